Source: an optimization exercise on an open RTL-to-GDS flow (aim: small area, a short achievable clock period and few clock cycles per item). Production flows keep margins and buffers that such runs may drop. Function was checked by simulation only, so behaviour that the tests miss may differ from the original. Runs are listed by start time; runs that overlapped did not see each other's results, and the first one shown may already differ from the original design. The series may have gaps, and a smaller design here may also do less where the tests do not look. Power is estimated from default activity; no workload was simulated.

## design/flow/design.v

```verilog
package oppe_pkg;
    typedef struct packed {
        logic [31:0] price;
        logic        last_step;
        logic        clear_totals;
    } t_in_item;
    typedef struct packed {
        logic [41:0] path_payoff;
        logic [10:0] path_entries;
        logic [62:0] total_payoff;
        logic [39:0] total_entries;
    } t_out_item;
    localparam logic [2:0] CFG_KIND    = 3'd0;
    localparam logic [2:0] CFG_STYLE   = 3'd1;
    localparam logic [2:0] CFG_MODE    = 3'd2;
    localparam logic [2:0] CFG_STRIKE  = 3'd3;
    localparam logic [2:0] CFG_BARRIER = 3'd4;
    localparam logic [2:0] CFG_DISC    = 3'd5;
    localparam logic [2:0] MODE_PLAIN = 3'd0;
    localparam logic [2:0] MODE_AS_FP = 3'd1;
    localparam logic [2:0] MODE_AS_FS = 3'd2;
    localparam logic [2:0] MODE_BA_UI = 3'd3;
    localparam logic [2:0] MODE_BA_UO = 3'd4;
    localparam logic [2:0] MODE_BA_DI = 3'd5;
    localparam logic [2:0] MODE_BA_DO = 3'd6;
    localparam logic STYLE_EU = 1'b0;
    localparam logic STYLE_AM = 1'b1;
    localparam logic KIND_CALL = 1'b0;
    localparam logic KIND_PUT  = 1'b1;
    localparam logic [41:0] M42 = {42{1'b1}};
    localparam logic [62:0] M63 = {63{1'b1}};
    localparam logic [39:0] M40 = {40{1'b1}};
    localparam logic [31:0] ONE_Q131 = 32'h8000_0000;
endpackage
module oppe_divider #(
    parameter int CW = 11
) (
    input  logic          i_clk,
    input  logic          i_rst_n,
    input  logic          i_start,
    input  logic [41:0]   i_num,
    input  logic [CW-1:0] i_den,
    output logic          o_done,
    output logic [41:0]   o_quo
);
    localparam int NB = 42;
    localparam logic [5:0] LASTBIT = 6'(NB - 1);
    logic [41:0]   r_quo;
    logic [CW:0]   r_rem;
    logic [5:0]    r_bit;
    logic          r_busy;
    logic          r_done;
    logic [CW:0]   w_sh;
    logic [CW:0]   w_den;
    assign w_den = {1'b0, i_den};
    assign w_sh  = {r_rem[CW-1:0], r_quo[41]};
    always_ff @(posedge i_clk) begin
        if (!i_rst_n) begin
            r_busy <= 1'b0;
            r_done <= 1'b0;
        end else begin
            r_done <= 1'b0;
            if (i_start) begin
                r_busy <= 1'b1;
                r_bit  <= LASTBIT;
            end else if (r_busy) begin
                if (r_bit == '0) begin
                    r_busy <= 1'b0;
                    r_done <= 1'b1;
                end
                r_bit <= r_bit - 6'd1;
            end
        end
    end
    always_ff @(posedge i_clk) begin
        if (i_start) begin
            r_quo <= i_num;
            r_rem <= '0;
        end else if (r_busy) begin
            if (w_sh >= w_den) begin
                r_rem <= w_sh - w_den;
                r_quo <= {r_quo[40:0], 1'b1};
            end else begin
                r_rem <= w_sh;
                r_quo <= {r_quo[40:0], 1'b0};
            end
        end
    end
    assign o_done = r_done;
    assign o_quo  = r_quo;
endmodule
module option_path_payoff_engine_top #(
    parameter int MAX_STEPS = 1024
) (
    input  logic        i_clk,
    input  logic        i_rst_n,
    input  logic        i_in_valid,
    output logic        o_in_stall,
    input  logic [31:0] i_in_price,
    input  logic        i_in_last,
    input  logic        i_in_clear,
    output logic        o_out_valid,
    input  logic        i_out_stall,
    output logic [41:0] o_path_payoff,
    output logic [10:0] o_path_entries,
    output logic [62:0] o_total_payoff,
    output logic [39:0] o_total_entries,
    input  logic        i_cfg_we,
    input  logic [2:0]  i_cfg_index,
    input  logic [31:0] i_cfg_data
);
    localparam int CW = $clog2(MAX_STEPS + 1);
    localparam logic [CW-1:0] LIM = CW'(MAX_STEPS);
    localparam logic [2:0] S_IDLE = 3'd0;
    localparam logic [2:0] S_DISC = 3'd1;
    localparam logic [2:0] S_DIV  = 3'd2;
    localparam logic [2:0] S_GAIN = 3'd3;
    localparam logic [2:0] S_ACC  = 3'd4;
    localparam logic [2:0] S_FIN  = 3'd5;
    localparam logic [2:0] S_DUPD = 3'd6;
    logic        r_kind, r_style;
    logic [2:0]  r_mode;
    logic [31:0] r_strike, r_barrier, r_sdisc;
    logic [2:0]    r_state;
    logic [CW-1:0] r_cnt;
    logic [41:0]   r_sum;
    logic [31:0]   r_disc;
    logic          r_crossed;
    logic [41:0]   r_pacc;
    logic [62:0]   r_tot;
    logic [39:0]   r_tent;
    logic [31:0]   r_price;
    logic          r_last;
    logic [31:0]   r_avg;
    logic [41:0]   r_dgain;
    logic          r_ovalid;
    oppe_pkg::t_out_item     r_out;
    logic [31:0] w_ma, w_mb;
    logic [63:0] r_prod;
    logic [32:0] w_mq;
    logic        w_div_start, w_div_done;
    logic [41:0] w_quo;
    logic [31:0] w_gain;
    logic        w_in_mode, w_out_mode, w_end;
    logic [42:0] w_psum, w_pacc;
    logic [41:0] w_pnew;
    logic [41:0] w_val;
    logic [63:0] w_tsum;
    logic [40:0] w_esum;
    logic [39:0] w_ent;
    logic        w_fin_hold, w_load;
    assign w_in_mode  = (r_mode == oppe_pkg::MODE_BA_UI) || (r_mode == oppe_pkg::MODE_BA_DI);
    assign w_out_mode = (r_mode == oppe_pkg::MODE_BA_UO) || (r_mode == oppe_pkg::MODE_BA_DO);
    always_comb begin
        case (r_mode)
            oppe_pkg::MODE_AS_FP: w_gain = r_kind ? ((r_avg > r_price) ? r_avg - r_price : '0)
                                        : ((r_price > r_avg) ? r_price - r_avg : '0);
            oppe_pkg::MODE_AS_FS: w_gain = r_kind ? ((r_strike > r_avg) ? r_strike - r_avg : '0)
                                        : ((r_avg > r_strike) ? r_avg - r_strike : '0);
            default:    w_gain = r_kind ? ((r_strike > r_price) ? r_strike - r_price : '0)
                                        : ((r_price > r_strike) ? r_price - r_strike : '0);
        endcase
    end
    assign w_ma = (r_state == S_DISC) ? r_disc : w_gain;
    assign w_mb = (r_state == S_DISC) ? r_sdisc : r_disc;
    assign w_mq = r_prod[63:31];
    assign w_div_start = (r_state == S_DISC);
    oppe_divider #(.CW(CW)) u_div (
        .i_clk   (i_clk),
        .i_rst_n (i_rst_n),
        .i_start (w_div_start),
        .i_num   (r_sum),
        .i_den   (r_cnt),
        .o_done  (w_div_done),
        .o_quo   (w_quo)
    );
    assign w_end  = r_last || (r_cnt >= LIM);
    assign w_pacc = {1'b0, r_pacc} + {1'b0, r_dgain};
    assign w_pnew = (r_style == oppe_pkg::STYLE_AM && (!w_in_mode || r_crossed))
                  ? (w_pacc[42] ? oppe_pkg::M42 : w_pacc[41:0]) : r_pacc;
    always_comb begin
        if (r_style == oppe_pkg::STYLE_EU) begin
            if (w_in_mode)       w_val = r_crossed ? r_dgain : '0;
            else if (w_out_mode) w_val = r_crossed ? '0 : r_dgain;
            else                 w_val = r_dgain;
            w_ent = 40'd1;
        end else begin
            w_val = (w_out_mode && r_crossed) ? '0 : w_pnew;
            w_ent = 40'(r_cnt);
        end
    end
    assign w_tsum = {1'b0, r_tot} + {22'd0, w_val};
    assign w_esum = {1'b0, r_tent} + {1'b0, w_ent};
    assign w_psum = {1'b0, r_sum} + {11'd0, i_in_price};
    assign w_fin_hold = w_end && r_ovalid && i_out_stall;
    assign w_load     = (r_state == S_FIN) && w_end && !w_fin_hold;
    always_ff @(posedge i_clk) begin
        r_prod <= w_ma * w_mb;
    end
    always_ff @(posedge i_clk) begin
        if (!i_rst_n) begin
            r_kind <= 1'b0; r_style <= oppe_pkg::STYLE_EU; r_mode <= oppe_pkg::MODE_PLAIN;
            r_strike <= '0; r_barrier <= '0; r_sdisc <= oppe_pkg::ONE_Q131;
        end else if (i_cfg_we) begin
            unique case (i_cfg_index)
                oppe_pkg::CFG_KIND:    r_kind    <= i_cfg_data[0];
                oppe_pkg::CFG_STYLE:   r_style   <= i_cfg_data[0];
                oppe_pkg::CFG_MODE:    r_mode    <= i_cfg_data[2:0];
                oppe_pkg::CFG_STRIKE:  r_strike  <= i_cfg_data;
                oppe_pkg::CFG_BARRIER: r_barrier <= i_cfg_data;
                oppe_pkg::CFG_DISC:    r_sdisc   <= i_cfg_data;
                default: ;
            endcase
        end
    end
    always_ff @(posedge i_clk) begin
        if (!i_rst_n) begin
            r_state <= S_IDLE; r_cnt <= '0; r_sum <= '0; r_disc <= oppe_pkg::ONE_Q131;
            r_crossed <= 1'b0; r_pacc <= '0; r_tot <= '0; r_tent <= '0;
            r_ovalid <= 1'b0;
        end else begin
            if (w_load)                        r_ovalid <= 1'b1;
            else if (r_ovalid && !i_out_stall) r_ovalid <= 1'b0;
            unique case (r_state)
                S_IDLE: begin
                    if (i_in_valid && !o_in_stall) begin
                        if (i_in_clear) begin
                            r_tot <= '0; r_tent <= '0;
                        end
                        r_price <= i_in_price;
                        r_last  <= i_in_last;
                        r_cnt   <= r_cnt + CW'(1);
                        r_sum   <= w_psum[42] ? oppe_pkg::M42 : w_psum[41:0];
                        if ((r_mode == oppe_pkg::MODE_BA_UI || r_mode == oppe_pkg::MODE_BA_UO)
                                && i_in_price >= r_barrier)
                            r_crossed <= 1'b1;
                        if ((r_mode == oppe_pkg::MODE_BA_DI || r_mode == oppe_pkg::MODE_BA_DO)
                                && i_in_price <= r_barrier)
                            r_crossed <= 1'b1;
                        r_state <= S_DISC;
                    end
                end
                S_DISC: r_state <= S_DUPD;
                S_DUPD: begin
                    r_disc  <= (w_mq[32]) ? '1 : w_mq[31:0];
                    r_state <= S_DIV;
                end
                S_DIV: begin
                    if (w_div_done) begin
                        r_avg   <= (w_quo[41:32] != '0) ? '1 : w_quo[31:0];
                        r_state <= S_GAIN;
                    end
                end
                S_GAIN: r_state <= S_ACC;
                S_ACC: begin
                    r_dgain <= 42'(r_prod[63:31]);
                    r_state <= S_FIN;
                end
                S_FIN: begin
                    if (!w_fin_hold) begin
                        if (w_end) begin
                            r_out.path_payoff   <= w_val;
                            r_out.path_entries  <= 11'(w_ent);
                            r_out.total_payoff  <= w_tsum[63] ? oppe_pkg::M63 : w_tsum[62:0];
                            r_out.total_entries <= w_esum[40] ? oppe_pkg::M40 : w_esum[39:0];
                            r_tot  <= w_tsum[63] ? oppe_pkg::M63 : w_tsum[62:0];
                            r_tent <= w_esum[40] ? oppe_pkg::M40 : w_esum[39:0];
                            r_cnt <= '0; r_sum <= '0; r_disc <= oppe_pkg::ONE_Q131;
                            r_crossed <= 1'b0; r_pacc <= '0;
                        end else begin
                            r_pacc <= w_pnew;
                        end
                        r_state <= S_IDLE;
                    end
                end
                default: r_state <= S_IDLE;
            endcase
        end
    end
    assign o_in_stall  = (r_state != S_IDLE);
    assign o_out_valid = r_ovalid;
    assign o_path_payoff   = r_out.path_payoff;
    assign o_path_entries  = r_out.path_entries;
    assign o_total_payoff  = r_out.total_payoff;
    assign o_total_entries = r_out.total_entries;
endmodule
```

## design/flow/run.sh

```bash
#!/bin/bash
# synth_recipe.tcl (not shown) runs the flow's synth.tcl, then flattens the netlist and writes it again
# the make line also repeats each setting of config.mk as NAME=value (left out here)
make -C /OpenROAD-flow-scripts/flow DESIGN_CONFIG=/design/flow/config.mk WORK_HOME=/design/flow/orfs CLKGATE_MAP_FILE= SYNTH_SCRIPT=/design/flow/synth_recipe.tcl finish
```

## design/flow/config.mk

```make
export PLATFORM = sky130hd
export DESIGN_NAME = option_path_payoff_engine_top
export DESIGN_NICKNAME = option_path_payoff_engine_top
export VERILOG_FILES = /design/flow/design.v
export SDC_FILE = /design/flow/constraint.sdc
export NUM_CORES = 4
export LEC_CHECK = 0
export CAP_MARGIN = 20
export CORE_MARGIN = 2
export CORE_UTILIZATION = 40
export SLEW_MARGIN = 20
```

## design/flow/constraint.sdc

```tcl
create_clock -name core_clock -period 13.0 [get_ports {i_clk}]
set_input_delay 2.6000 -clock core_clock [delete_from_list [all_inputs] [get_ports {i_clk}]]
set_output_delay 2.6000 -clock core_clock [all_outputs]
set_load 0.01 [all_outputs]
```

==> summary.txt, run 1 <==
later-pin clock latency in the skew report 0.72 ns; Die Y 445 microns; GPL Wtd Cong 1.02; period utilisation layout 97.0%; CP Launch Type flip-flop; Final setup viols 0; Routed Antenna Nets 0; CP arrival 13.22 ns; area delta synth->final 11.5%; largest delay contributor family on the critical path compound AO/OA/AOI/OAI gates; max-cap violation count 0; Critical path buffers and inverters 6; clk_skew 0.0486 ns; crit-path max FO 10; via count of the first global-routing pass 68.4k; hold crit path type reg2reg; FF-to-FF End r_prod[59]; Clock Sinks 684; Max Fclk 0.0793 GHz; Placed Cells 11.7k; Die Span X 445 microns; final hold violation count 0; Clock transition at path regs 0.07 ns; Filler Cells Inserted 19.0k; TritonCTS Buffers 80; syn nets 10.7k; synthesized flop and latch total 684; Setup crit start r_price[9]; Slew @ Worst Pin 1.12 ns; Critical Path RT 13.61 ns; ys async rst share 0%; Gates resized, CTS repair 0; Max clock buf depth 3; initial drt markers 7228; Vias/cell 5.84; Clock Root Buffer clkbuf_16; I/O pin cnt 232; total wire length 306000 microns; shortest period the worst path allows 12.61 ns; ranking of synthesized cells by area fa_1, edfxtp_1, ha_1; drt first pass iters 6; synthesized area per cell 8.55 sq um; initial core utilization 40.4%; initial antenna violation count 12; post-synth top area share 23.3%; RSZ-0062 raised after global routing no; share of layout cells above drive strength 1 6.49%; Peak VDD IR 0.0954 mV; max incr delay on CP 0.67 ns; DP Wirelength 240000 microns; I/O Buffers 231; die area 198000 sq um; Cell Rows 161; post-synthesis cell area 77900 sq um; Rel. slew slack 23.4%; Non-Filler Instances 11.8k; H-tree depth 3; Final #Nets 10.8k; Synth Flop Type dfxtp_1; register area share after synthesis 21.5%; leakage power 38.9 nW; R2R depth 39; Post-Synthesis Cells 9107; R2R Setup Slk 0.39 ns; post-CTS setup buffers 0; largest area contributor in the netlist fa_1; largest net degree at the start of global routing 149; first-pass GRT wire length 452000 microns; CTS tree done; Pins Over Slew Limit 0; Worst R2R Start r_price[9]; Warnings, synthesis 2; Overflow after GRT 0; # DRC 0; TNS Setup 0 ns; status no timing/DRC/antenna violations; routed via count 69.0k; most frequent CP cell fa_1; Netlist cell types 96; CP Capture Type flip-flop; CP Depth 39; routed len/inst 25.9 microns; Post-synth EDFFs 302; Worst path slowest cell a21oi_1; GRT Util Overall 30.4%; crit path to r_prod[59]; hold_buf cts 0; power density cells 90.1 nW/um^2; CORE AREA 193000 sq um; kind of critical path reg2reg
area by class of cell:
| class | instances | area (sq um) | share of cell area [%] |
|---|---|---|---|
| multi-input combinational | 6670 | 54900 | 63.2 |
| sequential | 684 | 16700 | 19.2 |
| inverter | 1257 | 4730 | 5.45 |
| timing repair buffer | 519 | 4610 | 5.31 |
| tap | 2526 | 3160 | 3.64 |
| clock buffer | 103 | 2180 | 2.51 |
| clock inverter | 47 | 541 | 0.622 |
| antenna | 9 | 22.5 | 0.0259 |
Yosys cell counts (116+ instances only):
cell      count
and2_1      174
o21ai_0     322
nor2_1      708
ha_1        616
fa_1        906
edfxtp_1    302
nand2_1    1166
nand3_1     181
inv_1      1254
a21oi_1     646
clkbuf_1    404
xnor2_1     116
dfxtp_1     382
a21o_1      234
per-layer routing:
layer	up-vias	GRT usage, %	part of all wire [%]
met3	557	6.86	9.7
met1	34400	41.6	42
met4	6	12.5	4.8
li1	30700	-	-
met2	3370	46.5	43
met5	-	0	0.010
state kept, by name, indices dropped and copies added (netlist names), 33 cells and up:
register / count
r_out: 156
r_tot: 63
r_pacc: 42
r_sum: 42
u_div.r_quo: 42
r_tent: 40
r_dgain: 33
r_prod: 33
worst min path at each step:
stage	start	to	slack [ns]	depth (start not counted)
after floorplan	r_prod[62]	r_dgain[31]	0.41	0
after global placement	r_tot[51]	r_tot[51]	0.44	2
after detailed placement	r_barrier[6]	r_barrier[6]	0.45	2
after CTS	r_barrier[6]	r_barrier[6]	0.45	2
after global routing	r_barrier[15]	r_barrier[15]	0.48	2
final	r_barrier[10]	r_barrier[10]	0.45	2
where the power goes:
part | internal [W] | total [W] | switching [W]
Clock | 0.00133 | 0.00236 | 0.00103
Combinational | 0.00101 | 0.00291 | 0.00190
Sequential | 0.00240 | 0.00256 | 0.000155
Total | 0.00474 | 0.00783 | 0.00309
worst reg2reg max path: cells and delay by family, from the launching register on:
| family | cells | cell delay, ns |
|---|---|---|
| fa+ha+maj | 10 | 5.00 |
| xor+xnor | 1 | 0.13 |
| simple gates | 3 | 0.67 |
| compound gates | 19 | 5.71 |
| buf+inv | 6 | 0.65 |
| flops | 1 | 0.38 |
kinds of logic (layout without fill, tap and decap cells):
family	after synthesis	in the layout	share of synthesized area, %
flip-flops	684	684	21.5
AND/OR/NAND/NOR	2819	2819	16.3
AO/OA/AOI/OAI	2089	2089	17.7
adder cells (fa/ha/maj)	1522	1522	33.2
XOR/XNOR	188	188	2.11
other	0	9	0
multiplexers	52	52	0.678
buffers and inverters	1753	1926	8.55
placed cells by master (no fill, tap or decap), types with 48 or more instances in the layout:
master / n
o221ai_1: 56
xor2_1: 72
nand3_1: 179
o21bai_1: 71
dfxtp_1: 382
clkdlybuf4s50_1: 231
o31ai_1: 68
edfxtp_1: 302
nor3_1: 112
nor2_1: 699
fa_1: 906
a21o_1: 234
ha_1: 616
and2_1: 173
and3_1: 70
o211ai_1: 97
a211oi_1: 67
o21ai_0: 316
clkbuf_16: 80
buf_4: 277
or2_2: 65
a21oi_1: 641
a22o_1: 53
nor2b_1: 48
nand4_1: 75
nand2_1: 1166
inv_1: 1253
xnor2_1: 116
nand2b_1: 95
through the flow:
stage,cell area (sq um),utilization [%],hold slack (ns),power (W),setup slack (ns)
floorplan,77900,-,0.409,0.00419,2.76
global placement,84100,43.6,0.437,0.00540,0.692
finish,86900,45.0,0.455,0.00783,0.391
detailed placement,84100,43.6,0.447,0.00542,0.707
global route,86900,45.0,0.481,0.00817,0.0277
CTS,86800,45.0,0.454,0.00781,0.705
Testbench counts, summed over its fixed seeds: cycles 653,120, steps 13,604.
==> run 2, diff against run 1 <==
==> design/flow/design.v (replaced) <==
package oppe_pkg;
    typedef struct packed {
        logic [31:0] price;
        logic        last_step;
        logic        clear_totals;
    } t_in_item;
    typedef struct packed {
        logic [41:0] path_payoff;
        logic [10:0] path_entries;
        logic [62:0] total_payoff;
        logic [39:0] total_entries;
    } t_out_item;
    localparam logic [2:0] CFG_KIND    = 3'd0;
    localparam logic [2:0] CFG_STYLE   = 3'd1;
    localparam logic [2:0] CFG_MODE    = 3'd2;
    localparam logic [2:0] CFG_STRIKE  = 3'd3;
    localparam logic [2:0] CFG_BARRIER = 3'd4;
    localparam logic [2:0] CFG_DISC    = 3'd5;
    localparam logic [2:0] MODE_PLAIN = 3'd0;
    localparam logic [2:0] MODE_AS_FP = 3'd1;
    localparam logic [2:0] MODE_AS_FS = 3'd2;
    localparam logic [2:0] MODE_BA_UI = 3'd3;
    localparam logic [2:0] MODE_BA_UO = 3'd4;
    localparam logic [2:0] MODE_BA_DI = 3'd5;
    localparam logic [2:0] MODE_BA_DO = 3'd6;
    localparam logic STYLE_EU = 1'b0;
    localparam logic STYLE_AM = 1'b1;
    localparam logic KIND_CALL = 1'b0;
    localparam logic KIND_PUT  = 1'b1;
    localparam logic [41:0] M42 = {42{1'b1}};
    localparam logic [62:0] M63 = {63{1'b1}};
    localparam logic [39:0] M40 = {40{1'b1}};
    localparam logic [31:0] ONE_Q131 = 32'h8000_0000;
endpackage
module oppe_divider #(
    parameter int CW  = 11,
    parameter int PW  = 1,
    parameter int NST = 6
) (
    input  logic          i_clk,
    input  logic          i_rst_n,
    input  logic          i_adv,
    input  logic          i_valid,
    input  logic [41:0]   i_num,
    input  logic [CW-1:0] i_den,
    input  logic [PW-1:0] i_pass,
    output logic          o_valid,
    output logic [31:0]   o_quo,
    output logic [PW-1:0] o_pass
);
    function automatic int iters(input int s);
        iters = (32 * (s + 1)) / NST - (32 * s) / NST;
    endfunction
    logic [CW-2:0] w_rem  [NST];
    logic [31:0]   w_bits [NST];
    logic [CW-1:0] w_den  [NST];
    logic [PW-1:0] w_pass [NST];
    logic          w_vld  [NST];
    logic [CW-2:0] r_rem  [1:NST];
    logic [31:0]   r_bits [1:NST];
    logic [CW-1:0] r_den  [1:NST];
    logic [PW-1:0] r_pass [1:NST];
    logic          r_vld  [1:NST];
    assign w_rem[0]  = i_num[32 +: CW-1];
    assign w_bits[0] = i_num[31:0];
    assign w_den[0]  = i_den;
    assign w_pass[0] = i_pass;
    assign w_vld[0]  = i_valid;
    for (genvar s = 0; s < NST; s++) begin : g_st
        logic [CW-2:0] rem_in, rem_out;
        logic [31:0]   bits_in, bits_out;
        logic [CW-1:0] den;
        assign rem_in  = w_rem[s];
        assign bits_in = w_bits[s];
        assign den     = w_den[s];
        if (s > 0) begin : g_in
            assign w_rem[s]  = r_rem[s];
            assign w_bits[s] = r_bits[s];
            assign w_den[s]  = r_den[s];
            assign w_pass[s] = r_pass[s];
            assign w_vld[s]  = r_vld[s];
        end
        always_comb begin
            logic [CW-1:0] sh;
            logic [CW:0]   df;
            rem_out  = rem_in;
            bits_out = bits_in;
            for (int i = 0; i < iters(s); i++) begin
                sh = {rem_out, bits_out[31]};
                df = {1'b0, sh} - {1'b0, den};
                bits_out = {bits_out[30:0], ~df[CW]};
                rem_out  = df[CW] ? sh[CW-2:0] : df[CW-2:0];
            end
        end
        always_ff @(posedge i_clk) begin
            if (!i_rst_n) r_vld[s+1] <= 1'b0;
            else if (i_adv) r_vld[s+1] <= w_vld[s];
        end
        always_ff @(posedge i_clk) begin
            if (i_adv) begin
                r_bits[s+1] <= bits_out;
                if (s + 1 < NST) r_rem[s+1] <= rem_out;
                r_den[s+1]  <= w_den[s];
                r_pass[s+1] <= w_pass[s];
            end
        end
    end
    assign o_valid = r_vld[NST];
    assign o_quo   = r_bits[NST];
    assign o_pass  = r_pass[NST];
endmodule
module option_path_payoff_engine_top #(
    parameter int MAX_STEPS = 1024,
    parameter int DIV_ST    = 6
) (
    input  logic        i_clk,
    input  logic        i_rst_n,
    input  logic        i_in_valid,
    output logic        o_in_stall,
    input  logic [31:0] i_in_price,
    input  logic        i_in_last,
    input  logic        i_in_clear,
    output logic        o_out_valid,
    input  logic        i_out_stall,
    output logic [41:0] o_path_payoff,
    output logic [10:0] o_path_entries,
    output logic [62:0] o_total_payoff,
    output logic [39:0] o_total_entries,
    input  logic        i_cfg_we,
    input  logic [2:0]  i_cfg_index,
    input  logic [31:0] i_cfg_data
);
    localparam int CW = $clog2(MAX_STEPS + 1);
    localparam logic [CW-1:0] LIM1 = CW'(MAX_STEPS - 1);
    logic        r_kind, r_style;
    logic [2:0]  r_mode;
    logic [31:0] r_strike, r_barrier, r_sdisc;
    always_ff @(posedge i_clk) begin
        if (!i_rst_n) begin
            r_kind <= 1'b0; r_style <= oppe_pkg::STYLE_EU; r_mode <= oppe_pkg::MODE_PLAIN;
            r_strike <= '0; r_barrier <= '0; r_sdisc <= oppe_pkg::ONE_Q131;
        end else if (i_cfg_we) begin
            unique case (i_cfg_index)
                oppe_pkg::CFG_KIND:    r_kind    <= i_cfg_data[0];
                oppe_pkg::CFG_STYLE:   r_style   <= i_cfg_data[0];
                oppe_pkg::CFG_MODE:    r_mode    <= i_cfg_data[2:0];
                oppe_pkg::CFG_STRIKE:  r_strike  <= i_cfg_data;
                oppe_pkg::CFG_BARRIER: r_barrier <= i_cfg_data;
                oppe_pkg::CFG_DISC:    r_sdisc   <= i_cfg_data;
                default: ;
            endcase
        end
    end
    logic w_up, w_dn, w_in_mode, w_out_mode, w_as_fp, w_as_fs;
    assign w_up       = (r_mode == oppe_pkg::MODE_BA_UI) || (r_mode == oppe_pkg::MODE_BA_UO);
    assign w_dn       = (r_mode == oppe_pkg::MODE_BA_DI) || (r_mode == oppe_pkg::MODE_BA_DO);
    assign w_in_mode  = (r_mode == oppe_pkg::MODE_BA_UI) || (r_mode == oppe_pkg::MODE_BA_DI);
    assign w_out_mode = (r_mode == oppe_pkg::MODE_BA_UO) || (r_mode == oppe_pkg::MODE_BA_DO);
    assign w_as_fp    = (r_mode == oppe_pkg::MODE_AS_FP);
    assign w_as_fs    = (r_mode == oppe_pkg::MODE_AS_FS);
    logic r_ovalid;
    logic w_adv, w_take;
    assign w_adv  = !(r_ovalid && i_out_stall);
    assign w_take = i_in_valid && w_adv;
    assign o_in_stall = !w_adv;
    logic          r_first;           
    logic [CW-1:0] r_cnt;
    logic [41:0]   r_sum;
    logic          r_crossed;
    logic          w_cross, w_end;
    assign w_cross = (w_up && i_in_price >= r_barrier) || (w_dn && i_in_price <= r_barrier);
    assign w_end   = i_in_last || (!r_first && r_cnt == LIM1);
    always_ff @(posedge i_clk) begin
        if (!i_rst_n) begin
            r_first <= 1'b1;
        end else if (w_take) begin
            r_first   <= w_end;
            r_cnt     <= r_first ? CW'(1) : r_cnt + CW'(1);
            r_sum     <= (r_first ? 42'd0 : r_sum) + {10'd0, i_in_price};
            r_crossed <= (r_crossed && !r_first) || w_cross;
        end
    end
    localparam int PW = 36;
    logic          r_a_vld;
    logic [PW-1:0] r_a_pass;
    always_ff @(posedge i_clk) begin
        if (!i_rst_n) r_a_vld <= 1'b0;
        else if (w_adv) r_a_vld <= w_take;
    end
    always_ff @(posedge i_clk) begin
        if (w_take) r_a_pass <= {i_in_price, r_first, w_end, i_in_clear,
                                 (r_crossed && !r_first) || w_cross};
    end
    logic          w_d_vld;
    logic [31:0]   w_avg;
    logic [PW-1:0] w_d_pass;
    oppe_divider #(.CW(CW), .PW(PW), .NST(DIV_ST)) u_div (
        .i_clk   (i_clk),
        .i_rst_n (i_rst_n),
        .i_adv   (w_adv),
        .i_valid (r_a_vld),
        .i_num   (r_sum),
        .i_den   (r_cnt),
        .i_pass  (r_a_pass),
        .o_valid (w_d_vld),
        .o_quo   (w_avg),
        .o_pass  (w_d_pass)
    );
    logic [31:0] w_price, w_ga, w_gb;
    logic        w_pfirst;
    logic [32:0] w_gdif;
    logic [31:0] w_gain;
    logic [63:0] w_dprod;
    logic [31:0] r_disc;
    logic        r_g_vld;
    logic [31:0] r_gain;
    logic [2:0]  r_g_flags;    
    assign w_price  = w_d_pass[35:4];
    assign w_pfirst = w_d_pass[3];
    assign w_ga   = w_as_fs ? w_avg : w_price;
    assign w_gb   = w_as_fp ? w_avg : r_strike;
    assign w_gdif = r_kind ? ({1'b0, w_gb} - {1'b0, w_ga}) : ({1'b0, w_ga} - {1'b0, w_gb});
    assign w_gain = w_gdif[32] ? 32'd0 : w_gdif[31:0];
    assign w_dprod = r_disc * r_sdisc;
    always_ff @(posedge i_clk) begin
        if (!i_rst_n) r_g_vld <= 1'b0;
        else if (w_adv) r_g_vld <= w_d_vld;
    end
    always_ff @(posedge i_clk) begin
        if (w_adv) begin
            r_gain    <= w_gain;
            r_g_flags <= w_d_pass[2:0];
        end
        if (w_adv && w_d_vld)
            r_disc <= w_pfirst ? r_sdisc : (w_dprod[63] ? 32'hFFFF_FFFF : w_dprod[62:31]);
    end
    logic [63:0] w_gprod;
    logic        r_m_vld;
    logic [32:0] r_dgain;
    logic [2:0]  r_m_flags;
    assign w_gprod = r_gain * r_disc;
    always_ff @(posedge i_clk) begin
        if (!i_rst_n) r_m_vld <= 1'b0;
        else if (w_adv) r_m_vld <= r_g_vld;
    end
    always_ff @(posedge i_clk) begin
        if (w_adv) begin
            r_dgain   <= w_gprod[63:31];
            r_m_flags <= r_g_flags;
        end
    end
    logic [41:0]   r_pacc;
    logic [CW-1:0] r_fcnt;
    logic          r_clrp;
    logic [41:0]   r_opay;
    logic [10:0]   r_oent;
    logic [62:0]   r_tot;
    logic [39:0]   r_tent;
    logic          w_fend, w_fclr, w_fx, w_clr;
    logic [42:0]   w_pacc;
    logic [41:0]   w_pnew, w_val;
    logic [10:0]   w_ent;
    logic [63:0]   w_tsum;
    logic [40:0]   w_esum;
    assign w_fend = r_m_flags[2];
    assign w_fclr = r_m_flags[1];
    assign w_fx   = r_m_flags[0];
    assign w_clr  = r_clrp || w_fclr;
    assign w_pacc = {1'b0, r_pacc} + {10'd0, r_dgain};
    assign w_pnew = (r_style == oppe_pkg::STYLE_AM && (!w_in_mode || w_fx))
                  ? (w_pacc[42] ? oppe_pkg::M42 : w_pacc[41:0]) : r_pacc;
    always_comb begin
        if (r_style == oppe_pkg::STYLE_EU) begin
            if (w_in_mode)       w_val = w_fx ? 42'(r_dgain) : '0;
            else if (w_out_mode) w_val = w_fx ? '0 : 42'(r_dgain);
            else                 w_val = 42'(r_dgain);
            w_ent = 11'd1;
        end else begin
            w_val = (w_out_mode && w_fx) ? '0 : w_pnew;
            w_ent = r_fcnt + 11'd1;
        end
    end
    assign w_tsum = {1'b0, (w_clr ? 63'd0 : r_tot)} + {22'd0, w_val};
    assign w_esum = {1'b0, (w_clr ? 40'd0 : r_tent)} + {29'd0, w_ent};
    always_ff @(posedge i_clk) begin
        if (!i_rst_n) begin
            r_ovalid <= 1'b0;
            r_pacc   <= '0;
            r_fcnt   <= '0;
            r_clrp   <= 1'b0;
            r_tot    <= '0;
            r_tent   <= '0;
        end else if (w_adv) begin
            r_ovalid <= r_m_vld && w_fend;
            if (r_m_vld) begin
                if (w_fend) begin
                    r_pacc <= '0;
                    r_fcnt <= '0;
                    r_clrp <= 1'b0;
                    r_tot  <= w_tsum[63] ? oppe_pkg::M63 : w_tsum[62:0];
                    r_tent <= w_esum[40] ? oppe_pkg::M40 : w_esum[39:0];
                end else begin
                    r_pacc <= w_pnew;
                    r_fcnt <= r_fcnt + CW'(1);
                    r_clrp <= w_clr;
                end
            end
        end
    end
    always_ff @(posedge i_clk) begin
        if (w_adv && r_m_vld && w_fend) begin
            r_opay <= w_val;
            r_oent <= w_ent;
        end
    end
    assign o_out_valid     = r_ovalid;
    assign o_path_payoff   = r_opay;
    assign o_path_entries  = r_oent;
    assign o_total_payoff  = r_tot;
    assign o_total_entries = r_tent;
endmodule
==> run 2 against run 1 <==
  * Utilization is 1.4 points lower
  * Register-to-register slack better by 0.43 ns
  * Critical path type unchanged
  * Routed wire length is 17% higher
  * Cell area is 61% higher
  * Still clean
  * Sequential share of layout area is 0.94 points higher
  * First-iteration DRC count is 2.1% lower
  * Synthesized cell count is 52% higher
  * Global-route usage is 8.2 points lower
  * Final cell count is 54% higher
  * Maximum frequency is 3.5% higher
  * Area after synthesis is 65% higher
  * Worst setup slack better by 0.43 ns
==> summary.txt, run 2 <==
register area share after synthesis 21.9% (was 21.5%); Cell Rows 208 (was 161); Die Y 571 microns (was 445 microns); shortest period the worst path allows 12.18 ns (was 12.61 ns); later-pin clock latency in the skew report 0.77 ns (was 0.72 ns); hold_buf cts 0 (unchanged); Filler Cells Inserted 31.3k (was 19.0k); routed via count 96.0k (was 69.0k); top flop regs u_div.r_pass: 216 flops, u_div.r_bits: 192 flops, r_tot: 63 flops (was r_out: 156 flops, r_tot: 63 flops); Pins Over Slew Limit 0 (unchanged); WL met2 166000 microns (was 133000 microns); most common cell after layout, fill and taps aside inv_1 (unchanged); largest area contributor in the netlist fa_1 (unchanged); GPL Wtd Cong 0.906 (was 1.02); Synth top cells by count inv_1, nand2_1, fa_1, ha_1, edfxtp_1 (was inv_1, nand2_1, fa_1, nor2_1, a21oi_1); # DRC 0 (unchanged); Post-synth EDFFs 759 (was 302); largest family of logic cells by synthesized area adder cells (unchanged); period utilisation layout 93.7% (was 97.0%); Top reg by flops u_div.r_pass (was r_out); I/O pin cnt 232 (unchanged); Netlist cell types 103 (was 96); uppermost routed layer met4 (was met5); area delta synth->final 8.59% (was 11.5%); Rel. slew slack 13.8% (was 23.4%); synthesized flop and latch total 1028 (was 684); Synth Flop Type edfxtp_1 (was dfxtp_1); Simple-Gate Fraction of Synth Area 14.4% (was 16.3%); CTS tree done (unchanged); DR WL met3 21000 microns (was 29600 microns); H-tree depth 3 (unchanged); I/O Buffers 231 (unchanged); Critical Path RT 13.50 ns (was 13.61 ns); post-synthesis mux area share 1.75% (was 0.678%); initial core utilization 40.1% (was 40.4%); most frequent cells in the layout inv_1, nand2_1, fa_1 (unchanged); initial antenna violation count 15 (was 12); register area 28200 sq um (was 16700 sq um); most common cell in the netlist inv_1 (unchanged); clk_skew 0.0627 ns (was 0.0486 ns); CORE AREA 320000 sq um (was 193000 sq um); max-cap violation count 0 (unchanged); crit-path max FO 15 (was 10); DP Worst Slack 0.0695 ns (was 0.707 ns); Final #Nets 16.8k (was 10.8k); largest net degree at the start of global routing 172 (was 149); Post-Synthesis Cells 13.9k (was 9107); Max clock buf depth 3 (unchanged); via count of the first global-routing pass 96.9k (was 68.4k); status no timing/DRC/antenna violations (unchanged); max incr delay on CP 0.50 ns (was 0.67 ns); most frequent CP cell inv_1 (was fa_1); drt first pass iters 6 (unchanged); post-synthesis adder-cell area fraction 39.0% (was 33.2%); ranking of synthesized cells by area fa_1, edfxtp_1, ha_1 (unchanged); syn nets 16.9k (was 10.7k); Warnings, synthesis 12 (was 2); Clock transition at path regs 0.06 ns (was 0.07 ns); Vias/cell 5.28 (was 5.84); post-synthesis compound-gate area fraction 11.0% (was 17.7%); DP Wirelength 274000 microns (was 240000 microns); max FFs per register 216 (was 156); post-synth top area share 28.4% (was 23.3%); initial drt markers 7079 (was 7228); first-pass GRT wire length 569000 microns (was 452000 microns); CP arrival 12.68 ns (was 13.22 ns); R2R Setup Slk 0.82 ns (was 0.39 ns); Clock Sinks 1028 (was 684); die area 326000 sq um (was 198000 sq um); CP Capture Type flip-flop (unchanged); GRT Util Overall 22.3% (was 30.4%); Met1 Wirelength 164000 microns (was 129000 microns); Final setup viols 0 (unchanged); Max Fclk 0.0821 GHz (was 0.0793 GHz); share of layout cells above drive strength 1 4.85% (was 6.49%); routed len/inst 19.7 microns (was 25.9 microns); CP Launch Type flip-flop (unchanged); Worst path slowest cell edfxtp_1 (was a21oi_1); worst setup margin 0.823 ns (was 0.391 ns); post-synthesis cell area 129000 sq um (was 77900 sq um); hold crit path type reg2reg (unchanged); final hold violation count 0 (unchanged); kind of critical path reg2reg (unchanged); synthesized area per cell 9.27 sq um (was 8.55 sq um); Slew @ Worst Pin 1.28 ns (was 1.12 ns); area share of xor/xnor cells in the synthesized design 3.01% (was 2.11%); Overflow after GRT 0 (unchanged); Die Span X 571 microns (was 445 microns); TritonCTS Buffers 108 (was 80); area taken by multi-input logic gates 89100 sq um (was 54900 sq um); Routed Antenna Nets 0 (unchanged); ys async rst share 0% (unchanged); Clock Root Buffer clkbuf_16 (unchanged); total wire length 358000 microns (was 306000 microns)
==> run 2: changes by cell type after synthesis, moves of 120 or more <==
| cell | previous run | this run |
|---|---|---|
| and2_1 | 174 | 570 |
| clkbuf_1 | 404 | 610 |
| edfxtp_1 | 302 | 759 |
| fa_1 | 906 | 1827 |
| ha_1 | 616 | 1087 |
| inv_1 | 1254 | 2344 |
| nand2_1 | 1166 | 2264 |
| nor2_1 | 708 | 422 |
| nor2b_1 | 49 | 169 |
| o21ai_0 | 322 | 483 |
| xnor2_1 | 116 | 279 |
==> run 2: path summary, 6_finish.rpt <==
check | from | to | cells after the start
worst min register to register | u_div.r_pass[4][29] | u_div.r_pass[5][29] | 0
worst max register to register | r_cnt[2] | u_div.r_rem[1][7] | 51
worst min-delay path | u_div.r_pass[4][29] | u_div.r_pass[5][29] | 0
worst max-delay path | r_cnt[2] | u_div.r_rem[1][7] | 51
==> run 2: cell families after synthesis <==
logic type	count (synthesis)
XOR/XNOR	442
adder cells (fa/ha/maj)	2914
AND/OR/NAND/NOR	4071
buffers and inverters	3039
flip-flops	1028
multiplexers	210
AO/OA/AOI/OAI	2169
==> run 2: final cells by class <==
type                            instances  share of cell area, %
Sequential cell                      1028                   20.2
Timing Repair Buffer                  480                   3.09
Inverter                             2355                   6.34
Tap cell                             4305                   3.86
Multi-Input combinational cell       9806                   63.8
Antenna cell                           13                 0.0233
Clock buffer                          135                   2.07
Clock inverter                         67                  0.597
==> run 2: critical path, delay by kind of cell, from the launching register on <==
| family | cells | cell delay [ns] |
|---|---|---|
| mux | 4 | 1.33 |
| simple gates | 8 | 1.58 |
| buf+inv | 10 | 1.49 |
| compound gates | 24 | 5.58 |
| flops | 1 | 0.50 |
| fa+ha+maj | 5 | 1.40 |
==> run 2: routing by layer <==
| layer | track usage, % | vias up |
|---|---|---|
| li1 | - | 44400 |
| met1 | 31.9 | 48600 |
| met2 | 36.1 | 2571 |
| met3 | 2.73 | 387 |
| met4 | 4.61 | 0 |
| met5 | 0 | - |
==> run 2: timing repair <==
item,CTS,global route
setup endpoints to repair,1,52
pin swaps,0,3
endpoints found under the hold margin,0,0
setup buffers,0,18
gates resized for setup,1,32
==> run 2: per-stage QoR <==
stage	instance area, sq um	util [%]	std cells	TNS (ns)	hold slack, ns
after CTS	139000	43.5	18200	0	0.407
after global routing	140000	43.6	18200	-0.0645	0.400
after global placement	136000	42.3	18000	-0.0256	0.400
after detailed placement	136000	42.3	18000	0	0.405
final	140000	43.6	18200	0	0.407
after floorplan	129000	-	13900	0	0.400
Testbench counts for the RTL of run 2, summed over its fixed seeds: cycles 14,884, steps 13,604.
Power of run 2 is not shown: default switching activity piles up to over one toggle a cycle in this logic, so the estimate is an artifact.
==> run 3, diff against run 2 <==
--- a/design/flow/design.v
+++ b/design/flow/design.v
@@ -37,3 +37,3 @@
     parameter int PW  = 1,
-    parameter int NST = 6
+    parameter int NST = 4
 ) (
@@ -45,2 +45,3 @@
     input  logic [CW-1:0] i_den,
+    input  logic [CW:0]   i_den3,
     input  logic [PW-1:0] i_pass,
@@ -50,4 +51,4 @@
 );
-    function automatic int iters(input int s);
-        iters = (32 * (s + 1)) / NST - (32 * s) / NST;
+    function automatic int steps(input int s);
+        steps = (16 * (s + 1)) / NST - (16 * s) / NST;
     endfunction
@@ -56,2 +57,3 @@
     logic [CW-1:0] w_den  [NST];
+    logic [CW:0]   w_den3 [NST];
     logic [PW-1:0] w_pass [NST];
@@ -61,2 +63,3 @@
     logic [CW-1:0] r_den  [1:NST];
+    logic [CW:0]   r_den3 [1:NST];
     logic [PW-1:0] r_pass [1:NST];
@@ -66,2 +69,3 @@
     assign w_den[0]  = i_den;
+    assign w_den3[0] = i_den3;
     assign w_pass[0] = i_pass;
@@ -69,8 +73,4 @@
     for (genvar s = 0; s < NST; s++) begin : g_st
-        logic [CW-2:0] rem_in, rem_out;
-        logic [31:0]   bits_in, bits_out;
-        logic [CW-1:0] den;
-        assign rem_in  = w_rem[s];
-        assign bits_in = w_bits[s];
-        assign den     = w_den[s];
+        logic [CW-2:0] rem_out;
+        logic [31:0]   bits_out;
         if (s > 0) begin : g_in
@@ -79,2 +79,3 @@
             assign w_den[s]  = r_den[s];
+            assign w_den3[s] = r_den3[s];
             assign w_pass[s] = r_pass[s];
@@ -83,11 +84,21 @@
         always_comb begin
-            logic [CW-1:0] sh;
-            logic [CW:0]   df;
-            rem_out  = rem_in;
-            bits_out = bits_in;
-            for (int i = 0; i < iters(s); i++) begin
-                sh = {rem_out, bits_out[31]};
-                df = {1'b0, sh} - {1'b0, den};
-                bits_out = {bits_out[30:0], ~df[CW]};
-                rem_out  = df[CW] ? sh[CW-2:0] : df[CW-2:0];
+            logic [CW:0]   x;
+            logic [CW+1:0] t1, t2, t3;
+            rem_out  = w_rem[s];
+            bits_out = w_bits[s];
+            for (int i = 0; i < steps(s); i++) begin
+                x  = {rem_out, bits_out[31:30]};
+                t1 = {1'b0, x} - {2'b0, w_den[s]};
+                t2 = {1'b0, x} - {1'b0, w_den[s], 1'b0};
+                t3 = {1'b0, x} - {1'b0, w_den3[s]};
+                bits_out = {bits_out[29:0], 2'b00};
+                if (!t3[CW+1]) begin
+                    rem_out = t3[CW-2:0]; bits_out[1:0] = 2'd3;
+                end else if (!t2[CW+1]) begin
+                    rem_out = t2[CW-2:0]; bits_out[1:0] = 2'd2;
+                end else if (!t1[CW+1]) begin
+                    rem_out = t1[CW-2:0]; bits_out[1:0] = 2'd1;
+                end else begin
+                    rem_out = x[CW-2:0];
+                end
             end
@@ -101,4 +112,7 @@
                 r_bits[s+1] <= bits_out;
-                if (s + 1 < NST) r_rem[s+1] <= rem_out;
-                r_den[s+1]  <= w_den[s];
+                if (s + 1 < NST) begin
+                    r_rem[s+1]  <= rem_out;
+                    r_den[s+1]  <= w_den[s];
+                    r_den3[s+1] <= w_den3[s];
+                end
                 r_pass[s+1] <= w_pass[s];
@@ -113,3 +127,3 @@
     parameter int MAX_STEPS = 1024,
-    parameter int DIV_ST    = 6
+    parameter int DIV_ST    = 4
 ) (
@@ -137,2 +151,3 @@
     logic [31:0] r_strike, r_barrier, r_sdisc;
+    logic [33:0] r_sdisc3;            
     always_ff @(posedge i_clk) begin
@@ -141,2 +156,3 @@
             r_strike <= '0; r_barrier <= '0; r_sdisc <= oppe_pkg::ONE_Q131;
+            r_sdisc3 <= 34'(oppe_pkg::ONE_Q131) * 34'd3;
         end else if (i_cfg_we) begin
@@ -148,3 +164,6 @@
                 oppe_pkg::CFG_BARRIER: r_barrier <= i_cfg_data;
-                oppe_pkg::CFG_DISC:    r_sdisc   <= i_cfg_data;
+                oppe_pkg::CFG_DISC: begin
+                    r_sdisc  <= i_cfg_data;
+                    r_sdisc3 <= {2'b00, i_cfg_data} + {1'b0, i_cfg_data, 1'b0};
+                end
                 default: ;
@@ -167,2 +186,3 @@
     logic [CW-1:0] r_cnt;
+    logic [CW:0]   r_cnt3;            
     logic [41:0]   r_sum;
@@ -178,2 +198,3 @@
             r_cnt     <= r_first ? CW'(1) : r_cnt + CW'(1);
+            r_cnt3    <= r_first ? (CW+1)'(3) : r_cnt3 + (CW+1)'(3);
             r_sum     <= (r_first ? 42'd0 : r_sum) + {10'd0, i_in_price};
@@ -203,2 +224,3 @@
         .i_den   (r_cnt),
+        .i_den3  (r_cnt3),
         .i_pass  (r_a_pass),
@@ -212,6 +234,6 @@
     logic [31:0] w_gain;
-    logic [63:0] w_dprod;
-    logic [31:0] r_disc;
+        logic [31:0] r_disc;
     logic        r_g_vld;
     logic [31:0] r_gain;
+    logic [33:0] r_gain3;      
     logic [2:0]  r_g_flags;    
@@ -223,3 +245,4 @@
     assign w_gain = w_gdif[32] ? 32'd0 : w_gdif[31:0];
-    assign w_dprod = r_disc * r_sdisc;
+    logic [32:0] w_dq;
+    oppe_mul8 u_dmul (.a(r_sdisc), .a3(r_sdisc3), .b(r_disc), .p(w_dq));
     always_ff @(posedge i_clk) begin
@@ -231,2 +254,3 @@
             r_gain    <= w_gain;
+            r_gain3   <= {2'b00, w_gain} + {1'b0, w_gain, 1'b0};
             r_g_flags <= w_d_pass[2:0];
@@ -234,5 +258,5 @@
         if (w_adv && w_d_vld)
-            r_disc <= w_pfirst ? r_sdisc : (w_dprod[63] ? 32'hFFFF_FFFF : w_dprod[62:31]);
+            r_disc <= w_pfirst ? r_sdisc : (w_dq[32] ? 32'hFFFF_FFFF : w_dq[31:0]);
     end
-    logic [63:0] w_gprod;
+    logic [32:0] w_gq;
     logic        r_m_vld;
@@ -240,3 +264,3 @@
     logic [2:0]  r_m_flags;
-    assign w_gprod = r_gain * r_disc;
+    oppe_mul8 u_gmul (.a(r_gain), .a3(r_gain3), .b(r_disc), .p(w_gq));
     always_ff @(posedge i_clk) begin
@@ -247,3 +271,3 @@
         if (w_adv) begin
-            r_dgain   <= w_gprod[63:31];
+            r_dgain   <= w_gq;
             r_m_flags <= r_g_flags;
@@ -321 +345,36 @@
 endmodule
+module oppe_mul8 (
+    input  logic [31:0] a,
+    input  logic [33:0] a3,
+    input  logic [31:0] b,
+    output logic [32:0] p
+);
+    logic [63:0] row [11];
+    logic [63:0] corr;
+    logic [63:0] sum;
+    always_comb begin
+        logic [35:0] bx;
+        logic [3:0]  g;
+        logic        s1, s2, s3, s4, neg;
+        logic [35:0] pp, m1, m2, m3, m4;
+        corr = '0;
+        bx = {3'b000, b, 1'b0};
+        m1 = 36'(a); m2 = 36'(a) << 1; m3 = 36'(a3); m4 = 36'(a) << 2;
+        for (int i = 0; i < 11; i++) begin
+            g = bx[3*i +: 4];
+            neg = g[3];
+            s1 = (g == 4'b0001) || (g == 4'b0010) || (g == 4'b1101) || (g == 4'b1110);
+            s2 = (g == 4'b0011) || (g == 4'b0100) || (g == 4'b1011) || (g == 4'b1100);
+            s3 = (g == 4'b0101) || (g == 4'b0110) || (g == 4'b1001) || (g == 4'b1010);
+            s4 = (g == 4'b0111) || (g == 4'b1000);
+            pp = ({36{s1}} & m1) | ({36{s2}} & m2) | ({36{s3}} & m3) | ({36{s4}} & m4);
+            pp = pp ^ {36{neg}};
+            pp[35] = ~pp[35];
+            row[i] = 64'(pp) << (3*i);
+            corr = corr - (64'd1 << (35 + 3*i)) + (64'(neg) << (3*i));
+        end
+    end
+    assign sum = row[0] + row[1] + row[2] + row[3] + row[4] + row[5] + row[6] + row[7] + row[8]
+               + row[9] + row[10] + corr;
+    assign p = sum[63:31];
+endmodule
--- a/design/flow/config.mk
+++ b/design/flow/config.mk
@@ -7,5 +7,8 @@
 export LEC_CHECK = 0
+export ABC_AREA = 1
 export CAP_MARGIN = 20
 export CORE_MARGIN = 2
-export CORE_UTILIZATION = 40
+export CORE_UTILIZATION = 35
+export PLACE_DENSITY = 0.45
+export SETUP_SLACK_MARGIN = 5
 export SLEW_MARGIN = 20
==> run 3 against run 2 <==
  * Non-clock buffer count is 663 higher
  * Maximum frequency rose by 46%
  * Register-to-register slack better by 3.8 ns
  * Flip-flop and latch count is 66 lower
  * Critical endpoint is now u_div.r_rem[1][6]
==> summary.txt, run 3 <==
CP Depth 58 (was 51); Worst R2R Start r_sum[30] (was r_cnt[2]); R2R depth 58 (was 51); top flop regs u_div.r_pass: 144 flops, u_div.r_bits: 128 flops, r_tot: 63 flops (was u_div.r_pass: 216 flops, u_div.r_bits: 192 flops, r_tot: 63 flops); Max Fclk 0.120 GHz (was 0.0821 GHz); Top reg by flops u_div.r_pass (unchanged); post-synthesis cell area 116000 sq um (was 129000 sq um); Netlist cell types 89 (was 103); clk_skew 0.0912 ns (was 0.0627 ns); largest area contributor in the netlist edfxtp_1 (was fa_1); first-pass GRT wire length 801000 microns (was 569000 microns); max incr delay on CP 0.42 ns (was 0.50 ns); hold crit path type reg2reg (unchanged); largest delay contributor family on the critical path compound AO/OA/AOI/OAI gates (unchanged); FF-to-FF End u_div.r_rem[1][6] (was u_div.r_rem[1][7]); period utilisation layout 64.4% (was 93.7%); Synth top cells by count inv_1, nand2_1, a21oi_1, ha_1, xor2_1 (was inv_1, nand2_1, fa_1, ha_1, edfxtp_1); synthesized flop and latch total 962 (was 1028); crit path to u_div.r_rem[1][6] (was u_div.r_rem[1][7]); most frequent cells in the layout inv_1, nand2_1, a21oi_1 (was inv_1, nand2_1, fa_1); final hold violation count 0 (unchanged); kind of critical path reg2reg (unchanged); GPL Wtd Cong 0.986 (was 0.906); Slew @ Worst Pin 1.27 ns (was 1.28 ns); met3 usage 9.48% (was 2.73%); Post-Synthesis Cells 14.7k (was 13.9k); die area 336000 sq um (was 326000 sq um); share of layout cells above drive strength 1 15.0% (was 4.85%); status no timing/DRC/antenna violations (unchanged); TNS Setup 0 ns (unchanged); Critical path buffers and inverters 10 (unchanged); most common cell after layout, fill and taps aside inv_1 (unchanged); Final setup viols 0 (unchanged); Pins Over Slew Limit 0 (unchanged); synthesized area per cell 7.88 sq um (was 9.27 sq um); hold_buf cts 0 (unchanged); DP Wirelength 405000 microns (was 274000 microns); Clock Root Buffer clkbuf_16 (unchanged); register area share after synthesis 22.3% (was 21.9%); TritonCTS Buffers 134 (was 108); final core occ 42.4% (was 43.6%); Warnings, synthesis 16 (was 12); Max clock buf depth 4 (was 3); Critical Path RT 13.64 ns (was 13.50 ns); I/O Buffers 231 (unchanged); Die Span X 580 microns (was 571 microns); Final #Nets 17.2k (was 16.8k); ys async rst share 0% (unchanged); most frequent CP cell a21oi_2 (was inv_1); routed via count 116k (was 96.0k); GRT Util Overall 32.1% (was 22.3%); Die Y 580 microns (was 571 microns); CP arrival 9.01 ns (was 12.68 ns); Clock transition at path regs 0.06 ns (about the same); total wire length 568000 microns (was 358000 microns); shortest period the worst path allows 8.37 ns (was 12.18 ns); # DRC 0 (unchanged); Vias/cell 5.89 (was 5.28); Clock Sinks 962 (was 1028); drt first pass iters 10 (was 6); CTS tree done (unchanged); initial antenna violation count 67 (was 15); initial drt markers 13.7k (was 7079); H-tree depth 4 (was 3); met2 usage 47.6% (was 36.1%); syn nets 16.6k (was 16.9k); Routed Antenna Nets 0 (unchanged); Cell Rows 211 (was 208); max FFs per register 144 (was 216); most common cell in the netlist inv_1 (unchanged); later-pin clock latency in the skew report 0.90 ns (was 0.77 ns); Setup crit start r_sum[30] (was r_cnt[2]); Rel. slew slack 14.3% (was 13.8%); GRT met1 Usage 41.6% (was 31.9%); Worst path slowest cell edfxtp_1 (unchanged); Post-synth EDFFs 662 (was 759); ranking of synthesized cells by area edfxtp_1, ha_1, fa_1 (was fa_1, edfxtp_1, ha_1); grt peak-use layer met2 (unchanged); CP Capture Type flip-flop (unchanged); area delta synth->final 20.5% (was 8.59%); max-cap violation count 0 (unchanged); Synth Flop Type edfxtp_1 (unchanged); initial core utilization 35.2% (was 40.1%); I/O pin cnt 232 (unchanged); CORE AREA 330000 sq um (was 320000 sq um); routed len/inst 28.7 microns (was 19.7 microns); crit-path max FO 8 (was 15); largest net degree at the start of global routing 156 (was 172); via count of the first global-routing pass 113k (was 96.9k); Overflow after GRT 0 (unchanged); post-synth top area share 17.1% (was 28.4%); RSZ-0062 raised after global routing yes; CP Launch Type flip-flop (unchanged); R2R Setup Slk 4.63 ns (was 0.82 ns)
run 3: cell types whose count changed in the layout (fill, tap and decap cells not counted), moves of 348 or more:
cell and change:
fa_1 -1233, xor2_1 +849, o22ai_1 +574, and2_1 -566
a21oi_1 +531, a221oi_1 +501, buf_4 +483, nor2_1 +418
inv_1 -386, nand2_1 -348
run 3: kinds of logic (layout without fill, tap and decap cells):
kind of cell,count (synthesis),in the layout,share of synthesized area [%]
AND/OR/NAND/NOR,3786,3796,13.8
other,0,18,0
AO/OA/AOI/OAI,3979,3979,21.4
buffers and inverters,2959,3594,9.72
multiplexers,5,5,0.0431
XOR/XNOR,1222,1222,9.23
flip-flops,962,962,22.3
adder cells (fa/ha/maj),1820,1820,23.6
run 3: through the flow:
| stage | cells | area, sq um | setup WS, ns | hold slack [ns] |
|---|---|---|---|---|
| after global placement | 18800 | 123000 | 2.31 | 0.400 |
| after global routing | 19700 | 140000 | 4.18 | 0.353 |
| after floorplan | 14700 | 116000 | 4.88 | 0.400 |
| after CTS | 19500 | 135000 | 4.82 | 0.329 |
| after detailed placement | 18800 | 123000 | 2.24 | 0.405 |
| final | 19800 | 140000 | 4.63 | 0.338 |
run 3: per-layer routing:
metal | up-vias | routed length, microns
li1 | 52000 | -
met1 | 55900 | 233000
met2 | 6425 | 234000
met3 | 2101 | 60100
met4 | 58 | 40700
met5 | - | 597
run 3: layout make-up:
cell class                 count  area (sq um)
fill                       33700        190000
tap                         4366          5460
antenna                       18          45.0
sequential                   962         25900
multi-input combinational  10800         84500
inverter                    2206          8820
clock inverter                74           696
timing repair buffer        1143         10800
timing repair inverter         3          23.8
clock buffer                 168          3720
run 3: worst register-to-register path: cells and delay by family, from the launching register on:
family | cells | cell delay (ns)
AOI/OAI and AO/OA | 21 | 3.07
buffers and inverters | 10 | 1.28
adders and majority gates | 5 | 1.29
DFF | 1 | 0.42
and+or+nand+nor | 22 | 2.09
run 3: what timing repair did:
item / 4_1_cts / 5_1_grt
setup buffers: 444 / 199
gates resized for setup: 708 / 691
pin swaps: 195 / 314
endpoints found under the setup margin: 110 / 134
cloned: 15 / 13
run 3: how the worst min path moves through the flow:
stage                        startpoint             endpoint  depth (start not counted)
floorplan            u_div.r_pass[4][0]         r_g_flags[0]                          0
global placement    u_div.r_pass[2][16]  u_div.r_pass[3][16]                          0
detailed placement   u_div.r_bits[2][2]  u_div.r_bits[3][10]                          0
CTS                 u_div.r_pass[2][19]  u_div.r_pass[3][19]                          0
global route        u_div.r_pass[2][19]  u_div.r_pass[3][19]                          0
finish              u_div.r_pass[2][19]  u_div.r_pass[3][19]                          0
Testbench counts for the RTL of run 3, summed over its fixed seeds: cycles 14,628, steps 13,604.
Power of run 3 is left out for the same reason.
==> run 4, diff against run 3 <==
--- a/design/flow/design.v
+++ b/design/flow/design.v
@@ -127,3 +127,3 @@
     parameter int MAX_STEPS = 1024,
-    parameter int DIV_ST    = 4
+    parameter int DIV_ST    = 5
 ) (
==> run 4 against run 3 <==
  * Still clean on timing, DRC and antenna
  * Flip-flop and latch count rose by 102
  * Die area up 5.2%
  * Via count about the same
  * Final cell count rose by 5.7%
  * Maximum frequency rose by 6.2%
  * Highest routed layer unchanged
==> summary.txt, run 4 <==
Slew @ Worst Pin 1.20 ns (was 1.27 ns); Hold Slack 0.386 ns (was 0.338 ns); Post-synth EDFFs 763 (was 662); shortest period the worst path allows 7.88 ns (was 8.37 ns); first-pass GRT wire length 776000 microns (was 801000 microns); largest net degree at the start of global routing 165 (was 156); GRT Util Overall 29.3% (was 32.1%); Max clock buf depth 4 (unchanged); Pins Over Slew Limit 0 (unchanged); ys async rst share 0% (unchanged); synthesized area per cell 7.60 sq um (was 7.88 sq um); max FFs per register 180 (was 144); Critical Path RT 13.66 ns (was 13.64 ns); Die Y 595 microns (was 580 microns); Cell Rows 217 (was 211); synthesized flop and latch total 1064 (was 962); final hold violation count 0 (unchanged); post-synthesis adder-cell area fraction 22.4% (was 23.6%); Final #Nets 18.1k (was 17.2k); post-synthesis cell area 122000 sq um (was 116000 sq um); period utilisation layout 60.6% (was 64.4%); post-synth top area share 18.7% (was 17.1%); RSZ-0062 raised after global routing yes (unchanged); Netlist cell types 77 (was 89); CP arrival 8.54 ns (was 9.01 ns); top flop regs u_div.r_pass: 180 flops, u_div.r_bits: 160 flops, r_tot: 63 flops (was u_div.r_pass: 144 flops, u_div.r_bits: 128 flops, r_tot: 63 flops); later-pin clock latency in the skew report 0.93 ns (was 0.90 ns); Worst path slowest cell fa_1 (was edfxtp_1); TritonCTS Buffers 143 (was 134); Vias/cell 5.57 (was 5.89); clk_skew 0.153 ns (was 0.0912 ns); CTS tree done (unchanged); Post-DP Area 130000 sq um (was 123000 sq um); final core occ 39.7% (was 42.4%); initial drt markers 11.5k (was 13.7k); Synth top cells by count nand2_1, inv_1, a21oi_1, o21ai_0, ha_1 (was inv_1, nand2_1, a21oi_1, ha_1, xor2_1); register area 28900 sq um (was 25900 sq um); ranking of synthesized cells by area edfxtp_1, ha_1, fa_1 (unchanged); area taken by multi-input logic gates 83100 sq um (was 84500 sq um); area delta synth->final 13.3% (was 20.5%); CP Launch Type flip-flop (unchanged); Clock Sinks 1064 (was 962); DP Wirelength 395000 microns (was 405000 microns); area share of xor/xnor cells in the synthesized design 8.88% (was 9.23%); status no timing/DRC/antenna violations (unchanged); register area share after synthesis 23.7% (was 22.3%); largest family of logic cells by synthesized area adder cells (unchanged); Filler Cells Inserted 36.5k (was 33.7k); most common cell after layout, fill and taps aside nand2_1 (was inv_1); Max Fclk 0.127 GHz (was 0.120 GHz); Simple-Gate Fraction of Synth Area 15.4% (was 13.8%); most frequent CP cell inv_1 (was a21oi_2); final standard cell area without fillers 139000 sq um (was 140000 sq um); CORE AREA 349000 sq um (was 330000 sq um); drt first pass iters 8 (was 10); routed via count 116k (about the same); Routed Antenna Nets 0 (unchanged); initial core utilization 35.1% (was 35.2%); # DRC 0 (unchanged); Overflow after GRT 0 (unchanged); share of layout cells above drive strength 1 7.10% (was 15.0%); Top reg by flops u_div.r_pass (unchanged); most common cell in the netlist nand2_1 (was inv_1); via count of the first global-routing pass 113k (about the same); routed len/inst 25.7 microns (was 28.7 microns); max-cap violation count 0 (unchanged); Final setup viols 0 (unchanged); total wire length 537000 microns (was 568000 microns); post-synthesis mux area share 0.0328% (was 0.0431%); Synth Flop Type edfxtp_1 (unchanged); GPL Wtd Cong 0.956 (was 0.986); Die Span X 595 microns (was 580 microns); CP Capture Type flip-flop (unchanged); Rel. slew slack 19.0% (was 14.3%); Post-Synthesis Cells 16.1k (was 14.7k); post-synthesis compound-gate area fraction 19.8% (was 21.4%); syn nets 18.0k (was 16.6k); hold crit path type reg2reg (unchanged); Clock transition at path regs 0.06 ns (about the same); H-tree depth 4 (unchanged); initial antenna violation count 45 (was 67); Clock Root Buffer clkbuf_16 (unchanged); largest area contributor in the netlist edfxtp_1 (unchanged); crit-path max FO 32 (was 8); I/O pin cnt 232 (unchanged); TNS Setup 0 ns (unchanged); die area 354000 sq um (was 336000 sq um); kind of critical path reg2reg (unchanged); I/O Buffers 231 (unchanged); Warnings, synthesis 16 (unchanged); max incr delay on CP 0.57 ns (was 0.42 ns); most frequent cells in the layout nand2_1, inv_1, a21oi_1 (was inv_1, nand2_1, a21oi_1)
==> run 4: cell types whose count changed in the layout (fill, tap and decap cells not counted), sizes merged, moves of 113 or more <==
cell | previous run | this run
o22ai | 582 | 298
inv | 2083 | 2358
o21ai | 890 | 1386
a221oi | 564 | 226
nand2 | 2082 | 2749
a21oi | 1265 | 1596
buf | 900 | 439
o2111ai | 81 | 194
==> run 4: layout make-up <==
class / count / share of cell area [%]
antenna: 10 / 0.0181
timing repair inverter: 1 / 0.00542
clock inverter: 81 / 0.711
inverter: 2448 / 6.84
clock buffer: 176 / 2.80
tap: 4599 / 4.15
multi-input combinational: 11800 / 60.0
sequential: 1064 / 20.9
timing repair buffer: 675 / 4.61
==> run 4: path summary, 6_finish.rpt <==
| kind | cells past startpoint | slack [ns] | start | end |
|---|---|---|---|---|
| worst max-delay path | 36 | 5.12 | r_disc[5] | r_disc[14] |
| worst min-delay path | 0 | 0.39 | u_div.r_bits[4][15] | u_div.r_bits[5][23] |
| worst max register to register | 36 | 5.12 | r_disc[5] | r_disc[14] |
| worst min register to register | 0 | 0.39 | u_div.r_bits[4][15] | u_div.r_bits[5][23] |
==> run 4: layer usage <==
metal,wire (microns),up-vias,part of all wire [%],global-route usage (%)
li1,-,54400,-,-
met1,231000,55300,43,38.7
met2,227000,5188,42,44.3
met3,46500,1521,8.7,6.87
met4,33000,34,6.1,15.0
met5,217,-,0.040,0
==> run 4: what timing repair did <==
item                                    in CTS  in global routing
pin swaps                                   15                 54
setup buffers                               51                161
hold buffers                                 0                  0
endpoints found under the setup margin     116                116
resized for setup                          210                357
cloned                                       5                  7
==> run 4: kinds of logic after synthesis <==
family          Yosys count
flops                  1064
buf+inv                3187
compound gates         4183
fa+ha+maj              1820
xor+xnor               1237
simple gates           4589
mux                       4
==> run 4: metrics by stage <==
stage / worst slack, ns / instances
finish: 5.12 / 20900
global route: 4.83 / 20900
CTS: 5.00 / 20700
detailed placement: 2.83 / 20400
global placement: 2.74 / 20400
floorplan: 5.24 / 16100
==> run 4: critical path, delay by kind of cell, from the launching register on <==
kind / cells / cell delay [ns]
flip-flops: 1 / 0.37
XOR/XNOR: 1 / 0.18
AND/OR/NAND/NOR: 12 / 1.66
buffers and inverters: 11 / 1.42
AO/OA/AOI/OAI: 6 / 1.03
adder cells (fa/ha/maj): 6 / 2.85
Testbench counts for the RTL of run 4, summed over its fixed seeds: cycles 14,756, steps 13,604.
Power of run 4 is left out for the same reason.
==> run 5, diff against run 4 <==
--- a/design/flow/design.v
+++ b/design/flow/design.v
@@ -127,3 +127,3 @@
     parameter int MAX_STEPS = 1024,
-    parameter int DIV_ST    = 5
+    parameter int DIV_ST    = 4
 ) (
--- a/design/flow/config.mk
+++ b/design/flow/config.mk
@@ -12,3 +12,2 @@
 export PLACE_DENSITY = 0.45
-export SETUP_SLACK_MARGIN = 5
 export SLEW_MARGIN = 20
==> run 5 against run 4 <==
  * Still clean on timing, DRC and antenna
  * Global-route usage is 2.2 points higher
  * Clock skew is 0.065 ns lower
  * Flip-flop and latch count decreased by 102
  * Hold slack got worse by 0.031 ns
  * Critical path depth rose by 24
  * First-iteration DRC count is 18% higher
  * Via count is 3.6% lower
  * Area after synthesis decreased by 5.0%
  * Routed wire length rose by 1.8%
  * Synthesized cell count fell by 8.4%
  * Critical path type unchanged
  * Largest cell class unchanged
  * Highest routed layer unchanged
==> summary.txt, run 5 <==
DP Wirelength 405000 microns (was 395000 microns); post-CTS setup buffers 0 (was 51); Die Y 580 microns (was 595 microns); shortest period the worst path allows 11.71 ns (was 7.88 ns); Clock Root Buffer clkbuf_16 (unchanged); ranking of synthesized cells by area edfxtp_1, ha_1, fa_1 (unchanged); CP arrival 12.35 ns (was 8.54 ns); Clock Sinks 962 (was 1064); Synth top cells by count inv_1, nand2_1, a21oi_1, ha_1, xor2_1 (was nand2_1, inv_1, a21oi_1, o21ai_0, ha_1); top flop regs u_div.r_pass: 144 flops, u_div.r_bits: 128 flops, r_tot: 63 flops (was u_div.r_pass: 180 flops, u_div.r_bits: 160 flops, r_tot: 63 flops); status no timing/DRC/antenna violations (unchanged); H-tree depth 3 (was 4); CP Launch Type flip-flop (unchanged); I/O pin cnt 232 (unchanged); Rel. slew slack 16.5% (was 19.0%); later-pin clock latency in the skew report 0.90 ns (was 0.93 ns); RSZ-0062 raised after global routing no (was yes); GRT Util Overall 31.4% (was 29.3%); Hold EP u_div.r_pass[1][34] (was u_div.r_bits[5][23]); # DRC 0 (unchanged); period utilisation layout 90.1% (was 60.6%); largest area contributor in the netlist edfxtp_1 (unchanged); Post-synth EDFFs 662 (was 763); Critical Path RT 13.64 ns (was 13.66 ns); Synth Flop Type edfxtp_1 (unchanged); drt first pass iters 10 (was 8); final hold violation count 0 (unchanged); Final setup viols 0 (unchanged); Worst Hold Launch r_a_pass[34] (was u_div.r_bits[4][15]); Clock transition at path regs 0.07 ns (was 0.06 ns); register area share after synthesis 22.3% (was 23.7%); DP Worst Slack 1.53 ns (was 2.83 ns); share of layout cells above drive strength 1 5.39% (was 7.10%); Netlist cell types 89 (was 77); Slew @ Worst Pin 1.25 ns (was 1.20 ns); max FFs per register 144 (was 180); TritonCTS Buffers 124 (was 143); most common cell after layout, fill and taps aside inv_1 (was nand2_1); hold_buf cts 0 (unchanged); R2R depth 60 (was 36); initial core utilization 35.2% (was 35.1%); Routed Antenna Nets 0 (unchanged); Hold Slack 0.355 ns (was 0.386 ns); routed len/inst 28.6 microns (was 25.7 microns); ys async rst share 0% (unchanged); Warnings, synthesis 16 (unchanged); CTS tree done (unchanged); worst setup margin 1.29 ns (was 5.12 ns); Non-Filler Instances 19.1k (was 20.9k); largest delay contributor family on the critical path compound AO/OA/AOI/OAI gates (was adder cells); Die Span X 580 microns (was 595 microns); syn nets 16.6k (was 18.0k); Cell Rows 211 (was 217); first-pass GRT wire length 782000 microns (was 776000 microns); Max clock buf depth 4 (unchanged); Gates resized, CTS repair 0 (was 210); initial drt markers 13.6k (was 11.5k); hold crit path type reg2reg (unchanged); TNS Setup 0 ns (unchanged); crit-path max FO 16 (was 32); total wire length 547000 microns (was 537000 microns); via count of the first global-routing pass 108k (was 113k); routed via count 112k (was 116k); Min-Delay Path Depth 0 (unchanged); Max Fclk 0.0854 GHz (was 0.127 GHz); Final #Nets 16.5k (was 18.1k); GRT met1 Usage 41.6% (was 38.7%); most common cell in the netlist inv_1 (was nand2_1); FF-to-FF End u_div.r_rem[1][9] (was r_disc[14]); CP Capture Type flip-flop (unchanged); Critical path buffers and inverters 6 (was 11); Worst path slowest cell o21ai_0 (was fa_1); max incr delay on CP 0.73 ns (was 0.57 ns); GPL Wtd Cong 1.01 (was 0.956); Placed Cells 18.8k (was 20.4k); most frequent CP cell nand2_1 (was inv_1); met3 usage 9.46% (was 6.87%); area delta synth->final 9.95% (was 13.3%); post-synthesis cell area 116000 sq um (was 122000 sq um); Vias/cell 5.88 (was 5.57); post-synth top area share 17.1% (was 18.7%); die area 336000 sq um (was 354000 sq um); grt peak-use layer met2 (unchanged); Post-Synthesis Cells 14.7k (was 16.1k); met2 usage 45.9% (was 44.3%); Top reg by flops u_div.r_pass (unchanged); CORE AREA 330000 sq um (was 349000 sq um); largest net degree at the start of global routing 152 (was 165); max-cap violation count 0 (unchanged); I/O Buffers 231 (unchanged); R2R Setup Slk 1.29 ns (was 5.12 ns); initial antenna violation count 57 (was 45); kind of critical path reg2reg (unchanged); Worst R2R Start r_cnt[1] (was r_disc[5]); Pins Over Slew Limit 0 (unchanged); synthesized area per cell 7.88 sq um (was 7.60 sq um); synthesized flop and latch total 962 (was 1064); clk_skew 0.0879 ns (was 0.153 ns); most frequent cells in the layout inv_1, nand2_1, a21oi_1 (was nand2_1, inv_1, a21oi_1); Overflow after GRT 0 (unchanged)
-- run 5: stage by stage --
stage / utilization (%) / cell area (sq um)
after global placement: 37.3 / 123000
after CTS: 38.6 / 128000
after global routing: 38.7 / 128000
after floorplan: - / 116000
after detailed placement: 37.3 / 123000
final: 38.7 / 128000
-- run 5: cell type report --
| type | count | area (sq um) |
|---|---|---|
| well taps | 4366 | 5460 |
| flip-flops and latches | 962 | 25900 |
| multi-input cells | 10800 | 79300 |
| diodes | 19 | 47.5 |
| inverters | 2206 | 8300 |
| repair buffers | 497 | 4370 |
| clock buffers | 167 | 3510 |
| clock inverters | 63 | 866 |
| fillers | 34400 | 203000 |
-- run 5: worst max path at each step --
stage	end	cells after the start	slack, ns	startpoint
4_1_cts	u_div.r_rem[1][9]	60	1.45	r_cnt[1]
2_1_floorplan	o_in_stall	3	3.05	i_out_stall
3_5_place_dp	u_div.r_rem[1][9]	60	1.53	r_cnt[1]
3_3_place_gp	u_div.r_rem[1][5]	61	1.44	r_cnt[1]
5_1_grt	u_div.r_rem[1][7]	60	0.24	r_cnt[1]
6_report	u_div.r_rem[1][9]	60	1.29	r_cnt[1]
-- run 5: logic make-up after synthesis --
kind of cell               Yosys count  share of synthesized area (%)
adders and majority gates         1820                           23.6
and+or+nand+nor                   3786                           13.8
xor gates and xnor gates          1222                           9.23
buffers and inverters             2959                           9.72
muxes                                5                         0.0431
DFF                                962                           22.3
AOI/OAI and AO/OA                 3979                           21.4
-- run 5: layer usage --
layer	share of wire, %	wire (microns)
met1	42	232000
met5	0.059	323
met4	6.3	34700
met2	41	224000
met3	10	55900
Testbench counts for the RTL of run 5, summed over its fixed seeds: cycles 14,628, steps 13,604.
Power of run 5 is left out for the same reason.
==> run 6, diff against run 5 <==
--- a/design/flow/design.v
+++ b/design/flow/design.v
@@ -127,3 +127,3 @@
     parameter int MAX_STEPS = 1024,
-    parameter int DIV_ST    = 4
+    parameter int DIV_ST    = 5
 ) (
@@ -151,3 +151,17 @@
     logic [31:0] r_strike, r_barrier, r_sdisc;
-    logic [33:0] r_sdisc3;            
+    logic [16:0] r_dsone;
+    logic [15:0] r_dstwo, r_dsneg;
+    function automatic logic [48:0] booth_sel(input logic [31:0] b);
+        logic [34:0] bx;
+        logic [16:0] one;
+        logic [15:0] two, neg;
+        bx = {2'b00, b, 1'b0};
+        for (int i = 0; i < 17; i++)
+            one[i] = bx[2*i+1] ^ bx[2*i];
+        for (int i = 0; i < 16; i++) begin
+            two[i] = (bx[2*i+2] & ~bx[2*i+1] & ~bx[2*i]) | (~bx[2*i+2] & bx[2*i+1] & bx[2*i]);
+            neg[i] = bx[2*i+2];
+        end
+        booth_sel = {one, two, neg};
+    endfunction
     always_ff @(posedge i_clk) begin
@@ -156,3 +170,3 @@
             r_strike <= '0; r_barrier <= '0; r_sdisc <= oppe_pkg::ONE_Q131;
-            r_sdisc3 <= 34'(oppe_pkg::ONE_Q131) * 34'd3;
+            {r_dsone, r_dstwo, r_dsneg} <= booth_sel(oppe_pkg::ONE_Q131);
         end else if (i_cfg_we) begin
@@ -166,3 +180,3 @@
                     r_sdisc  <= i_cfg_data;
-                    r_sdisc3 <= {2'b00, i_cfg_data} + {1'b0, i_cfg_data, 1'b0};
+                    {r_dsone, r_dstwo, r_dsneg} <= booth_sel(i_cfg_data);
                 end
@@ -246,3 +260,3 @@
     logic [32:0] w_dq;
-    oppe_mul8 u_dmul (.a(r_sdisc), .a3(r_sdisc3), .b(r_disc), .p(w_dq));
+    oppe_mul4s u_dmul (.a(r_disc), .one(r_dsone), .two(r_dstwo), .neg(r_dsneg), .p(w_dq));
     always_ff @(posedge i_clk) begin
@@ -379,2 +393,30 @@
     assign p = sum[63:31];
+endmodule
+module oppe_mul4s (
+    input  logic [31:0] a,
+    input  logic [16:0] one,
+    input  logic [15:0] two,
+    input  logic [15:0] neg,
+    output logic [32:0] p
+);
+    logic [63:0] row [17];
+    logic [63:0] corr;
+    logic [63:0] sum;
+    always_comb begin
+        logic [33:0] pp;
+        corr = '0;
+        for (int i = 0; i < 16; i++) begin
+            for (int j = 0; j < 34; j++)
+                pp[j] = (((j < 32) ? (one[i] & a[j]) : 1'b0)
+                      | ((j >= 1 && j < 33) ? (two[i] & a[j-1]) : 1'b0)) ^ neg[i];
+            pp[33] = ~pp[33];
+            row[i] = 64'(pp) << (2*i);
+            corr = corr - (64'd1 << (33 + 2*i)) + (64'(neg[i]) << (2*i));
+        end
+        row[16] = 64'(a & {32{one[16]}}) << 32;
+    end
+    assign sum = row[0] + row[1] + row[2] + row[3] + row[4] + row[5] + row[6] + row[7] + row[8]
+               + row[9] + row[10] + row[11] + row[12] + row[13] + row[14] + row[15] + row[16]
+               + corr;
+    assign p = sum[63:31];
 endmodule
--- a/design/flow/config.mk
+++ b/design/flow/config.mk
@@ -12,2 +12,3 @@
 export PLACE_DENSITY = 0.45
+export SETUP_SLACK_MARGIN = 5
 export SLEW_MARGIN = 20
==> run 6 against run 5 <==
  * Still clean on timing, DRC and antenna
  * Cell area up 7.7%
  * First-iteration DRC count down 27%
  * Via count down 0.67%
  * Sequential share of layout area up 0.75 points
  * Final cell count up 6.4%
  * Non-clock buffer count up 98
  * Flip-flop and latch count up 100
  * Maximum frequency up 49%
  * Critical path type unchanged
  * Critical path depth down 37
  * Register-to-register slack better by 3.9 ns
  * Critical endpoint is now r_dgain[31]
  * Utilization up 0.42 points
==> summary.txt, run 6 <==
first-pass GRT wire length 725000 microns (was 782000 microns); Critical Path RT 13.58 ns (was 13.64 ns); initial core utilization 35.1% (was 35.2%); Clock Sinks 1062 (was 962); Synth Flop Type edfxtp_1 (unchanged); DP Wirelength 371000 microns (was 405000 microns); R2R depth 23 (was 60); shortest period the worst path allows 7.86 ns (was 11.71 ns); I/O Buffers 231 (unchanged); Final setup viols 0 (unchanged); ranking of synthesized cells by area edfxtp_1, fa_1, ha_1 (was edfxtp_1, ha_1, fa_1); most common cell in the netlist inv_1 (unchanged); later-pin clock latency in the skew report 0.89 ns (was 0.90 ns); worst setup margin 5.14 ns (was 1.29 ns); Filler Cells Inserted 36.7k (was 34.4k); Vias/cell 5.49 (was 5.88); Post-Synthesis Cells 15.6k (was 14.7k); GPL Wtd Cong 0.944 (was 1.01); Die Y 598 microns (was 580 microns); initial drt markers 9980 (was 13.6k); CORE AREA 352000 sq um (was 330000 sq um); Synth top cells by count inv_1, nand2_1, a21oi_1, ha_1, xor2_1 (unchanged); CP arrival 8.43 ns (was 12.35 ns); clk_skew 0.0920 ns (was 0.0879 ns); Worst Hold Launch r_a_pass[7] (was r_a_pass[34]); TNS Setup 0 ns (unchanged); post-synthesis cell area 124000 sq um (was 116000 sq um); hold crit path type reg2reg (unchanged); FF-to-FF End r_dgain[31] (was u_div.r_rem[1][9]); crit-path max FO 17 (was 16); via count of the first global-routing pass 108k (about the same); # DRC 0 (unchanged); DP Worst Slack 3.38 ns (was 1.53 ns); Pins Over Slew Limit 0 (unchanged); Cell Rows 218 (was 211); register area share after synthesis 23.4% (was 22.3%); Die Span X 598 microns (was 580 microns); largest area contributor in the netlist edfxtp_1 (unchanged); top flop regs u_div.r_pass: 180 flops, u_div.r_bits: 160 flops, r_tot: 63 flops (was u_div.r_pass: 144 flops, u_div.r_bits: 128 flops, r_tot: 63 flops); post-synth top area share 18.5% (was 17.1%); Slew @ Worst Pin 1.22 ns (was 1.25 ns); area delta synth->final 11.3% (was 9.95%); ys async rst share 0% (unchanged); Worst R2R Start r_gain[14] (was r_cnt[1]); max-cap violation count 0 (unchanged); syn nets 17.6k (was 16.6k); Post-synth EDFFs 763 (was 662); status no timing/DRC/antenna violations (unchanged); die area 358000 sq um (was 336000 sq um); Rel. slew slack 18.7% (was 16.5%); period utilisation layout 60.4% (was 90.1%); Netlist cell types 84 (was 89); max FFs per register 180 (was 144); Max clock buf depth 4 (unchanged); synthesized flop and latch total 1062 (was 962); routed len/inst 24.2 microns (was 28.6 microns); Clock Root Buffer clkbuf_16 (unchanged); CP Capture Type flip-flop (unchanged); most common cell after layout, fill and taps aside inv_1 (unchanged); Min-Delay Path Depth 0 (unchanged); Warnings, synthesis 18 (was 16); R2R Setup Slk 5.14 ns (was 1.29 ns); I/O pin cnt 232 (unchanged); Max Fclk 0.127 GHz (was 0.0854 GHz); H-tree depth 4 (was 3); GRT Util Overall 26.7% (was 31.4%); kind of critical path reg2reg (unchanged); synthesized area per cell 7.94 sq um (was 7.88 sq um); CTS tree done (unchanged); drt first pass iters 7 (was 10); RSZ-0062 raised after global routing no (unchanged); Top reg by flops u_div.r_pass (unchanged); initial antenna violation count 27 (was 57); TritonCTS Buffers 141 (was 124); CP Launch Type flip-flop (unchanged); Clock transition at path regs 0.06 ns (was 0.07 ns); most frequent cells in the layout inv_1, nand2_1, a21oi_1 (unchanged); Overflow after GRT 0 (unchanged); Final #Nets 17.6k (was 16.5k); Routed Antenna Nets 0 (unchanged); largest net degree at the start of global routing 159 (was 152); routed via count 112k (about the same); final hold violation count 0 (unchanged); total wire length 491000 microns (was 547000 microns); hold_buf cts 0 (unchanged); share of layout cells above drive strength 1 6.45% (was 5.39%); Hold EP u_div.r_pass[1][7] (was u_div.r_pass[1][34])
==> run 6: final cells by class <==
type	instances	area [sq um]	share of cell area, %
Antenna cell	7	17.5	0.0127
Clock buffer	163	3660	2.66
Clock inverter	90	910	0.661
Inverter	2332	9010	6.55
Multi-Input combinational cell	11400	83900	61.0
Sequential cell	1062	28900	21.0
Tap cell	4620	5780	4.20
Timing Repair Buffer	595	5340	3.88
Timing Repair inverter	1	7.51	0.00546
==> run 6: worst max-delay path by stage <==
stage | start | to | slack (ns) | depth (start not counted)
finish | r_gain[14] | r_dgain[31] | 5.14 | 23
CTS | u_div.r_den[4][0] | u_div.r_bits[5][0] | 4.99 | 48
detailed placement | u_div.r_den[4][1] | u_div.r_bits[5][1] | 3.38 | 47
floorplan | i_out_stall | r_cnt3[0] | 5.25 | 4
global placement | u_div.r_den[4][1] | u_div.r_bits[5][0] | 3.55 | 47
global route | u_div.r_den[4][3] | u_div.r_bits[5][0] | 4.96 | 50
==> run 6: timing repair <==
action / in CTS / in global routing
setup buffers: 47 / 125
endpoints found under the setup margin: 110 / 151
gates cloned: 4 / 2
resized for setup: 116 / 200
pin swaps: 9 / 16
==> run 6: layer usage <==
| metal | vias up | part of all wire, % | global-route usage, % |
|---|---|---|---|
| met3 | 824 | 7.2 | 4.46 |
| met4 | 10 | 3.1 | 7.47 |
| met2 | 4143 | 43 | 40.6 |
| li1 | 52800 | - | - |
| met1 | 53800 | 47 | 38.6 |
| met5 | - | 0.014 | 0 |
==> run 6: logic make-up after synthesis <==
kind of cell / synth area share [%]
muxes: 0.191
DFF: 23.4
adders and majority gates: 24.6
xor gates and xnor gates: 9.72
buffers and inverters: 9.42
and+or+nand+nor: 14.2
AOI/OAI and AO/OA: 18.5
==> run 6: per-stage QoR <==
step,utilization (%),area (sq um),hold slack (ns),std cells
final,39.1,138000,0.388,20300
after global routing,39.1,138000,0.410,20300
after CTS,38.6,136000,0.389,20200
after detailed placement,37.1,130000,0.405,19900
after global placement,37.1,130000,0.400,19900
after floorplan,-,124000,0.400,15600
==> run 6: critical path, cell delays in order, from the launching register on <==
cell and delay [ns]:
edfxtp_1 1.04, clkinv_1 0.98, o21ai_0 0.40, a21oi_1 0.06
o21ai_0 0.13, xor2_1 0.23, fa_1 0.56, fa_1 0.59
fa_1 0.43, fa_1 0.49, inv_1 0.05, fa_1 0.43
ha_1 0.32, nand2_1 0.15, nor2_1 0.27, inv_1 0.08
nor3_2 0.24, nand4_1 0.21, o21ai_4 0.28, nand3_1 0.11
nand2_1 0.23, nand2_1 0.16, nand3_1 0.10, nand2_1 0.05
Testbench counts for the RTL of run 6, summed over its fixed seeds: cycles 14,756, steps 13,604.
Power of run 6 is left out for the same reason.
==> run 7, diff against run 6 <==
==> design/flow/design.v: back to that of run 4 <==
--- a/design/flow/config.mk
+++ b/design/flow/config.mk
@@ -10,4 +10,4 @@
 export CORE_MARGIN = 2
-export CORE_UTILIZATION = 35
-export PLACE_DENSITY = 0.45
+export CORE_UTILIZATION = 40
+export PLACE_DENSITY = 0.55
 export SETUP_SLACK_MARGIN = 5
==> run 7 against run 6 <==
  * Synthesized cell count up 3.3%
  * Final cell count rose by 0.28%
  * Die area down 13%
  * Area after synthesis is 1.1% lower
  * Critical endpoint is now r_disc[31]
==> summary.txt, run 7 <==
ranking of synthesized cells by area edfxtp_1, ha_1, fa_1 (was edfxtp_1, fa_1, ha_1); hold_buf cts 0 (unchanged); CP Launch Type flip-flop (unchanged); max incr delay on CP 0.58 ns (was 1.04 ns); routed via count 118k (was 112k); synthesized flop and latch total 1064 (was 1062); CP Capture Type flip-flop (unchanged); Cell Rows 202 (was 218); top flop regs u_div.r_pass: 180 flops, u_div.r_bits: 160 flops, r_tot: 63 flops (unchanged); hold crit path type reg2reg (unchanged); Overflow after GRT 0 (unchanged); status no timing/DRC/antenna violations (unchanged); crit-path max FO 20 (was 17); routed len/inst 24.9 microns (was 24.2 microns); synthesized area per cell 7.60 sq um (was 7.94 sq um); Critical Path RT 13.55 ns (was 13.58 ns); CTS tree done (unchanged); final hold violation count 0 (unchanged); Synth top cells by count nand2_1, inv_1, a21oi_1, o21ai_0, ha_1 (was inv_1, nand2_1, a21oi_1, ha_1, xor2_1); Pins Over Slew Limit 0 (unchanged); Top reg by flops u_div.r_pass (unchanged); share of layout cells above drive strength 1 7.34% (was 6.45%); Post-synth EDFFs 763 (unchanged); Warnings, synthesis 16 (was 18); I/O Buffers 231 (unchanged); kind of critical path reg2reg (unchanged); later-pin clock latency in the skew report 0.86 ns (was 0.89 ns); most common cell in the netlist nand2_1 (was inv_1); period utilisation layout 60.5% (was 60.4%); Slew @ Worst Pin 1.20 ns (was 1.22 ns); initial antenna violation count 42 (was 27); die area 310000 sq um (was 358000 sq um); via count of the first global-routing pass 111k (was 108k); TNS Setup 0 ns (unchanged); TritonCTS Buffers 138 (was 141); most common cell after layout, fill and taps aside nand2_1 (was inv_1); most frequent CP cell nand2_1 (was fa_1); shortest period the worst path allows 7.87 ns (was 7.86 ns); register area share after synthesis 23.7% (was 23.4%); max FFs per register 180 (unchanged); GRT Util Overall 31.3% (was 26.7%); Clock transition at path regs 0.07 ns (was 0.06 ns); post-synth top area share 18.7% (was 18.5%); post-synthesis cell area 122000 sq um (was 124000 sq um); # DRC 0 (unchanged); Clock Sinks 1064 (was 1062); Die Span X 557 microns (was 598 microns); max-cap violation count 0 (unchanged); largest net degree at the start of global routing 168 (was 159); initial drt markers 14.1k (was 9980); Routed Antenna Nets 0 (unchanged); syn nets 18.0k (was 17.6k); Worst path slowest cell fa_1 (was edfxtp_1); total wire length 506000 microns (was 491000 microns); Rel. slew slack 19.7% (was 18.7%); most frequent cells in the layout nand2_1, inv_1, a21oi_1 (was inv_1, nand2_1, a21oi_1); GPL Wtd Cong 1.02 (was 0.944); Clock Root Buffer clkbuf_16 (unchanged); Post-Synthesis Cells 16.1k (was 15.6k); Max Fclk 0.127 GHz (about the same); CORE AREA 304000 sq um (was 352000 sq um); largest area contributor in the netlist edfxtp_1 (unchanged); ys async rst share 0% (unchanged); area delta synth->final 12.6% (was 11.3%); first-pass GRT wire length 734000 microns (was 725000 microns); Die Y 557 microns (was 598 microns); H-tree depth 4 (unchanged); CP arrival 8.42 ns (was 8.43 ns); RSZ-0062 raised after global routing yes (was no); Max clock buf depth 4 (unchanged); Netlist cell types 77 (was 84); clk_skew 0.0590 ns (was 0.0920 ns); initial core utilization 40.3% (was 35.1%); Synth Flop Type edfxtp_1 (unchanged); drt first pass iters 10 (was 7); Final setup viols 0 (unchanged); DP Wirelength 370000 microns (was 371000 microns); Final #Nets 18.1k (was 17.6k); I/O pin cnt 232 (unchanged); Vias/cell 5.81 (was 5.49)
## run 7: layer usage
metal,GRT usage (%),wire [microns],vias to the layer above
met5,0.262,378,-
met4,15.7,32200,30
met3,9.98,59400,1772
met2,44.8,203000,6495
met1,42.1,212000,55600
li1,-,-,54400
## run 7: stage by stage
step | worst slack (ns) | utilization, % | hold WS (ns) | area (sq um) | std cells
finish | 5.13 | 45.3 | 0.386 | 138000 | 20400
global route | 4.88 | 45.3 | 0.389 | 138000 | 20400
CTS | 4.98 | 44.3 | 0.386 | 134000 | 20200
detailed placement | 2.56 | 42.4 | 0.405 | 129000 | 19900
global placement | 2.57 | 42.4 | 0.400 | 129000 | 19900
floorplan | 5.24 | - | 0.400 | 122000 | 16100
## run 7: worst paths after layout
| check | to | slack [ns] | from | cells after the start |
|---|---|---|---|---|
| worst max register to register | r_disc[31] | 5.13 | r_disc[26] | 31 |
| worst min-delay path | u_div.r_pass[1][28] | 0.39 | r_a_pass[28] | 0 |
| worst min register to register | u_div.r_pass[1][28] | 0.39 | r_a_pass[28] | 0 |
| worst max-delay path | r_disc[31] | 5.13 | r_disc[26] | 31 |
## run 7: critical path: cells and delay by family (launching register included)
family          cells  cell delay [ns]
fa+ha+maj           6             2.96
simple gates       14             2.11
buf+inv             7             1.24
flops               1             0.51
compound gates      3             0.42
xor+xnor            1             0.23
## run 7: cells by family (layout without fill, tap and decap cells)
| kind of cell | after synthesis | after routing | synth area share (%) |
|---|---|---|---|
| AOI/OAI and AO/OA | 4183 | 4184 | 19.8 |
| buffers and inverters | 3187 | 3374 | 9.88 |
| adders and majority gates | 1820 | 1820 | 22.4 |
| DFF | 1064 | 1064 | 23.7 |
| muxes | 4 | 4 | 0.0328 |
| other | 0 | 9 | 0 |
| xor gates and xnor gates | 1237 | 1237 | 8.88 |
| and+or+nand+nor | 4589 | 4595 | 15.4 |
## run 7: cell type report
cell class                      count  area (sq um)
Sequential cell                  1064         28900
Inverter                         2448          9460
Multi-Input combinational cell  11800         83200
Tap cell                         4080          5100
Timing Repair inverter              2          12.5
Timing Repair Buffer              679          6370
Clock buffer                      171          3750
Antenna cell                        9          22.5
Clock inverter                     74           749
Fill cell                       30700        166000
## run 7: what timing repair did
action	in CTS	in global routing
gates resized for setup	170	417
cloned	6	14
pin swaps	23	93
endpoints found under the setup margin	116	107
setup buffers	69	157
Testbench counts for the RTL of run 7, summed over its fixed seeds: cycles 14,756, steps 13,604.
Power of run 7 is left out for the same reason.
==> run 8, diff against run 7 <==
--- a/design/flow/config.mk
+++ b/design/flow/config.mk
@@ -7,7 +7,6 @@
 export LEC_CHECK = 0
-export ABC_AREA = 1
 export CAP_MARGIN = 20
 export CORE_MARGIN = 2
-export CORE_UTILIZATION = 40
-export PLACE_DENSITY = 0.55
+export CORE_UTILIZATION = 35
+export PLACE_DENSITY = 0.45
 export SETUP_SLACK_MARGIN = 5
==> run 8 against run 7 <==
  * Still clean
  * Register-to-register slack worse by 1.5 ns
  * Critical path depth grew 22
  * Count of clock-buffer cells in the layout grew 9
  * Sequential share of layout area fell by 0.18 points
  * Area after synthesis down 3.7%
  * Global-route usage is 4.0 points lower
  * Utilization is 3.8 points lower
  * Cell area is 0.91% higher
  * Synthesized cell count is 20% lower
  * Die area increased by 9.9%
  * Flip-flop and latch count unchanged
  * Via count decreased by 11%
==> summary.txt, run 8 <==
synthesized flop and latch total 1064 (unchanged); share of layout cells above drive strength 1 13.4% (was 7.34%); Worst path slowest cell edfxtp_1 (was fa_1); Final setup viols 0 (unchanged); synthesized area per cell 9.10 sq um (was 7.60 sq um); Die Y 584 microns (was 557 microns); Clock Root Buffer clkbuf_16 (unchanged); CP Capture Type flip-flop (unchanged); max incr delay on CP 0.42 ns (was 0.58 ns); Rel. slew slack 20.0% (was 19.7%); RSZ-0062 raised after global routing yes (unchanged); total wire length 481000 microns (was 506000 microns); Netlist cell types 106 (was 77); Post-DP Area 125000 sq um (was 129000 sq um); Max Fclk 0.107 GHz (was 0.127 GHz); DP Wirelength 329000 microns (was 370000 microns); via count of the first global-routing pass 103k (was 111k); max FFs per register 180 (unchanged); later-pin clock latency in the skew report 0.85 ns (was 0.86 ns); CTS tree done (unchanged); Clock transition at path regs 0.07 ns (about the same); Post-synth EDFFs 763 (unchanged); status no timing/DRC/antenna violations (unchanged); die area 341000 sq um (was 310000 sq um); hold_buf cts 0 (unchanged); initial drt markers 10.9k (was 14.1k); post-synthesis cell area 118000 sq um (was 122000 sq um); post-synth top area share 19.5% (was 18.7%); routed len/inst 27.1 microns (was 24.9 microns); final standard cell area without fillers 139000 sq um (was 138000 sq um); Vias/cell 5.97 (was 5.81); # DRC 0 (unchanged); clk_skew 0.0892 ns (was 0.0590 ns); top flop regs u_div.r_pass: 180 flops, u_div.r_bits: 160 flops, r_tot: 63 flops (unchanged); Overflow after GRT 0 (unchanged); final core occ 41.6% (was 45.3%); I/O pin cnt 232 (unchanged); hold crit path type reg2reg (unchanged); initial antenna violation count 47 (was 42); largest net degree at the start of global routing 104 (was 168); Cell Rows 212 (was 202); CORE AREA 334000 sq um (was 304000 sq um); Routed Antenna Nets 0 (unchanged); GPL Wtd Cong 0.910 (was 1.02); Filler Cells Inserted 32.6k (was 30.7k); crit-path max FO 7 (was 20); Top reg by flops u_div.r_pass (unchanged); H-tree depth 4 (unchanged); Synth top cells by count ha_1, inv_1, xnor2_1, nand2_1, clkbuf_1 (was nand2_1, inv_1, a21oi_1, o21ai_0, ha_1); shortest period the worst path allows 9.38 ns (was 7.87 ns); Post-Synthesis Cells 12.9k (was 16.1k); ranking of synthesized cells by area edfxtp_1, ha_1, fa_1 (unchanged); register area 29000 sq um (was 28900 sq um); most common cell after layout, fill and taps aside ha_1 (was nand2_1); most common cell in the netlist ha_1 (was nand2_1); TritonCTS Buffers 142 (was 138); period utilisation layout 72.2% (was 60.5%); TNS Setup 0 ns (unchanged); routed via count 106k (was 118k); Critical Path RT 13.56 ns (was 13.55 ns); Max clock buf depth 4 (unchanged); final hold violation count 0 (unchanged); area taken by multi-input logic gates 84900 sq um (was 83200 sq um); Hold Slack 0.358 ns (was 0.386 ns); first-pass GRT wire length 700000 microns (was 734000 microns); Synth Flop Type edfxtp_1 (unchanged); area delta synth->final 18.0% (was 12.6%); drt first pass iters 10 (unchanged); ys async rst share 0% (unchanged); register area share after synthesis 24.6% (was 23.7%); initial core utilization 35.2% (was 40.3%); Clock Sinks 1064 (unchanged); most frequent cells in the layout ha_1, inv_1, xnor2_1 (was nand2_1, inv_1, a21oi_1); most frequent CP cell a21o_1 (was nand2_1); max-cap violation count 0 (unchanged); GRT Util Overall 27.3% (was 31.3%); Die Span X 584 microns (was 557 microns); Warnings, synthesis 16 (unchanged); Pins Over Slew Limit 0 (unchanged); largest area contributor in the netlist edfxtp_1 (unchanged); syn nets 14.8k (was 18.0k); Slew @ Worst Pin 1.20 ns (about the same); CP arrival 9.95 ns (was 8.42 ns); CP Launch Type flip-flop (unchanged); Final #Nets 15.1k (was 18.1k); I/O Buffers 231 (unchanged); kind of critical path reg2reg (unchanged)
==> run 8: changes by cell type in the layout (fill, tap and decap cells not counted), sizes merged, moves of 314 or more <==
| cell | change |
|---|---|
| a22o | +609 |
| o21ai | -602 |
| nor2 | -423 |
| a221oi | +398 |
| nand2 | -1820 |
| buf | +391 |
| xor2 | -831 |
| a21oi | -904 |
| nand3 | -385 |
| inv | -1260 |
| xnor2 | +735 |
| a21o | +314 |
==> run 8: worst paths after layout <==
path | to | cells after the start | start | slack, ns
max | u_div.r_bits[5][0] | 53 | u_div.r_bits[4][30] | 3.62
min | u_div.r_pass[3][25] | 0 | u_div.r_pass[2][25] | 0.36
max reg2reg | u_div.r_bits[5][0] | 53 | u_div.r_bits[4][30] | 3.62
min reg2reg | u_div.r_pass[3][25] | 0 | u_div.r_pass[2][25] | 0.36
==> run 8: what timing repair did <==
action                     CTS  global route
pin swaps                  177           255
cloned                      45             4
resized for setup          596           382
setup endpoints to repair  199           168
setup buffers              333           185
==> run 8: area by class of cell <==
| class | count | share of cell area [%] |
|---|---|---|
| diodes | 19 | 0.0342 |
| clock buffers | 180 | 2.77 |
| clock inverters | 65 | 0.470 |
| inverters | 1121 | 3.13 |
| multi-input cells | 9815 | 61.2 |
| flip-flops and latches | 1064 | 20.9 |
| well taps | 4387 | 3.95 |
| repair buffers | 1078 | 7.62 |
| repair inverters | 1 | 0.00631 |
==> run 8: worst max-delay path, delay by kind of cell (launching register included) <==
kind                       cells  cell delay, ns
AOI/OAI and AO/OA             37            6.12
DFF                            1            0.42
buffers and inverters          6            0.65
adders and majority gates      5            1.25
and+or+nand+nor                5            0.68
==> run 8: metrics by stage <==
stage	std cells	setup WS, ns
after floorplan	12900	4.13
after global placement	16900	1.86
after detailed placement	16900	2.03
after CTS	17500	3.59
after global routing	17700	3.21
final	17700	3.62
==> run 8: cell families (layout without fill, tap and decap cells) <==
group | after synthesis | in the layout | synth area share [%]
AOI/OAI and AO/OA | 4043 | 4045 | 24.6
and+or+nand+nor | 2521 | 2538 | 10.1
buffers and inverters | 2067 | 2445 | 6.65
adders and majority gates | 1820 | 1820 | 23.3
xor gates and xnor gates | 1141 | 1141 | 8.51
DFF | 1064 | 1064 | 24.6
muxes | 271 | 271 | 2.34
other | 0 | 19 | 0
==> run 8: metal layers <==
metal	global-route usage [%]	routed length [microns]
met5	0	101
met4	12.8	27200
met3	6.17	42500
met2	41.3	204000
met1	36.7	207000
Power of run 8 is left out for the same reason.

port drivers added, routing unchanged:
No port has a modelled driver above. Below, the same layouts with a new extraction and two added sets of constraints. Step 1 (the two cells are an assumption about what drives the block):
set clk [get_ports {i_clk}]
set_driving_cell -lib_cell sky130_fd_sc_hd__clkbuf_16 $clk
set_driving_cell -lib_cell sky130_fd_sc_hd__buf_2 [delete_from_list [all_inputs] $clk]
Step 2 adds t to the input delays and takes it off the output delays; t is the mean of the earliest and latest rising clock arrival at the registers after step 1. Input paths then give back, and output paths get back, about the clock's delay inside the block. a / b / c = no drivers / after step 1 / after step 2; a / b = the first two.
| run | shift t [ns] | setup slack, ns | cell pins on the clock port's net |
|---|---|---|---|
| run 1 | 0.769 | 0.391 / 0.391 / 0.391 | 1 |
| run 2 | 0.829 | 0.823 / 0.823 / 0.823 | 1 |
| run 3 | 0.961 | 4.634 / 4.634 / 4.634 | 1 |
| run 4 | 0.975 | 5.119 / 5.119 / 5.119 | 1 |
| run 5 | 0.961 | 1.292 / 1.292 / 1.292 | 1 |
| run 6 | 0.941 | 5.143 / 5.143 / 5.143 | 1 |
| run 7 | 0.927 | 5.133 / 5.133 / 5.133 | 1 |
| run 8 | 0.896 | 3.616 / 3.616 / 3.616 | 1 |
After both steps setup and hold are still met in every run listed.
